Background: an optimization exercise with open tools, aiming at small area, a short achievable clock period and few clock cycles per item. Do not read the settings as production practice.
The RTL was checked by simulation tests, not by an equivalence proof against the original design.
Runs are listed by start time; runs that overlapped did not see each other's results, and the first one shown may already differ from the original design.
The series may have gaps, and a smaller design here may also do less where the tests do not look.

[design/flow/run.sh]
#!/bin/bash
# synth_recipe.tcl (not shown) runs the flow's synth.tcl, then flattens the netlist and writes it again
# the make line also repeats each setting of config.mk as NAME=value (left out here)
make -C /OpenROAD-flow-scripts/flow DESIGN_CONFIG=/design/flow/config.mk WORK_HOME=/design/flow/orfs CLKGATE_MAP_FILE= SYNTH_SCRIPT=/design/flow/synth_recipe.tcl finish
[design/flow/config.mk]
export PLATFORM = sky130hd
export DESIGN_NAME = direct_mapped_write_through_cache
export DESIGN_NICKNAME = direct_mapped_write_through_cache
export VERILOG_FILES = /design/flow/design.v
export SDC_FILE = /design/flow/constraint.sdc
export NUM_CORES = 4
export LEC_CHECK = 0
export CAP_MARGIN = 20
export CORE_MARGIN = 2
export CORE_UTILIZATION = 40
export SLEW_MARGIN = 20
[design/flow/constraint.sdc]
create_clock -name core_clock -period 6.0 [get_ports {aclk}]
set_input_delay 1.2000 -clock core_clock [delete_from_list [all_inputs] [get_ports {aclk}]]
set_output_delay 1.2000 -clock core_clock [all_outputs]
set_load 0.01 [all_outputs]
[design/flow/design.v]
package dmc_pkg;
    localparam int DMC_LINES       = 16;
    localparam int DMC_BLOCK_BYTES = 4;
    localparam int DMC_MEM_BYTES   = 256;
    localparam int DMC_ADDR_W = 8;
    localparam int DMC_DATA_W = 8;
    localparam int DMC_OP_W   = 2;
    typedef enum logic [DMC_OP_W-1:0] {
        OP_READ    = 2'd0,
        OP_WRITE   = 2'd1,
        OP_PRELOAD = 2'd2,
        OP_NOP     = 2'd3
    } op_t;
    typedef enum logic [6:0] {
        ST_IDLE   = 7'b0000001,
        ST_LOOKUP = 7'b0000010,
        ST_FILL   = 7'b0000100,
        ST_DRAIN  = 7'b0001000,
        ST_RDWAIT = 7'b0010000,
        ST_UPD    = 7'b0100000,
        ST_DONE   = 7'b1000000
    } state_t;
endpackage
module dmc_ram #(
    parameter int WIDTH = 8,
    parameter int DEPTH = 64
) (
    input  logic                                   aclk,
    input  logic                                   we,
    input  logic [(DEPTH > 1 ? $clog2(DEPTH) : 1)-1:0] waddr,
    input  logic [WIDTH-1:0]                       wdata,
    input  logic [(DEPTH > 1 ? $clog2(DEPTH) : 1)-1:0] raddr,
    output logic [WIDTH-1:0]                       rdata
);
    logic [WIDTH-1:0] mem [DEPTH];
    logic [WIDTH-1:0] rdata_reg;
    always_ff @(posedge aclk) begin
        if (we) begin
            mem[waddr] <= wdata;
        end
        rdata_reg <= mem[raddr];
    end
    assign rdata = rdata_reg;
endmodule
module dmc_tag_store #(
    parameter int LINES = dmc_pkg::DMC_LINES,
    parameter int IDX_W = 4,
    parameter int TAG_W = 2
) (
    input  logic             aclk,
    input  logic             aresetn,
    input  logic [IDX_W-1:0] idx,
    input  logic [TAG_W-1:0] tag,
    input  logic             upd,
    output logic             hit
);
    logic             valid_reg [LINES];
    logic [TAG_W-1:0] tag_reg   [LINES];
    always_ff @(posedge aclk) begin
        if (!aresetn) begin
            for (int i = 0; i < LINES; i++) begin
                valid_reg[i] <= 1'b0;
            end
        end else if (upd) begin
            valid_reg[idx] <= 1'b1;
        end
    end
    always_ff @(posedge aclk) begin
        if (upd) begin
            tag_reg[idx] <= tag;
        end
    end
    assign hit = valid_reg[idx] && (tag_reg[idx] == tag);
endmodule
module direct_mapped_write_through_cache #(
    parameter int LINES       = dmc_pkg::DMC_LINES,
    parameter int BLOCK_BYTES = dmc_pkg::DMC_BLOCK_BYTES,
    parameter int MEM_BYTES   = dmc_pkg::DMC_MEM_BYTES
) (
    input  logic                            aclk,
    input  logic                            aresetn,
    input  logic                            s_valid,
    output logic                            s_ready,
    input  logic [dmc_pkg::DMC_OP_W-1:0]    s_opcode,
    input  logic [dmc_pkg::DMC_ADDR_W-1:0]  s_addr,
    input  logic [dmc_pkg::DMC_DATA_W-1:0]  s_write_data,
    output logic                            m_valid,
    input  logic                            m_ready,
    output logic [dmc_pkg::DMC_DATA_W-1:0]  m_read_data,
    output logic                            m_hit
);
    localparam int OB    = $clog2(BLOCK_BYTES);
    localparam int IB    = $clog2(LINES);
    localparam int MB    = $clog2(MEM_BYTES);
    localparam int TB    = MB - OB - IB;
    localparam int OFF_W = (OB > 0) ? OB : 1;
    localparam int IDX_W = (IB > 0) ? IB : 1;
    localparam int TAG_W = (TB > 0) ? TB : 1;
    localparam int LA_W  = ((OB + IB) > 0) ? (OB + IB) : 1;
    localparam int MA_W  = (MB > 0) ? MB : 1;
    localparam logic [31:0]      MEM_MASK  = 32'(MEM_BYTES - 1);
    localparam logic [31:0]      BB_MASK   = 32'(BLOCK_BYTES - 1);
    localparam logic [31:0]      LN_MASK   = 32'(LINES - 1);
    localparam logic [OFF_W-1:0] LAST_BYTE = OFF_W'(BLOCK_BYTES - 1);
    dmc_pkg::state_t                state_reg, state_next;
    dmc_pkg::op_t                   op_reg;
    logic [dmc_pkg::DMC_ADDR_W-1:0] addr_reg;
    logic [dmc_pkg::DMC_DATA_W-1:0] wd_reg;
    logic [OFF_W-1:0]      cnt_reg, cnt_next;
    logic                  fill_wr_reg, fill_wr_next;
    logic [OFF_W-1:0]      fill_cnt_reg;
    logic [dmc_pkg::DMC_DATA_W-1:0] res_data_reg, res_data_next;
    logic                  res_hit_reg, res_hit_next;
    logic                  m_valid_reg, m_valid_next;
    logic [dmc_pkg::DMC_DATA_W-1:0] m_read_data_reg;
    logic                  m_hit_reg;
    logic [31:0]       a_mem, off_w, idx_w, tag_w;
    logic [OFF_W-1:0]  off_s;
    logic [LA_W-1:0]   line_addr, fill_line_addr;
    logic [MA_W-1:0]   mem_addr, fill_mem_addr;
    logic              tag_hit, tag_upd;
    logic              line_we, mem_we;
    logic [LA_W-1:0]   line_waddr;
    logic [dmc_pkg::DMC_DATA_W-1:0] line_wdata, line_rdata, mem_rdata;
    logic              accept, out_free;
    assign a_mem = {{(32 - dmc_pkg::DMC_ADDR_W){1'b0}}, addr_reg} & MEM_MASK;
    assign off_w = a_mem & BB_MASK;
    assign idx_w = (a_mem >> OB) & LN_MASK;
    assign tag_w = a_mem >> (OB + IB);
    assign off_s = OFF_W'(off_w);
    assign line_addr      = LA_W'((idx_w << OB) | off_w);
    assign fill_line_addr = LA_W'((idx_w << OB) | 32'(fill_cnt_reg));
    assign mem_addr       = MA_W'(a_mem);
    assign fill_mem_addr  = MA_W'(((a_mem >> OB) << OB) | 32'(cnt_reg));
    dmc_tag_store #(
        .LINES (LINES),
        .IDX_W (IDX_W),
        .TAG_W (TAG_W)
    ) u_tags (
        .aclk    (aclk),
        .aresetn (aresetn),
        .idx     (IDX_W'(idx_w)),
        .tag     (TAG_W'(tag_w)),
        .upd     (tag_upd),
        .hit     (tag_hit)
    );
    dmc_ram #(
        .WIDTH (dmc_pkg::DMC_DATA_W),
        .DEPTH (LINES * BLOCK_BYTES)
    ) u_line_ram (
        .aclk  (aclk),
        .we    (line_we),
        .waddr (line_waddr),
        .wdata (line_wdata),
        .raddr (line_addr),
        .rdata (line_rdata)
    );
    dmc_ram #(
        .WIDTH (dmc_pkg::DMC_DATA_W),
        .DEPTH (MEM_BYTES)
    ) u_main_ram (
        .aclk  (aclk),
        .we    (mem_we),
        .waddr (mem_addr),
        .wdata (wd_reg),
        .raddr (fill_mem_addr),
        .rdata (mem_rdata)
    );
    assign s_ready  = (state_reg == dmc_pkg::ST_IDLE);
    assign accept   = s_valid && s_ready;
    assign out_free = !m_valid_reg || m_ready;
    assign line_we    = fill_wr_reg || (state_reg == dmc_pkg::ST_UPD);
    assign line_waddr = fill_wr_reg ? fill_line_addr : line_addr;
    assign line_wdata = fill_wr_reg ? mem_rdata : wd_reg;
    assign mem_we     = (state_reg == dmc_pkg::ST_UPD)
                     || ((state_reg == dmc_pkg::ST_LOOKUP) && (op_reg == dmc_pkg::OP_PRELOAD));
    assign tag_upd    = (state_reg == dmc_pkg::ST_DRAIN);
    always_comb begin
        state_next    = state_reg;
        cnt_next      = cnt_reg;
        fill_wr_next  = 1'b0;
        res_data_next = res_data_reg;
        res_hit_next  = res_hit_reg;
        m_valid_next  = m_valid_reg && !m_ready;
        if (fill_wr_reg && (fill_cnt_reg == off_s)) begin
            res_data_next = mem_rdata;
        end
        case (state_reg)
            dmc_pkg::ST_IDLE: begin
                if (accept) begin
                    state_next = dmc_pkg::ST_LOOKUP;
                end
            end
            dmc_pkg::ST_LOOKUP: begin
                res_hit_next = 1'b0;
                case (op_reg)
                    dmc_pkg::OP_PRELOAD: begin
                        res_data_next = wd_reg;
                        state_next    = dmc_pkg::ST_DONE;
                    end
                    dmc_pkg::OP_READ, dmc_pkg::OP_WRITE: begin
                        res_hit_next = tag_hit;
                        if (!tag_hit) begin
                            cnt_next   = '0;
                            state_next = dmc_pkg::ST_FILL;
                        end else if (op_reg == dmc_pkg::OP_WRITE) begin
                            state_next = dmc_pkg::ST_UPD;
                        end else begin
                            state_next = dmc_pkg::ST_RDWAIT;
                        end
                    end
                    default: begin
                        res_data_next = '0;
                        state_next    = dmc_pkg::ST_DONE;
                    end
                endcase
            end
            dmc_pkg::ST_FILL: begin
                fill_wr_next = 1'b1;
                cnt_next     = cnt_reg + 1'b1;
                if (cnt_reg == LAST_BYTE) begin
                    state_next = dmc_pkg::ST_DRAIN;
                end
            end
            dmc_pkg::ST_DRAIN: begin
                state_next = (op_reg == dmc_pkg::OP_WRITE) ? dmc_pkg::ST_UPD : dmc_pkg::ST_DONE;
            end
            dmc_pkg::ST_RDWAIT: begin
                res_data_next = line_rdata;
                state_next    = dmc_pkg::ST_DONE;
            end
            dmc_pkg::ST_UPD: begin
                res_data_next = wd_reg;
                state_next    = dmc_pkg::ST_DONE;
            end
            dmc_pkg::ST_DONE: begin
                if (out_free) begin
                    m_valid_next = 1'b1;
                    state_next   = dmc_pkg::ST_IDLE;
                end
            end
            default: begin
                state_next = dmc_pkg::ST_IDLE;
            end
        endcase
    end
    always_ff @(posedge aclk) begin
        if (!aresetn) begin
            state_reg   <= dmc_pkg::ST_IDLE;
            fill_wr_reg <= 1'b0;
            m_valid_reg <= 1'b0;
        end else begin
            state_reg   <= state_next;
            fill_wr_reg <= fill_wr_next;
            m_valid_reg <= m_valid_next;
        end
    end
    always_ff @(posedge aclk) begin
        if (accept) begin
            op_reg   <= dmc_pkg::op_t'(s_opcode);
            addr_reg <= s_addr;
            wd_reg   <= s_write_data;
        end
        cnt_reg      <= cnt_next;
        fill_cnt_reg <= cnt_reg;
        res_data_reg <= res_data_next;
        res_hit_reg  <= res_hit_next;
        if ((state_reg == dmc_pkg::ST_DONE) && out_free) begin
            m_read_data_reg <= res_data_reg;
            m_hit_reg       <= res_hit_reg;
        end
    end
    assign m_valid     = m_valid_reg;
    assign m_read_data = m_read_data_reg;
    assign m_hit       = m_hit_reg;
endmodule
==> results.toml, run 1 <==
[synth]
netlist_instances = 4730
muxShareOfSynthArea = 0.1611
synth_nets = 4753
yosys.area_share.simple = 0.02775
yosys_warnings = 4
synth_comb_area_leader = "multiplexers"
yosys.area_share.xor_xnor = 0.0003394
async_reset_ff_frac = 0
synth_ff_type = "edfxtp_1"
synth_edf_count = 2622
synth_seq_area_share = 0.7735
synthAdderAreaFrac = 0.0001212
avgSynthCellArea_um2 = 21.82
netlist_area_um2 = 103200
synth_seq_cells = 2677
synth_compound_area_frac = 0.02217
synth.distinct_cells = 68

[cts]
cts_root_buffer = "clkbuf_16"
hold_buffers = 0
htreeDepth = 5
post_cts_buffers = 0
clock_latency_ns = 0.95
clock-sinks = 2677
cts-buffers-inserted = 292
clk_pin_slew_worst_paths_ns = 0.06
tritoncts = "done"
ctsResizeCount = 0
clockBufferDepth = 4

[final_layout]
final_cell_mix = "edfxtp_1, mux4_2, nor2_1"
largest_register_ffs = 2048
drive_above_1_share = 0.2519
nFillCells = 21230
fin_nets = 4966
final_util = 0.4556
final_common_cell = "edfxtp_1"
area_delta_synth_final_pct = 13.31
multiInputGateArea_um2 = 22060
regArea_um2 = 79840

[sta]
max_slew_margin = 0.1717
skew_ns = 0.06956
rsz0062_at_grt = "no"
min_period_ns = 4.526
finalHoldViolCount = 0
clock.fmax_ghz = 0.2209
setup_viol = 0
tightest_slew_ns = 1.241
fin_crit_sh = 0.7544
finalMaxSlewViolations = 0
timing.setup.tns_ns = 0
whs_ns = 0.4298

[die]
dieArea_um2 = 262100
fp.dieH_um = 512.0
core_area_um2 = 256700
die_w_um = 512.0
num_rows = 186
num_io_pins = 33
initial_utilization = 0.4021

[critical_path]
cp.required_ns = 6.54
rr_endpoint = "u_main_ram.mem[20][7]"
ff2ff_setup_slack_ns = 1.47
start_kind = "register"
ff2ff_path_depth = 6
cp-end-kind = "register"
r2r-start = "state_reg[6]"
worstSetupStartpoint = "state_reg[6]"
worstPathMaxFanout = 24
worst_ep_arrival_time_ns = 5.07
worstSetupEndpoint = "u_main_ram.mem[20][7]"
setup.worst_path.class = "register to register"

[placement]
port_buffers = 32
gp_congestion = 0.8679
dp_hpwl_mm = 174.0

[global_routing]
grt_usage = 0.2156
grt_pass1_wl_mm = 400.9
antenna_found_initial = 13
first_global_vias = 50890
grt.overflow.total = 0
grt_max_degree = 154

[hold_path]
hold_class = "register to register"

[route]
ant_nets = 0
drt-pass1-iter-count = 8
drtIter0Drc = 7200
drc = 0
wl_per_cell_um = 33.47
viasPerCell = 6.049
num_vias = 51620
drt-total-wl_mm = 285.6

[outcome]
status = "timing/DRC/antenna clean"

[run]
max_cap_violations = 0
[Yosys cell counts (all sizes together) (33+ instances only)]
| cell | count | area [um2] |
|---|---|---|
| mux2i | 85 | 850.8 |
| edfxtp | 2622 | 78740 |
| nor2 | 387 | 1453 |
| buf | 194 | 1172 |
| dfxtp | 55 | 1101 |
| mux2 | 33 | 371.6 |
| o21ai | 38 | 190.2 |
| a22oi | 125 | 938.4 |
| clkbuf | 84 | 315.3 |
| nand2 | 76 | 285.3 |
| nand3 | 34 | 170.2 |
| mux4 | 684 | 15400 |
[critical path, cell delays in order, from the launching register on]
cell and delay (ns):
dfxtp_1 0.33, or3_1 0.44, nor4_1 0.57, a31o_2 0.70, nand3_2 0.92, buf_4 0.53, nor2_1 0.58
[final cells by class]
type | count | area share
timing repair buffer | 197 | 0.01665
multi-input combinational | 1759 | 0.1887
tap | 3384 | 0.03620
sequential | 2677 | 0.6827
antenna | 4 | 0.00008559
clock buffer | 374 | 0.06736
inverter | 16 | 0.0005135
clock inverter | 122 | 0.007874
[logic make-up (layout without fill, tap and decap cells)]
logic type / count (synthesis) / after routing
flops: 2677 / 2677
mux: 802 / 802
simple gates: 636 / 636
compound gates: 316 / 316
buf+inv: 294 / 709
xor+xnor: 4 / 4
fa+ha+maj: 1 / 1
other cells: 0 / 4
[through the flow]
stage,area [um2],std cells,setup slack [ns]
floorplan,103200,4730,1.404
global placement,108100,8033,1.356
detailed placement,108100,8033,1.632
CTS,116900,8529,1.556
global route,116900,8530,1.357
finish,117000,8533,1.474
[how the worst min path moves through the flow]
stage	startpoint	endpoint	cells after the start
6_report	u_line_ram.rdata_reg[2]	res_data_reg[2]	2
3_3_place_gp	u_line_ram.rdata_reg[4]	res_data_reg[4]	2
3_5_place_dp	u_line_ram.rdata_reg[4]	res_data_reg[4]	2
5_1_grt	u_line_ram.rdata_reg[1]	res_data_reg[1]	2
2_1_floorplan	cnt_reg[1]	fill_cnt_reg[1]	0
4_1_cts	u_line_ram.rdata_reg[2]	res_data_reg[2]	2
[layer usage]
layer / GRT usage / vias up / part of all wire
met5: 0 / - / 0.00014
met4: 0.07171 / 6 / 0.032
met3: 0.04712 / 465 / 0.098
met2: 0.3312 / 2873 / 0.47
met1: 0.3064 / 27920 / 0.40
li1: - / 20350 / -
Testbench counts, summed over its fixed seeds: cycles 54,564, items 12,000.
Power of run 1 is not shown: the default activity estimate is doubtful for this run.
==> inputs of run 2 (changes only) <==
==> design/flow/design.v (replaced) <==
package dmc_pkg;
    localparam int DMC_LINES       = 16;
    localparam int DMC_BLOCK_BYTES = 4;
    localparam int DMC_MEM_BYTES   = 256;
    localparam int DMC_ADDR_W = 8;
    localparam int DMC_DATA_W = 8;
    localparam int DMC_OP_W   = 2;
    typedef enum logic [DMC_OP_W-1:0] {
        OP_READ    = 2'd0,
        OP_WRITE   = 2'd1,
        OP_PRELOAD = 2'd2,
        OP_NOP     = 2'd3
    } op_t;
    typedef enum logic [6:0] {
        ST_IDLE   = 7'b0000001,
        ST_LOOKUP = 7'b0000010,
        ST_FILL   = 7'b0000100,
        ST_DRAIN  = 7'b0001000,
        ST_RDWAIT = 7'b0010000,
        ST_UPD    = 7'b0100000,
        ST_DONE   = 7'b1000000
    } state_t;
endpackage
module dmc_ram (
    input  logic        aclk,
    input  logic [3:0]  wtag_ohn,
    input  logic [15:0] widx_ohn,
    input  logic [3:0]  woff_ohn,
    input  logic [7:0]  wdata,
    input  logic [3:0]  rtag_oh,
    input  logic [15:0] ridx_oh,
    output logic [31:0] rblock
);
    logic [31:0] mem [64];
    always_ff @(posedge aclk) begin
        for (int t = 0; t < 4; t++) begin
            for (int i = 0; i < 16; i++) begin
                for (int b = 0; b < 4; b++) begin
                    if (!(wtag_ohn[t] || widx_ohn[i] || woff_ohn[b])) begin
                        mem[16 * t + i][8*b +: 8] <= wdata;
                    end
                end
            end
        end
    end
    always_comb begin
        logic [31:0] grp;
        rblock = '0;
        for (int t = 0; t < 4; t++) begin
            grp = '0;
            for (int i = 0; i < 16; i++) begin
                grp = grp | (mem[16 * t + i] & {32{ridx_oh[i]}});
            end
            rblock = rblock | (grp & {32{rtag_oh[t]}});
        end
    end
endmodule
module dmc_tag_store (
    input  logic        aclk,
    input  logic        aresetn,
    input  logic [15:0] we_oh,
    input  logic [1:0]  wtag,
    input  logic [31:0] wline,
    input  logic [15:0] ridx_oh,
    output logic        rvalid,
    output logic [1:0]  rtag,
    output logic [31:0] rline
);
    logic        valid_reg [16];
    logic [1:0]  tag_reg   [16];
    logic [31:0] line_reg  [16];
    always_ff @(posedge aclk) begin
        for (int i = 0; i < 16; i++) begin
            if (!aresetn) begin
                valid_reg[i] <= 1'b0;
            end else if (we_oh[i]) begin
                valid_reg[i] <= 1'b1;
            end
            if (we_oh[i]) begin
                tag_reg[i]  <= wtag;
                line_reg[i] <= wline;
            end
        end
    end
    always_comb begin
        rvalid = 1'b0;
        rtag   = '0;
        rline  = '0;
        for (int i = 0; i < 16; i++) begin
            rvalid = rvalid | (valid_reg[i] & ridx_oh[i]);
            rtag   = rtag   | (tag_reg[i]   & {2{ridx_oh[i]}});
            rline  = rline  | (line_reg[i]  & {32{ridx_oh[i]}});
        end
    end
endmodule
module direct_mapped_write_through_cache (
    input  logic                            aclk,
    input  logic                            aresetn,
    input  logic                            s_valid,
    output logic                            s_ready,
    input  logic [dmc_pkg::DMC_OP_W-1:0]    s_opcode,
    input  logic [dmc_pkg::DMC_ADDR_W-1:0]  s_addr,
    input  logic [dmc_pkg::DMC_DATA_W-1:0]  s_write_data,
    output logic                            m_valid,
    input  logic                            m_ready,
    output logic [dmc_pkg::DMC_DATA_W-1:0]  m_read_data,
    output logic                            m_hit
);
    localparam int SD = 3;    
    logic        a_valid;
    logic [1:0]  a_op;
    logic [7:0]  a_addr;
    logic [7:0]  a_wd;
    logic [15:0] a_idx_oh;
    logic [3:0]  a_tag_oh;
    logic        b_valid;
    logic        b_rd, b_wr, b_pl;
    logic [7:0]  b_addr;
    logic [7:0]  b_wd;
    logic        b_rw;        
    logic        b_wp;        
    logic [15:0] b_lwe;       
    logic [3:0]  b_wtag_ohn;  
    logic [15:0] b_idx_ohn;   
    logic [3:0]  b_off_ohn;   
    logic [3:0]  b_off_oh;
    logic [31:0] b_blk;       
    logic [3:0]  b_mfwd;      
    logic [7:0]  b_pwd;       
    logic [31:0] b_line;      
    logic [1:0]  b_tag;
    logic        b_v;
    logic       o_valid;
    logic [7:0] o_data, o_data_n;
    logic       o_hit, o_hit_n;
    logic       s_valid_q [SD];
    logic [7:0] s_data    [SD];
    logic       s_hit     [SD];
    logic [4:1] cnt;          
    logic       ready_reg;
    logic        accept, pop, hold;
    logic [31:0] rd_blk, rd_line;
    logic [1:0]  rd_tag;
    logic        rd_v;
    logic        a_rw, a_wp;
    logic        hit;
    logic [31:0] blk_f, base, line_new;
    logic [7:0]  res_data;
    logic        res_hit;
    logic        lfwd;
    logic [3:0]  mfwd;
    assign accept = s_valid && ready_reg;
    assign pop    = o_valid && m_ready;
    assign hold   = o_valid && !m_ready;
    assign a_rw = aresetn && a_valid && (a_op == dmc_pkg::OP_READ || a_op == dmc_pkg::OP_WRITE);
    assign a_wp = aresetn && a_valid && (a_op == dmc_pkg::OP_WRITE || a_op == dmc_pkg::OP_PRELOAD);
    dmc_tag_store u_tags (
        .aclk    (aclk),
        .aresetn (aresetn),
        .we_oh   (b_lwe),
        .wtag    (b_addr[7:6]),
        .wline   (line_new),
        .ridx_oh (a_idx_oh),
        .rvalid  (rd_v),
        .rtag    (rd_tag),
        .rline   (rd_line)
    );
    dmc_ram u_main_ram (
        .aclk    (aclk),
        .wtag_ohn (b_wtag_ohn),
        .widx_ohn (b_idx_ohn),
        .woff_ohn (b_off_ohn),
        .wdata   (b_wd),
        .rtag_oh (a_tag_oh),
        .ridx_oh (a_idx_oh),
        .rblock  (rd_blk)
    );
    assign lfwd = b_rw && (b_addr[5:2] == a_addr[5:2]);
    always_comb begin
        for (int k = 0; k < 4; k++) begin
            mfwd[k] = b_wp && (b_addr[7:2] == a_addr[7:2]) && b_off_oh[k];
        end
    end
    assign hit = b_v && (b_tag == b_addr[7:6]);
    always_comb begin
        for (int k = 0; k < 4; k++) begin
            blk_f[8*k +: 8]    = b_mfwd[k] ? b_pwd : b_blk[8*k +: 8];
            base[8*k +: 8]     = hit ? b_line[8*k +: 8] : blk_f[8*k +: 8];
            line_new[8*k +: 8] = (b_wr && b_off_oh[k]) ? b_wd : base[8*k +: 8];
        end
    end
    always_comb begin
        res_data = '0;
        if (b_rd) begin
            for (int k = 0; k < 4; k++) begin
                res_data = res_data | (base[8*k +: 8] & {8{b_off_oh[k]}});
            end
        end else if (b_wr || b_pl) begin
            res_data = b_wd;
        end
        res_hit = (b_rd || b_wr) && hit;
    end
    always_ff @(posedge aclk) begin
        a_op   <= s_opcode;
        a_addr <= s_addr;
        a_wd   <= s_write_data;
        for (int i = 0; i < 16; i++) begin
            a_idx_oh[i] <= (s_addr[5:2] == 4'(i));
        end
        for (int t = 0; t < 4; t++) begin
            a_tag_oh[t] <= (s_addr[7:6] == 2'(t));
        end
        b_rd   <= (a_op == dmc_pkg::OP_READ);
        b_wr   <= (a_op == dmc_pkg::OP_WRITE);
        b_pl   <= (a_op == dmc_pkg::OP_PRELOAD);
        b_addr <= a_addr;
        b_wd   <= a_wd;
        b_rw   <= a_rw;
        b_wp   <= a_wp;
        for (int i = 0; i < 16; i++) begin
            b_lwe[i]     <= a_rw && a_idx_oh[i];
            b_idx_ohn[i] <= !a_idx_oh[i];
        end
        for (int t = 0; t < 4; t++) begin
            b_wtag_ohn[t] <= !(a_wp && a_tag_oh[t]);
        end
        for (int k = 0; k < 4; k++) begin
            b_off_oh[k]  <= (a_addr[1:0] == 2'(k));
            b_off_ohn[k] <= (a_addr[1:0] != 2'(k));
        end
        b_blk  <= rd_blk;
        b_mfwd <= mfwd;
        b_pwd  <= b_wd;
        b_line <= lfwd ? line_new : rd_line;
        b_tag  <= lfwd ? b_addr[7:6] : rd_tag;
        b_v    <= lfwd ? 1'b1 : rd_v;
        if (!aresetn) begin
            a_valid <= 1'b0;
            b_valid <= 1'b0;
        end else begin
            a_valid <= accept;
            b_valid <= a_valid;
        end
    end
    always_ff @(posedge aclk) begin
        logic       o_take_q;
        logic       o_take_r;
        logic       r_to_q;
        logic       shift;
        o_take_q = !hold && s_valid_q[0];
        o_take_r = !hold && !s_valid_q[0];
        shift    = o_take_q;
        r_to_q   = b_valid && !o_take_r;
        if (hold) begin
            o_data <= ~o_data_n;
            o_hit  <= ~o_hit_n;
        end else if (s_valid_q[0]) begin
            o_data <= s_data[0];
            o_hit  <= s_hit[0];
        end else begin
            o_data <= res_data;
            o_hit  <= res_hit;
        end
        if (!hold) begin
            o_data_n <= ~(s_valid_q[0] ? s_data[0] : res_data);
            o_hit_n  <= ~(s_valid_q[0] ? s_hit[0]  : res_hit);
        end
        for (int i = 0; i < SD; i++) begin
            logic nv;
            logic take;
            nv   = (i + 1 < SD) ? s_valid_q[(i + 1) % SD] : 1'b0;
            take = r_to_q && (shift ? (s_valid_q[i] && !nv)
                                    : (!s_valid_q[i] && (i == 0 || s_valid_q[(i + SD - 1) % SD])));
            if (take) begin
                s_data[i] <= res_data;
                s_hit[i]  <= res_hit;
            end else if (shift && (i + 1 < SD)) begin
                s_data[i] <= s_data[(i + 1) % SD];
                s_hit[i]  <= s_hit[(i + 1) % SD];
            end
            if (!aresetn) begin
                s_valid_q[i] <= 1'b0;
            end else if (take) begin
                s_valid_q[i] <= 1'b1;
            end else if (shift) begin
                s_valid_q[i] <= nv;
            end
        end
        if (!aresetn) begin
            o_valid <= 1'b0;
        end else begin
            o_valid <= hold || s_valid_q[0] || b_valid;
        end
    end
    always_ff @(posedge aclk) begin
        if (!aresetn) begin
            cnt       <= '0;
            ready_reg <= 1'b1;
        end else begin
            if (accept && !pop) begin
                cnt <= {cnt[3:1], 1'b1};
            end else if (pop && !accept) begin
                cnt <= {1'b0, cnt[4:2]};
            end
            ready_reg <= !(!pop && (cnt[4] || (cnt[3] && s_valid)));
        end
    end
    assign s_ready     = ready_reg;
    assign m_valid     = o_valid;
    assign m_read_data = o_data;
    assign m_hit       = o_hit;
endmodule
--- a/design/flow/config.mk
+++ b/design/flow/config.mk
@@ -5,7 +5,11 @@
 export SDC_FILE = /design/flow/constraint.sdc
 export NUM_CORES = 4
 export LEC_CHECK = 0
+export ABC_CLOCK_PERIOD_IN_PS = 2300
 export CAP_MARGIN = 20
 export CORE_MARGIN = 2
-export CORE_UTILIZATION = 40
+export CORE_UTILIZATION = 70
+export CTS_CLUSTER_DIAMETER = 80
+export CTS_CLUSTER_SIZE = 25
+export SETUP_SLACK_MARGIN = 3.5
 export SLEW_MARGIN = 20
==> results.toml, run 2 <==
[synth]
async_reset_ff_frac = 0
avgSynthCellArea_um2 = 17.77
yosysMostFrequentCell = "edfxtp_1"
yosys_warnings = 10
synth_nets = 5804
synth_common_cells = "edfxtp_1, a22oi_1, a221oi_1, a22o_1, clkbuf_1"
yosysTopAreaCell = "edfxtp_1"
netlist_instances = 5778
netlist_area_um2 = 102700
synth_ff_type = "edfxtp_1"
synth_edf_count = 2628
synth_area_leaders = "edfxtp_1, dfxtp_1, a221oi_1"
synth_seq_area_share = 0.8109
synth.distinct_cells = 52
synth_seq_cells = 2844
netlist.area_leader.share = 0.7688

[sta]
finalMaxSlewViolations = 0
max_slew_margin = 0.1329
skew_ns = 0.02680
finalHoldViolCount = 0
clock.fmax_ghz = 0.3886
tightest_slew_ns = 1.301
rsz0062_at_grt = "yes"
setup_viol = 0
min_period_ns = 2.573
timing.setup.tns_ns = 0
fin_crit_sh = 0.4289

[final_layout]
drive_above_1_share = 0.1285
fin_nets = 5834
final_util = 0.7674
largest_register_ffs = 2048
final_cell_mix = "edfxtp_1, a22oi_1, a22o_1"
fin_cells = 7835
area_delta_synth_final_pct = 8.815
final_common_cell = "edfxtp_1"

[die]
fp.dieH_um = 386.9
initial_utilization = 0.7052
dieArea_um2 = 149700
num_rows = 140
core_area_um2 = 145600
num_io_pins = 33
die_w_um = 386.9

[global_routing]
grt_pass1_wl_mm = 416.5
antenna_found_initial = 9
grt.overflow.total = 0
grt_usage = 0.3929
first_global_vias = 57040
grt_max_degree = 165

[route]
num_vias = 60550
ant_nets = 0
viasPerCell = 7.728
drtIter0Drc = 10680
drt-total-wl_mm = 302.1
drt-pass1-iter-count = 7
wl_per_cell_um = 38.56
drc = 0

[critical_path]
start_kind = "register"
critical-path-max-stage-delay_ns = 0.80
worstPathMaxFanout = 30
path_depth = 3
rr_endpoint = "u_main_ram.mem[4][7]"
ff2ff_setup_slack_ns = 3.43
setup.worst_path.class = "register to register"
r2r-start = "b_off_ohn[0]"
cp_slowest_cell = "nor2_1"
timing.critical_path.buf_inv = 1
worst_path_dominant_cell_family = "simple AND/OR/NAND/NOR gates"
worst_ep_arrival_time_ns = 3.01
crit_chain = "buf_4, or2_2, nor2_1"
ff2ff_path_depth = 3
cp-end-kind = "register"
cp.required_ns = 6.43

[cts]
clock-sinks = 2844
hold_buffers = 0
tritoncts = "done"
clk_pin_slew_worst_paths_ns = 0.10
clockBufferDepth = 3
clock_latency_ns = 0.83
htreeDepth = 4
cts_root_buffer = "clkbuf_16"
cts-buffers-inserted = 134

[run]
max_cap_violations = 0

[hold_path]
hold_depth = 0
hold_class = "register to register"
min_to = "b_wd[5]"
hold_start = "a_wd[5]"

[placement]
placed_cells_incl_taps = 7557
dp_hpwl_mm = 155.7
port_buffers = 32
gp_congestion = 0.8570

[outcome]
status = "timing/DRC/antenna clean"
[run 2: cell count changes in the layout (fill, tap and decap cells not counted), moves of 76 or more]
cell,before,now
nand3_1,22,162
a22oi_1,125,466
nor3_1,21,175
mux2i_1,85,9
clkbuf_16,302,153
dfxtp_1,55,133
mux4_2,684,0
nand4_1,26,121
a22o_1,10,424
nor2_1,385,82
buf_4,134,225
a221oi_1,17,401
[run 2: repair_timing]
item	4_1_cts	5_1_grt
gates cloned	6	8
setup endpoints to repair	769	687
pin swaps	6	8
setup buffers	12	6
resized for setup	141	62
[run 2: logic make-up after synthesis]
kind of cell	after synthesis	synth area share
AOI/OAI and AO/OA	1558	0.1224
xor gates and xnor gates	10	0.0009995
adders and majority gates	4	0.0004876
buffers and inverters	469	0.01784
DFF	2844	0.8109
muxes	75	0.008081
and+or+nand+nor	818	0.03930
[run 2: worst max-delay path by stage]
stage / startpoint / end / slack [ns]
2_1_floorplan: m_ready / s_data[1][0] / 3.51
6_report: b_off_ohn[0] / u_main_ram.mem[4][7] / 3.43
4_1_cts: a_idx_oh[0] / b_blk[26] / 3.35
3_3_place_gp: m_ready / s_hit[0] / 2.06
3_5_place_dp: m_ready / s_hit[0] / 2.05
5_1_grt: b_off_ohn[0] / u_main_ram.mem[4][3] / 3.39
[run 2: cell type report]
type,instances,area [um2]
Clock buffer,227,3956
Multi-Input combinational cell,2467,18300
Tap cell,1917,2399
Timing Repair Buffer,319,3261
Antenna cell,5,12.51
Timing Repair inverter,1,5.005
Fill cell,8148,33870
Inverter,41,157.7
Sequential cell,2844,83430
Clock inverter,14,175.2
[run 2: routing by layer]
layer  part of all wire  GRT usage  vias to the layer above
met5            0.00024          0                        -
met4              0.042     0.1547                       12
met3               0.14    0.09161                      669
met2               0.45     0.5862                     5047
met1               0.36     0.5741                    30760
li1                   -          -                    24060
[run 2: through the flow]
stage / hold slack, ns / area (um2) / setup slack, ns
6_report: 0.3192 / 111700 / 3.427
2_1_floorplan: 0.3089 / 102700 / 3.508
5_1_grt: 0.3307 / 111700 / 3.390
3_3_place_gp: 0.3093 / 106300 / 2.063
4_1_cts: 0.3273 / 111100 / 3.355
3_5_place_dp: 0.3131 / 106300 / 2.051
Testbench counts for the RTL of run 2, summed over its fixed seeds: cycles 12,024, items 12,000.
Power of run 2 is not shown: the default activity estimate is doubtful for this run.
==> inputs of run 3 (changes only) <==
--- a/design/flow/design.v
+++ b/design/flow/design.v
@@ -27,8 +27,7 @@
     input  logic [15:0] widx_ohn,
     input  logic [3:0]  woff_ohn,
     input  logic [7:0]  wdata,
-    input  logic [3:0]  rtag_oh,
-    input  logic [15:0] ridx_oh,
+    input  logic [63:0] rblk_oh,
     output logic [31:0] rblock
 );
     logic [31:0] mem [64];
@@ -44,14 +43,9 @@
         end
     end
     always_comb begin
-        logic [31:0] grp;
         rblock = '0;
-        for (int t = 0; t < 4; t++) begin
-            grp = '0;
-            for (int i = 0; i < 16; i++) begin
-                grp = grp | (mem[16 * t + i] & {32{ridx_oh[i]}});
-            end
-            rblock = rblock | (grp & {32{rtag_oh[t]}});
+        for (int j = 0; j < 64; j++) begin
+            rblock = rblock | (mem[j] & {32{rblk_oh[j]}});
         end
     end
 endmodule
@@ -113,6 +107,7 @@
     logic [7:0]  a_wd;
     logic [15:0] a_idx_oh;
     logic [3:0]  a_tag_oh;
+    logic [63:0] a_blk_oh;    
     logic        b_valid;
     logic        b_rd, b_wr, b_pl;
     logic [7:0]  b_addr;
@@ -171,8 +166,7 @@
         .widx_ohn (b_idx_ohn),
         .woff_ohn (b_off_ohn),
         .wdata   (b_wd),
-        .rtag_oh (a_tag_oh),
-        .ridx_oh (a_idx_oh),
+        .rblk_oh (a_blk_oh),
         .rblock  (rd_blk)
     );
     assign lfwd = b_rw && (b_addr[5:2] == a_addr[5:2]);
@@ -210,6 +204,9 @@
         for (int t = 0; t < 4; t++) begin
             a_tag_oh[t] <= (s_addr[7:6] == 2'(t));
         end
+        for (int j = 0; j < 64; j++) begin
+            a_blk_oh[j] <= accept && (s_addr[7:2] == 6'(j));
+        end
         b_rd   <= (a_op == dmc_pkg::OP_READ);
         b_wr   <= (a_op == dmc_pkg::OP_WRITE);
         b_pl   <= (a_op == dmc_pkg::OP_PRELOAD);
--- a/design/flow/config.mk
+++ b/design/flow/config.mk
@@ -10,6 +10,6 @@
 export CORE_MARGIN = 2
 export CORE_UTILIZATION = 70
 export CTS_CLUSTER_DIAMETER = 80
-export CTS_CLUSTER_SIZE = 25
+export CTS_CLUSTER_SIZE = 28
 export SETUP_SLACK_MARGIN = 3.5
 export SLEW_MARGIN = 20
==> results.toml, run 3 <==
[outcome]
status = "timing/DRC/antenna clean"

[critical_path]
ff2ff_setup_slack_ns = 3.29
worstSetupEndpoint = "s_data[0][4]"
cp.required_ns = 6.54
setup.worst_path.class = "register to register"
worstSetupStartpoint = "b_mfwd[3]"
ff2ff_path_depth = 6
cp-end-kind = "register"
start_kind = "register"
rr_endpoint = "s_data[0][4]"
worstPathMaxFanout = 4
r2r-start = "b_mfwd[3]"
worst_ep_arrival_time_ns = 3.25

[sta]
clock.fmax_ghz = 0.3685
finalMaxSlewViolations = 0
timing.setup.tns_ns = 0
whs_ns = 0.3297
finalHoldViolCount = 0
rsz0062_at_grt = "yes"
skew_ns = 0.03558
min_period_ns = 2.714
setup_viol = 0
fin_crit_sh = 0.4523
max_slew_margin = 0.1641
tightest_slew_ns = 1.247

[synth]
yosysTopAreaCell = "edfxtp_1"
synth_edf_count = 2628
synth.distinct_cells = 53
synth_seq_cells = 2908
yosysMostFrequentCell = "edfxtp_1"
synth_ff_type = "edfxtp_1"
synth_seq_area_share = 0.8147
synth_nets = 5745
netlist_area_um2 = 103700
avgSynthCellArea_um2 = 18.14
synth_area_leaders = "edfxtp_1, dfxtp_1, a221oi_1"
async_reset_ff_frac = 0
synth_common_cells = "edfxtp_1, a221oi_1, a22o_1"
netlist_instances = 5719
yosys_warnings = 10
netlist.area_leader.share = 0.7606

[final_layout]
nFillCells = 8206
fin_nets = 5924
final_common_cell = "edfxtp_1"
multiInputGateArea_um2 = 18420
drive_above_1_share = 0.1583
regArea_um2 = 84780
final_cell_mix = "edfxtp_1, a22o_1, a221oi_1"
final_area_um2 = 113500
largest_register_ffs = 2048
final_util = 0.7693
area_delta_synth_final_pct = 9.361

[route]
wl_per_cell_um = 46.05
num_vias = 65670
drt-total-wl_mm = 366.5
drc = 0
ant_nets = 0
viasPerCell = 8.253
drtIter0Drc = 14200
drt-pass1-iter-count = 9

[cts]
clock-sinks = 2908
tritoncts = "done"
clockBufferDepth = 3
hold_buffers = 0
clock_latency_ns = 0.82
cts-buffers-inserted = 120
clk_pin_slew_worst_paths_ns = 0.10
htreeDepth = 3
cts_root_buffer = "clkbuf_16"

[die]
die_w_um = 389.0
num_io_pins = 33
fp.dieH_um = 389.0
dieArea_um2 = 151300
core_area_um2 = 147500
num_rows = 141
initial_utilization = 0.7035

[global_routing]
first_global_vias = 59070
grt_usage = 0.4796
grt.overflow.total = 0
grt_pass1_wl_mm = 486.9
antenna_found_initial = 30
grt_max_degree = 174

[placement]
port_buffers = 32
placed_area_um2 = 108300
gp_congestion = 0.9727
dp_hpwl_mm = 209.3

[hold_path]
hold_class = "register to register"

[run]
max_cap_violations = 0
==> run 3: cell types whose count changed after synthesis, moves of 21 or more <==
cell,change
o21ai_0,-53
nand4_1,+34
or4_1,+31
a22oi_1,-356
buf_1,-56
clkbuf_1,+37
a221oi_1,+162
a22o_1,+162
dfxtp_1,+64
buf_2,-21
nor2_1,+48
nand3_1,-122
==> run 3: per-stage QoR <==
step                worst slack (ns)  instances
floorplan                      3.501       5719
global placement               1.595       7662
detailed placement             1.851       7663
CTS                            3.377       7907
global route                   3.352       7932
finish                         3.286       7957
==> run 3: area by class of cell <==
type	count	area share
Multi-Input combinational cell	2376	0.1623
Timing Repair inverter	1	0.00004411
Clock inverter	35	0.003452
Inverter	49	0.001654
Timing Repair Buffer	442	0.03323
Clock buffer	191	0.03023
Sequential cell	2908	0.7472
Tap cell	1930	0.02128
Antenna cell	25	0.0005514
==> run 3: logic make-up (layout without fill, tap and decap cells) <==
group | count (synthesis) | in the layout | synth area share
xor+xnor | 10 | 10 | 0.0009889
flops | 2908 | 2908 | 0.8147
fa+ha+maj | 4 | 4 | 0.0004824
compound gates | 1453 | 1453 | 0.1186
buf+inv | 436 | 718 | 0.01624
mux | 79 | 79 | 0.008430
simple gates | 829 | 830 | 0.04063
other cells | 0 | 25 | 0
==> run 3: critical path, stage by stage (launching register included) <==
cell      delay (ns)
dfxtp_4         0.40
mux2_4          0.31
a222oi_1        0.96
mux2i_2         0.14
buf_4           0.23
o31ai_4         0.30
o21ai_1         0.10
==> run 3: layer usage <==
layer / vias up / GRT usage / part of all wire
met1: 32400 / 0.6631 / 0.32
met3: 1440 / 0.2090 / 0.20
met5: - / 0.001276 / 0.00075
met4: 34 / 0.2442 / 0.065
li1: 24200 / - / -
met2: 7590 / 0.6554 / 0.41
==> run 3: worst min-delay path by stage <==
stage | depth (start not counted) | startpoint | end | slack (ns)
6_report | 0 | a_wd[7] | b_wd[7] | 0.33
5_1_grt | 0 | a_wd[4] | b_wd[4] | 0.34
4_1_cts | 0 | a_wd[7] | b_wd[7] | 0.33
3_5_place_dp | 0 | a_wd[7] | b_wd[7] | 0.31
3_3_place_gp | 0 | a_wd[6] | b_wd[6] | 0.31
2_1_floorplan | 0 | a_wd[0] | b_wd[0] | 0.31
==> run 3: what timing repair did <==
action	4_1_cts	5_1_grt
cloned	2	0
setup buffers	16	23
pin swaps	22	33
setup endpoints to repair	540	471
gates resized for setup	177	70
Testbench counts for the RTL of run 3, summed over its fixed seeds: cycles 12,024, items 12,000.
Power of run 3 is not shown: the default activity estimate is doubtful for this run.
==> inputs of run 4 (changes only) <==
--- a/design/flow/design.v
+++ b/design/flow/design.v
@@ -23,8 +23,7 @@
 endpackage
 module dmc_ram (
     input  logic        aclk,
-    input  logic [3:0]  wtag_ohn,
-    input  logic [15:0] widx_ohn,
+    input  logic [63:0] wblk_ohn,
     input  logic [3:0]  woff_ohn,
     input  logic [7:0]  wdata,
     input  logic [63:0] rblk_oh,
@@ -32,12 +31,10 @@
 );
     logic [31:0] mem [64];
     always_ff @(posedge aclk) begin
-        for (int t = 0; t < 4; t++) begin
-            for (int i = 0; i < 16; i++) begin
-                for (int b = 0; b < 4; b++) begin
-                    if (!(wtag_ohn[t] || widx_ohn[i] || woff_ohn[b])) begin
-                        mem[16 * t + i][8*b +: 8] <= wdata;
-                    end
+        for (int j = 0; j < 64; j++) begin
+            for (int b = 0; b < 4; b++) begin
+                if (!(wblk_ohn[j] || woff_ohn[b])) begin
+                    mem[j][8*b +: 8] <= wdata;
                 end
             end
         end
@@ -115,10 +112,10 @@
     logic        b_rw;        
     logic        b_wp;        
     logic [15:0] b_lwe;       
-    logic [3:0]  b_wtag_ohn;  
-    logic [15:0] b_idx_ohn;   
+    logic [63:0] b_mwe_n;     
     logic [3:0]  b_off_ohn;   
     logic [3:0]  b_off_oh;
+    logic [3:0]  b_wr_off;    
     logic [31:0] b_blk;       
     logic [3:0]  b_mfwd;      
     logic [7:0]  b_pwd;       
@@ -162,8 +159,7 @@
     );
     dmc_ram u_main_ram (
         .aclk    (aclk),
-        .wtag_ohn (b_wtag_ohn),
-        .widx_ohn (b_idx_ohn),
+        .wblk_ohn (b_mwe_n),
         .woff_ohn (b_off_ohn),
         .wdata   (b_wd),
         .rblk_oh (a_blk_oh),
@@ -180,7 +176,7 @@
         for (int k = 0; k < 4; k++) begin
             blk_f[8*k +: 8]    = b_mfwd[k] ? b_pwd : b_blk[8*k +: 8];
             base[8*k +: 8]     = hit ? b_line[8*k +: 8] : blk_f[8*k +: 8];
-            line_new[8*k +: 8] = (b_wr && b_off_oh[k]) ? b_wd : base[8*k +: 8];
+            line_new[8*k +: 8] = b_wr_off[k] ? b_wd : base[8*k +: 8];
         end
     end
     always_comb begin
@@ -215,15 +211,17 @@
         b_rw   <= a_rw;
         b_wp   <= a_wp;
         for (int i = 0; i < 16; i++) begin
-            b_lwe[i]     <= a_rw && a_idx_oh[i];
-            b_idx_ohn[i] <= !a_idx_oh[i];
+            b_lwe[i] <= a_rw && a_idx_oh[i];
         end
         for (int t = 0; t < 4; t++) begin
-            b_wtag_ohn[t] <= !(a_wp && a_tag_oh[t]);
+            for (int i = 0; i < 16; i++) begin
+                b_mwe_n[16 * t + i] <= !(a_wp && a_tag_oh[t] && a_idx_oh[i]);
+            end
         end
         for (int k = 0; k < 4; k++) begin
             b_off_oh[k]  <= (a_addr[1:0] == 2'(k));
             b_off_ohn[k] <= (a_addr[1:0] != 2'(k));
+            b_wr_off[k]  <= (a_op == dmc_pkg::OP_WRITE) && (a_addr[1:0] == 2'(k));
         end
         b_blk  <= rd_blk;
         b_mfwd <= mfwd;
==> results.toml, run 4 <==
[critical_path]
r2r-start = "a_blk_oh[47]"
worst_ep_arrival_time_ns = 3.34
setup.worst_path.class = "register to register"
crit_chain = "buf_6, a22o_1, a221oi_1, nand4_1, or4_1"
start_kind = "register"
critical-path-max-stage-delay_ns = 0.66
cp.required_ns = 6.71
worstSetupStartpoint = "a_blk_oh[47]"
cp-end-kind = "register"
worstPathMaxFanout = 20
cp_slowest_cell = "or4_1"
worst_path_dominant_cell_family = "simple AND/OR/NAND/NOR gates"
timing.critical_path.buf_inv = 1

[synth]
yosysTopAreaCell = "edfxtp_1"
async_reset_ff_frac = 0
synth_seq_area_share = 0.8186
avgSynthCellArea_um2 = 18.24
synth_edf_count = 2628
netlist_area_um2 = 104400
netlist_instances = 5726
yosys_warnings = 10
synth_seq_cells = 2956
synth_common_cells = "edfxtp_1, a221oi_1, a22o_1"
yosysMostFrequentCell = "edfxtp_1"
synth_ff_type = "edfxtp_1"
synth.distinct_cells = 52
synth_area_leaders = "edfxtp_1, dfxtp_1, a221oi_1"
netlist.area_leader.share = 0.7557
synth_nets = 5752

[outcome]
status = "timing/DRC/antenna clean"

[die]
dieArea_um2 = 152300
fp.dieH_um = 390.2
num_rows = 141
die_w_um = 390.2
num_io_pins = 33
initial_utilization = 0.7063
core_area_um2 = 147800

[sta]
finalMaxSlewViolations = 0
max_slew_margin = 0.1547
timing.setup.tns_ns = 0
clock.fmax_ghz = 0.3799
setup_viol = 0
rsz0062_at_grt = "yes"
tightest_slew_ns = 1.263
skew_ns = 0.03306
min_period_ns = 2.632
finalHoldViolCount = 0
fin_crit_sh = 0.4387
whs_ns = 0.3321

[final_layout]
largest_register_ffs = 2048
regArea_um2 = 85750
drive_above_1_share = 0.1442
final_area_um2 = 113500
fin_cells = 7894
multiInputGateArea_um2 = 18320
nFillCells = 8354
area_delta_synth_final_pct = 8.666
final_common_cell = "edfxtp_1"
final_cell_mix = "edfxtp_1, a22o_1, a221oi_1"
fin_nets = 5870

[route]
drtIter0Drc = 15210
route.met3.wl_mm = 78.25
dr_wl_met2_mm = 152.3
drt-total-wl_mm = 375.8
top_layer = "met5"
ant_nets = 0
m1WireLength_mm = 117.7
drc = 0
wl_per_cell_um = 47.61
viasPerCell = 8.255
drt-pass1-iter-count = 10
num_vias = 65170

[global_routing]
first_global_vias = 58640
grt_max_degree = 193
grt_usage = 0.4906
grt_pass1_wl_mm = 494.9
grt.overflow.total = 0
antenna_found_initial = 31

[placement]
dp_hpwl_mm = 214.6
placed_area_um2 = 108400
gp_congestion = 0.9745
port_buffers = 32
placed_cells_incl_taps = 7627

[cts]
cts-buffers-inserted = 121
tritoncts = "done"
cts_root_buffer = "clkbuf_16"
clk_pin_slew_worst_paths_ns = 0.11
clock_latency_ns = 0.83
clockBufferDepth = 3
htreeDepth = 3
clock-sinks = 2956

[hold_path]
hold_start = "a_wd[3]"
hold_class = "register to register"

[run]
max_cap_violations = 0
==> run 4: changes by cell type after synthesis, sizes merged, moves of 17 or more <==
cell    change
inv        -17
a221oi     +43
a22o       +43
a22oi      -86
mux2i      +23
nor2      +218
nand3      -28
buf        -24
dfxtp      +48
o21ai      +37
clkbuf     -22
a31oi      -24
nor3      -206
==> run 4: cell type report <==
class                   count  area share
flip-flops and latches   2956      0.7557
repair inverters            1  0.00006616
multi-input cells        2397      0.1614
clock inverters            29    0.002613
well taps                1930     0.02128
inverters                  32    0.001092
clock buffers             202     0.03130
repair buffers            335     0.02622
diodes                     12   0.0002646
==> run 4: cell families after synthesis <==
family	share of synthesized area
simple gates	0.03669
fa+ha+maj	0.0004793
flops	0.8186
buf+inv	0.01389
mux	0.009645
compound gates	0.1197
xor+xnor	0.0009825
==> run 4: path summary, 6_finish.rpt <==
| kind | end | slack [ns] | cells past startpoint |
|---|---|---|---|
| max | b_blk[21] | 3.37 | 5 |
| min | b_wd[3] | 0.33 | 0 |
| max reg2reg | b_blk[21] | 3.37 | 5 |
| min reg2reg | b_wd[3] | 0.33 | 0 |
==> run 4: metal layers <==
layer / vias to the layer above / track usage
met4: 37 / 0.2621
met2: 7706 / 0.6605
met1: 31950 / 0.6681
li1: 23930 / -
met3: 1543 / 0.2314
met5: - / 0.008931
==> run 4: stage by stage <==
stage | setup slack, ns | util
finish | 3.368 | 0.7675
global route | 3.466 | 0.7674
CTS | 3.470 | 0.7637
detailed placement | 2.030 | 0.7334
global placement | 2.039 | 0.7329
floorplan | 3.494 | -
==> run 4: what timing repair did <==
item | CTS | global route
pin swaps | 10 | 19
gates cloned | 1 | 1
resized for setup | 193 | 67
setup endpoints to repair | 656 | 96
setup buffers | 5 | 14
hold buffers | 0 | 0
Testbench counts for the RTL of run 4, summed over its fixed seeds: cycles 12,024, items 12,000.
Power of run 4 is not shown: the default activity estimate is doubtful for this run.
==> inputs of run 5 (changes only) <==
==> design/flow/design.v: back to that of run 2 <==
--- a/design/flow/config.mk
+++ b/design/flow/config.mk
@@ -10,6 +10,6 @@
 export CORE_MARGIN = 2
 export CORE_UTILIZATION = 70
 export CTS_CLUSTER_DIAMETER = 80
-export CTS_CLUSTER_SIZE = 28
-export SETUP_SLACK_MARGIN = 3.5
+export CTS_CLUSTER_SIZE = 25
+export SETUP_SLACK_MARGIN = 3.7
 export SLEW_MARGIN = 20
==> results.toml, run 5 <==
[cts]
clockBufferDepth = 3
cts_root_buffer = "clkbuf_16"
clock-sinks = 2844
hold_buffers = 0
cts-buffers-inserted = 135
htreeDepth = 4
clk_pin_slew_worst_paths_ns = 0.10
clock_latency_ns = 0.82
tritoncts = "done"

[synth]
avgSynthCellArea_um2 = 17.77
async_reset_ff_frac = 0
synth_seq_area_share = 0.8109
synth_seq_cells = 2844
synth_area_leaders = "edfxtp_1, dfxtp_1, a221oi_1"
synth.distinct_cells = 52
synth_nets = 5804
yosysMostFrequentCell = "edfxtp_1"
synth_ff_type = "edfxtp_1"
netlist.area_leader.share = 0.7688
netlist_area_um2 = 102700
synth_edf_count = 2628
yosysTopAreaCell = "edfxtp_1"
synth_common_cells = "edfxtp_1, a22oi_1, a221oi_1, a22o_1, clkbuf_1"
yosys_warnings = 10
netlist_instances = 5778

[sta]
max_slew_margin = 0.2155
clock.fmax_ghz = 0.3949
worst_slack_ns = 3.468
fin_crit_sh = 0.4220
timing.setup.tns_ns = 0
skew_ns = 0.03876
finalMaxSlewViolations = 0
setup_viol = 0
finalHoldViolCount = 0
rsz0062_at_grt = "yes"
tightest_slew_ns = 1.177
min_period_ns = 2.532

[critical_path]
r2r-start = "a_idx_oh[3]"
cp.required_ns = 4.80
crit_chain = "buf_6"
worst_ep_arrival_time_ns = 1.33
ff2ff_path_depth = 6
rr_endpoint = "b_blk[6]"
ff2ff_setup_slack_ns = 3.57
setup.worst_path.class = "register to primary output"
critical-path-max-stage-delay_ns = 0.40
worstPathMaxFanout = 1
worst_path_dominant_cell_family = "flip-flops"
timing.critical_path.buf_inv = 1
start_kind = "register"
cp_slowest_cell = "dfxtp_4"
cp-end-kind = "primary output"

[run]
max_cap_violations = 0

[hold_path]
hold_start = "a_wd[5]"
hold_class = "register to register"
min_to = "b_wd[5]"
hold_depth = 0

[global_routing]
grt_usage = 0.4086
antenna_found_initial = 12
grt_max_degree = 164
grt.overflow.total = 0
first_global_vias = 57270
grt_pass1_wl_mm = 427.9

[route]
wl_per_cell_um = 39.34
viasPerCell = 7.742
drt-pass1-iter-count = 10
num_vias = 60950
drtIter0Drc = 10730
ant_nets = 0
drc = 0
drt-total-wl_mm = 309.7

[placement]
port_buffers = 32
dp_hpwl_mm = 158.4
gp_congestion = 0.8703
place_ws_ns = 2.220

[final_layout]
nFillCells = 8016
drive_above_1_share = 0.1498
largest_register_ffs = 2048
fin_nets = 5893
final_common_cell = "edfxtp_1"
area_delta_synth_final_pct = 9.893
final_cell_mix = "edfxtp_1, a22oi_1, a22o_1"

[die]
core_area_um2 = 145600
die_w_um = 386.9
initial_utilization = 0.7052
fp.dieH_um = 386.9
num_io_pins = 33
num_rows = 140
dieArea_um2 = 149700

[outcome]
status = "timing/DRC/antenna clean"
-- run 5: final cells by class --
cell class,instances,area [um2],share of cell area
sequential,2844,83440,0.7397
multi-input combinational,2469,18650,0.1654
timing repair buffer,375,4076,0.03614
clock buffer,202,3820,0.03386
tap,1917,2399,0.02126
clock inverter,22,245.2,0.002174
inverter,41,158.9,0.001409
timing repair inverter,1,7.507,0.00006655
antenna,2,5.005,0.00004437
-- run 5: how the worst max path moves through the flow --
stage                    from              to  cells past startpoint
floorplan             m_ready    s_data[1][0]                      6
global placement      m_ready        s_hit[1]                      6
detailed placement    m_ready    s_data[1][3]                      7
CTS                 o_data[1]  m_read_data[1]                      1
global route        o_data[6]  m_read_data[6]                      1
finish              o_data[7]  m_read_data[7]                      1
-- run 5: metrics by stage --
step	hold WS (ns)	instance area [um2]	cells	utilization
2_1_floorplan	0.3089	102800	5778	-
3_3_place_gp	0.3101	106300	7556	0.7303
3_5_place_dp	0.3118	106300	7557	0.7304
4_1_cts	0.3284	112200	7847	0.7706
5_1_grt	0.3316	112800	7871	0.7749
6_report	0.3284	112800	7873	0.7750
-- run 5: cell families after synthesis --
family                   share of synthesized area
XOR/XNOR                                 0.0009995
adder cells (fa/ha/maj)                  0.0004876
buffers and inverters                      0.01784
flip-flops                                  0.8109
AND/OR/NAND/NOR                            0.03930
AO/OA/AOI/OAI                               0.1224
multiplexers                              0.008081
-- run 5: what timing repair did --
item	in CTS	in global routing
setup endpoints to repair	1026	738
cloned	13	2
pin swaps	16	12
hold endpoints to repair	0	0
resized for setup	226	77
setup buffers	53	22
-- run 5: routing by layer --
| layer | GRT usage | vias to the layer above | part of all wire |
|---|---|---|---|
| li1 | - | 24140 | - |
| met1 | 0.5913 | 30680 | 0.35 |
| met2 | 0.6067 | 5377 | 0.45 |
| met3 | 0.1006 | 749 | 0.15 |
| met4 | 0.1720 | 6 | 0.049 |
| met5 | 0 | - | 0.00013 |
Testbench counts for the RTL of run 5, summed over its fixed seeds: cycles 12,024, items 12,000.
Power of run 5 is not shown: the default activity estimate is doubtful for this run.
==> inputs of run 6 (changes only) <==
--- a/design/flow/config.mk
+++ b/design/flow/config.mk
@@ -11,5 +11,5 @@
 export CORE_UTILIZATION = 70
 export CTS_CLUSTER_DIAMETER = 80
 export CTS_CLUSTER_SIZE = 25
-export SETUP_SLACK_MARGIN = 3.7
+export SETUP_SLACK_MARGIN = 3.85
 export SLEW_MARGIN = 20
==> results.toml, run 6 <==
[synth]
synth_seq_cells = 2844
synth_ff_type = "edfxtp_1"
yosysMostFrequentCell = "edfxtp_1"
synth_nets = 5804
synth_common_cells = "edfxtp_1, a22oi_1, a221oi_1, a22o_1, clkbuf_1"
netlist_instances = 5778
synth_edf_count = 2628
synth_area_leaders = "edfxtp_1, dfxtp_1, a221oi_1"
synth.distinct_cells = 52
avgSynthCellArea_um2 = 17.77
yosys_warnings = 10
async_reset_ff_frac = 0
synth_seq_area_share = 0.8109
netlist.area_leader.share = 0.7688
netlist_area_um2 = 102700
yosysTopAreaCell = "edfxtp_1"

[route]
route.met3.wl_mm = 53.79
drc = 0
top_layer = "met5"
m1WireLength_mm = 109.5
wl_per_cell_um = 40.70
drt-total-wl_mm = 324.3
num_vias = 62430
dr_wl_met2_mm = 144.5
drt-pass1-iter-count = 9
viasPerCell = 7.835
ant_nets = 0
drtIter0Drc = 11340

[final_layout]
final_cell_mix = "edfxtp_1, a22oi_1, a22o_1"
drive_above_1_share = 0.1808
multiInputGateArea_um2 = 19620
fin_nets = 5983
final_common_cell = "edfxtp_1"
area_delta_synth_final_pct = 12.20
nFillCells = 7611
largest_register_ffs = 2048
regArea_um2 = 83460

[hold_path]
min_to = "b_wd[2]"
hold_start = "a_wd[2]"
hold_class = "register to register"
hold_depth = 0

[sta]
whs_ns = 0.3190
max_slew_margin = 0.1340
skew_ns = 0.03089
fin_crit_sh = 0.4178
tightest_slew_ns = 1.299
clock.fmax_ghz = 0.3989
min_period_ns = 2.507
rsz0062_at_grt = "yes"
timing.setup.tns_ns = 0
finalMaxSlewViolations = 0
setup_viol = 0
finalHoldViolCount = 0

[cts]
tritoncts = "done"
clk_pin_slew_worst_paths_ns = 0.09
cts-buffers-inserted = 133
clock-sinks = 2844
clock_latency_ns = 0.82
clockBufferDepth = 3
htreeDepth = 4
cts_root_buffer = "clkbuf_16"

[die]
num_rows = 140
die_w_um = 386.9
dieArea_um2 = 149700
initial_utilization = 0.7052
core_area_um2 = 145600
num_io_pins = 33
fp.dieH_um = 386.9

[critical_path]
worst_ep_arrival_time_ns = 1.31
path_depth = 1
critical-path-max-stage-delay_ns = 0.37
r2r-start = "b_mfwd[3]"
ff2ff_path_depth = 7
rr_endpoint = "s_data[0][6]"
crit_chain = "buf_6"
cp.required_ns = 4.80
setup.worst_path.class = "register to primary output"
start_kind = "register"
cp-end-kind = "primary output"
worst_path_dominant_cell_family = "flip-flops"
timing.critical_path.buf_inv = 1
worstPathMaxFanout = 1
ff2ff_setup_slack_ns = 3.63
cp_slowest_cell = "dfxtp_4"

[global_routing]
grt_pass1_wl_mm = 436.1
grt.overflow.total = 0
grt_max_degree = 210
grt_usage = 0.4162
first_global_vias = 58010
antenna_found_initial = 13

[placement]
dp_hpwl_mm = 155.7
gp_congestion = 0.8813
port_buffers = 32

[run]
max_cap_violations = 0

[outcome]
status = "timing/DRC/antenna clean"
run 6: cell counts after synthesis:
Identical to the previous run, type by type.
run 6: per-layer routing:
metal,vias to the layer above,global-route usage
li1,24360,-
met1,31390,0.5984
met2,5777,0.6157
met3,888,0.1086
met4,14,0.1790
met5,-,0
run 6: through the flow:
stage          utilization  area (um2)  cells  worst slack (ns)
5_1_grt             0.7911      115200   7963             3.469
3_5_place_dp        0.7303      106300   7547             1.874
6_report            0.7912      115200   7968             3.493
4_1_cts             0.7796      113500   7893             3.462
2_1_floorplan            -      102800   5778             3.505
3_3_place_gp        0.7302      106300   7546             1.870
run 6: final cells by class:
type                       instances  area share
clock inverter                    10   0.0008582
clock buffer                     214     0.03328
inverter                          41    0.001380
tap                             1917     0.02083
multi-input combinational       2469      0.1704
timing repair buffer             467     0.04847
timing repair inverter             1  0.00004346
antenna                            5   0.0001086
sequential                      2844      0.7247
run 6: how the worst max path moves through the flow:
stage	from	end	slack [ns]
3_5_place_dp	m_ready	s_hit[1]	1.87
4_1_cts	o_data[1]	m_read_data[1]	3.46
3_3_place_gp	m_ready	s_hit[1]	1.87
6_report	o_data[2]	m_read_data[2]	3.49
2_1_floorplan	m_ready	s_data[1][0]	3.50
5_1_grt	o_data[2]	m_read_data[2]	3.47
run 6: repair_timing:
action	CTS	global route
gates resized for setup	409	173
setup buffers	100	55
hold buffers	0	0
cloned	22	15
setup endpoints to repair	1369	541
pin swaps	53	82
run 6: kinds of logic (layout without fill, tap and decap cells):
family,after synthesis,after routing,synth area share
flip-flops,2844,2844,0.8109
other,0,5,0
multiplexers,75,75,0.008081
adder cells (fa/ha/maj),4,4,0.0004876
XOR/XNOR,10,10,0.0009995
AO/OA/AOI/OAI,1558,1558,0.1224
buffers and inverters,469,733,0.01784
AND/OR/NAND/NOR,818,822,0.03930
Power of run 6 is not shown: the default activity estimate is doubtful for this run.
==> inputs of run 7 (changes only) <==
--- a/design/flow/config.mk
+++ b/design/flow/config.mk
@@ -10,6 +10,6 @@
 export CORE_MARGIN = 2
 export CORE_UTILIZATION = 70
 export CTS_CLUSTER_DIAMETER = 80
-export CTS_CLUSTER_SIZE = 25
-export SETUP_SLACK_MARGIN = 3.85
+export CTS_CLUSTER_SIZE = 28
+export SETUP_SLACK_MARGIN = 3.7
 export SLEW_MARGIN = 20
==> results.toml, run 7 <==
[critical_path]
cp_slowest_cell = "dfxtp_4"
setup.worst_path.class = "register to primary output"
start_kind = "register"
timing.critical_path.buf_inv = 1
crit_chain = "buf_6"
critical-path-max-stage-delay_ns = 0.41
cp-end-kind = "primary output"
cp.required_ns = 4.80
worst_ep_arrival_time_ns = 1.31
ff2ff_setup_slack_ns = 3.53
worst_path_dominant_cell_family = "flip-flops"
worstPathMaxFanout = 1

[synth]
async_reset_ff_frac = 0
synth_area_leaders = "edfxtp_1, dfxtp_1, a221oi_1"
synth_seq_area_share = 0.8109
yosys_warnings = 10
avgSynthCellArea_um2 = 17.77
netlist_area_um2 = 102700
netlist_instances = 5778
synth_edf_count = 2628
synth_nets = 5804
yosysTopAreaCell = "edfxtp_1"
netlist.area_leader.share = 0.7688
yosysMostFrequentCell = "edfxtp_1"
synth_seq_cells = 2844
synth_ff_type = "edfxtp_1"
synth.distinct_cells = 52
synth_common_cells = "edfxtp_1, a22oi_1, a221oi_1, a22o_1, clkbuf_1"

[final_layout]
fin_nets = 5877
nFillCells = 8026
final_cell_mix = "edfxtp_1, a22oi_1, a22o_1"
drive_above_1_share = 0.1509
largest_register_ffs = 2048
final_common_cell = "edfxtp_1"
area_delta_synth_final_pct = 9.554

[cts]
clockBufferDepth = 3
hold_buffers = 0
tritoncts = "done"
htreeDepth = 3
clock-sinks = 2844
clock_latency_ns = 0.81
clk_pin_slew_worst_paths_ns = 0.10
cts_root_buffer = "clkbuf_16"
cts-buffers-inserted = 120

[sta]
setup_viol = 0
rsz0062_at_grt = "yes"
skew_ns = 0.03867
fin_crit_sh = 0.4183
min_period_ns = 2.510
worst_slack_ns = 3.490
timing.setup.tns_ns = 0
finalHoldViolCount = 0
clock.fmax_ghz = 0.3985
tightest_slew_ns = 1.218
finalMaxSlewViolations = 0
max_slew_margin = 0.1877

[die]
initial_utilization = 0.7052
num_rows = 140
die_w_um = 386.9
fp.dieH_um = 386.9
num_io_pins = 33
core_area_um2 = 145600
dieArea_um2 = 149700

[placement]
place_ws_ns = 2.220
gp_congestion = 0.8703
dp_hpwl_mm = 158.4
port_buffers = 32

[route]
drt-pass1-iter-count = 8
num_vias = 60940
route.met3.wl_mm = 48.43
top_layer = "met5"
viasPerCell = 7.742
dr_wl_met2_mm = 139.0
m1WireLength_mm = 108.4
drc = 0
wl_per_cell_um = 39.33
ant_nets = 0
drt-total-wl_mm = 309.5
drtIter0Drc = 11170

[global_routing]
antenna_found_initial = 13
first_global_vias = 56990
grt_max_degree = 164
grt.overflow.total = 0
grt_usage = 0.4056
grt_pass1_wl_mm = 426.2

[run]
max_cap_violations = 0

[hold_path]
hold_class = "register to register"

[outcome]
status = "timing/DRC/antenna clean"
-- run 7: cell families after synthesis --
logic type	synth area share
fa+ha+maj	0.0004876
buf+inv	0.01784
compound gates	0.1224
mux	0.008081
simple gates	0.03930
flops	0.8109
xor+xnor	0.0009995
-- run 7: cell type report --
type	count	area, um2	share of cell area
repair inverters	1	7.507	0.00006676
clock buffers	175	3286	0.02922
well taps	1917	2399	0.02133
flip-flops and latches	2844	83440	0.7420
multi-input cells	2470	18720	0.1665
repair buffers	373	4013	0.03568
diodes	5	12.51	0.0001113
inverters	41	158.9	0.001413
clock inverters	45	422.9	0.003761
-- run 7: per-layer routing --
layer  GRT usage  up-vias
met2      0.6045     5414
met4      0.1594        6
met1      0.5914    30700
met5           0        -
li1            -    24110
met3     0.09764      706
-- run 7: path summary, 6_finish.rpt --
check | from | end | cells past startpoint
setup / recovery | o_data[1] | m_read_data[1] | 1
hold / removal | a_wd[0] | b_wd[0] | 0
setup reg to reg | b_mfwd[3] | s_data[0][3] | 5
hold reg to reg | a_wd[0] | b_wd[0] | 0
-- run 7: stage by stage --
step | cells | utilization | hold WS [ns] | instance area, um2
after CTS | 7828 | 0.7666 | 0.3290 | 111600
after floorplan | 5778 | - | 0.3089 | 102800
final | 7871 | 0.7726 | 0.3285 | 112500
after global placement | 7556 | 0.7303 | 0.3101 | 106300
after detailed placement | 7557 | 0.7304 | 0.3118 | 106300
after global routing | 7866 | 0.7725 | 0.3318 | 112400
-- run 7: what timing repair did --
item / in CTS / in global routing
pin swaps: 13 / 13
resized for setup: 218 / 91
setup buffers: 38 / 34
setup endpoints to repair: 1027 / 895
gates cloned: 13 / 4
Power of run 7 is not shown: the default activity estimate is doubtful for this run.
==> inputs of run 8 (changes only) <==
--- a/design/flow/config.mk
+++ b/design/flow/config.mk
@@ -8,8 +8,8 @@
 export ABC_CLOCK_PERIOD_IN_PS = 2300
 export CAP_MARGIN = 20
 export CORE_MARGIN = 2
-export CORE_UTILIZATION = 70
+export CORE_UTILIZATION = 75
 export CTS_CLUSTER_DIAMETER = 80
-export CTS_CLUSTER_SIZE = 28
+export CTS_CLUSTER_SIZE = 25
 export SETUP_SLACK_MARGIN = 3.7
 export SLEW_MARGIN = 20
==> results.toml, run 8 <==
[synth]
yosys_warnings = 10
netlist_instances = 5778
synth_nets = 5804
yosysMostFrequentCell = "edfxtp_1"
netlist_area_um2 = 102700
yosysTopAreaCell = "edfxtp_1"
synth_seq_area_share = 0.8109
async_reset_ff_frac = 0
avgSynthCellArea_um2 = 17.77
synth_common_cells = "edfxtp_1, a22oi_1, a221oi_1, a22o_1, clkbuf_1"
netlist.area_leader.share = 0.7688
synth_ff_type = "edfxtp_1"
synth_seq_cells = 2844
synth_comb_area_leader = "compound AO/OA/AOI/OAI gates"
yosys.area_share.xor_xnor = 0.0009995
muxShareOfSynthArea = 0.008081
synthAdderAreaFrac = 0.0004876
synth_edf_count = 2628
synth_compound_area_frac = 0.1224
synth_area_leaders = "edfxtp_1, dfxtp_1, a221oi_1"
yosys.area_share.simple = 0.03930
synth.distinct_cells = 52

[critical_path]
crit_chain = "buf_6"
rr_endpoint = "b_blk[13]"
cp_slowest_cell = "dfxtp_4"
cp.required_ns = 4.80
timing.critical_path.buf_inv = 1
worst_ep_arrival_time_ns = 1.30
ff2ff_path_depth = 6
ff2ff_setup_slack_ns = 3.60
critical-path-max-stage-delay_ns = 0.37
cp-end-kind = "primary output"
start_kind = "register"
r2r-start = "a_idx_oh[0]"
worstPathMaxFanout = 1
setup.worst_path.class = "register to primary output"
worst_path_dominant_cell_family = "flip-flops"

[global_routing]
first_global_vias = 59060
grt_pass1_wl_mm = 433.3
grt.overflow.total = 0
antenna_found_initial = 18
grt_usage = 0.4437
grt_max_degree = 182

[sta]
max_slew_margin = 0.1141
skew_ns = 0.04299
fin_crit_sh = 0.4173
min_period_ns = 2.504
timing.setup.tns_ns = 0
finalMaxSlewViolations = 0
rsz0062_at_grt = "yes"
finalHoldViolCount = 0
tightest_slew_ns = 1.329
clock.fmax_ghz = 0.3994
setup_viol = 0

[final_layout]
fin_nets = 5930
final_cell_mix = "edfxtp_1, a22oi_1, a22o_1"
nFillCells = 6219
largest_register_ffs = 2048
multiInputGateArea_um2 = 19020
regArea_um2 = 83440
final_common_cell = "edfxtp_1"
area_delta_synth_final_pct = 10.40
drive_above_1_share = 0.1617

[cts]
cts-buffers-inserted = 133
tritoncts = "done"
clock-sinks = 2844
clockBufferDepth = 3
cts_root_buffer = "clkbuf_16"
clk_pin_slew_worst_paths_ns = 0.09
clock_latency_ns = 0.83
htreeDepth = 4

[die]
num_io_pins = 33
initial_utilization = 0.7568
die_w_um = 374.0
dieArea_um2 = 139800
fp.dieH_um = 374.0
num_rows = 135
core_area_um2 = 135600

[hold_path]
hold_class = "register to register"
hold_start = "a_wd[7]"
min_to = "b_wd[7]"
hold_depth = 0

[route]
drt-pass1-iter-count = 12
drc = 0
wl_per_cell_um = 40.53
viasPerCell = 8.069
num_vias = 62980
ant_nets = 0
drtIter0Drc = 13020
drt-total-wl_mm = 316.3

[run]
max_cap_violations = 0

[placement]
gp_congestion = 0.8826
port_buffers = 32
dp_hpwl_mm = 159.5

[outcome]
status = "timing/DRC/antenna clean"
==> run 8: cell counts after synthesis <==
Identical to the previous run, type by type.
==> run 8: timing repair <==
item,4_1_cts,5_1_grt
gates cloned,16,10
setup endpoints to repair,1017,781
setup buffers,68,38
resized for setup,251,124
pin swaps,21,38
hold buffers,0,0
==> run 8: layout make-up <==
cell class,instances,area share
Antenna cell,14,0.0003091
Clock buffer,224,0.03331
Clock inverter,17,0.001546
Inverter,41,0.001402
Multi-Input combinational cell,2472,0.1678
Sequential cell,2844,0.7363
Tap cell,1781,0.01966
Timing Repair Buffer,411,0.03961
Timing Repair inverter,1,0.00004416
==> run 8: through the flow <==
| step | util | setup slack, ns | hold WS [ns] | std cells | area, um2 |
|---|---|---|---|---|---|
| floorplan | - | 3.508 | 0.3089 | 5778 | 102800 |
| global placement | 0.7819 | 1.831 | 0.3103 | 7416 | 106100 |
| detailed placement | 0.7824 | 2.197 | 0.3132 | 7417 | 106100 |
| CTS | 0.8267 | 3.461 | 0.3300 | 7742 | 112100 |
| global route | 0.8353 | 3.462 | 0.3373 | 7791 | 113300 |
| finish | 0.8355 | 3.496 | 0.3275 | 7805 | 113300 |
==> run 8: how the worst max path moves through the flow <==
stage	cells past startpoint	slack (ns)	endpoint	start
after floorplan	6	3.51	s_data[1][0]	m_ready
after global placement	6	1.83	s_hit[1]	m_ready
after detailed placement	7	2.20	s_data[1][7]	m_ready
after CTS	1	3.46	m_read_data[1]	o_data[1]
after global routing	1	3.46	m_read_data[1]	o_data[1]
final	1	3.50	m_read_data[1]	o_data[1]
==> run 8: routing by layer <==
metal / up-vias / wire, um / track usage
met5: - / 98 / 0
met1: 31130 / 102700 / 0.6244
met3: 1019 / 54740 / 0.1328
met2: 6569 / 140900 / 0.6440
li1: 24250 / - / -
met4: 14 / 17810 / 0.2252
==> run 8: logic make-up (layout without fill, tap and decap cells) <==
| logic type | after synthesis | in the layout |
|---|---|---|
| muxes | 75 | 75 |
| AOI/OAI and AO/OA | 1558 | 1559 |
| adders and majority gates | 4 | 4 |
| and+or+nand+nor | 818 | 822 |
| DFF | 2844 | 2844 |
| other | 0 | 14 |
| buffers and inverters | 469 | 694 |
| xor gates and xnor gates | 10 | 12 |
Power of run 8 is not shown: the default activity estimate is doubtful for this run.
==> inputs of run 9 (changes only) <==
--- a/design/flow/config.mk
+++ b/design/flow/config.mk
@@ -10,6 +10,6 @@
 export CORE_MARGIN = 2
 export CORE_UTILIZATION = 75
 export CTS_CLUSTER_DIAMETER = 80
-export CTS_CLUSTER_SIZE = 25
+export CTS_CLUSTER_SIZE = 28
 export SETUP_SLACK_MARGIN = 3.7
 export SLEW_MARGIN = 20
==> results.toml, run 9 <==
[global_routing]
grt_max_degree = 182
first_global_vias = 58380
grt.overflow.total = 0
grt_usage = 0.4397
grt_pass1_wl_mm = 430.6
antenna_found_initial = 11

[critical_path]
worstPathMaxFanout = 1
cp_slowest_cell = "dfxtp_4"
crit_chain = "buf_6"
worstSetupStartpoint = "o_data[2]"
worst_ep_arrival_time_ns = 1.30
timing.critical_path.buf_inv = 1
start_kind = "register"
critical-path-max-stage-delay_ns = 0.38
cp.required_ns = 4.80
cp-end-kind = "primary output"
worst_path_dominant_cell_family = "flip-flops"
r2r-start = "a_idx_oh[11]"
setup.worst_path.class = "register to primary output"

[placement]
port_buffers = 32
dp_hpwl_mm = 159.5
placed_cells_incl_taps = 7417
gp_congestion = 0.8826
place_ws_ns = 2.197

[sta]
setup_viol = 0
fin_crit_sh = 0.4160
finalMaxSlewViolations = 0
worst_slack_ns = 3.504
rsz0062_at_grt = "yes"
timing.setup.tns_ns = 0
max_slew_margin = 0.1348
clock.fmax_ghz = 0.4007
min_period_ns = 2.496
tightest_slew_ns = 1.298
finalHoldViolCount = 0
skew_ns = 0.03606

[hold_path]
hold_class = "register to register"
hold_start = "a_wd[5]"

[cts]
clock-sinks = 2844
cts-buffers-inserted = 116
clock_latency_ns = 0.80
tritoncts = "done"
clk_pin_slew_worst_paths_ns = 0.11
htreeDepth = 3
clockBufferDepth = 3
cts_root_buffer = "clkbuf_16"

[die]
initial_utilization = 0.7568
num_rows = 135
core_area_um2 = 135600
dieArea_um2 = 139800
die_w_um = 374.0
fp.dieH_um = 374.0
num_io_pins = 33

[outcome]
status = "timing/DRC/antenna clean"

[synth]
synth_common_cells = "edfxtp_1, a22oi_1, a221oi_1, a22o_1, clkbuf_1"
netlist.area_leader.share = 0.7688
async_reset_ff_frac = 0
yosysTopAreaCell = "edfxtp_1"
avgSynthCellArea_um2 = 17.77
yosys_warnings = 10
netlist_instances = 5778
netlist_area_um2 = 102700
synth_ff_type = "edfxtp_1"
synth_nets = 5804
yosysMostFrequentCell = "edfxtp_1"
synth_area_leaders = "edfxtp_1, dfxtp_1, a221oi_1"
synth_seq_area_share = 0.8109
synth.distinct_cells = 52
synth_edf_count = 2628
synth_seq_cells = 2844

[route]
num_vias = 62310
ant_nets = 0
drc = 0
drt-pass1-iter-count = 7
wl_per_cell_um = 40.55
drt-total-wl_mm = 314.8
drtIter0Drc = 12980
viasPerCell = 8.027

[final_layout]
largest_register_ffs = 2048
final_cell_mix = "edfxtp_1, a22oi_1, a22o_1"
final_util = 0.8307
area_delta_synth_final_pct = 9.769
nFillCells = 6290
fin_nets = 5900
drive_above_1_share = 0.1564
fin_cells = 7763
final_common_cell = "edfxtp_1"

[run]
max_cap_violations = 0
[run 9: routing by layer]
| metal | vias up | GRT usage | wire, um |
|---|---|---|---|
| met3 | 979 | 0.1273 | 55690 |
| met1 | 30840 | 0.6190 | 102000 |
| met5 | - | 0 | 80 |
| li1 | 24160 | - | - |
| met2 | 6318 | 0.6473 | 139100 |
| met4 | 12 | 0.2100 | 17930 |
[run 9: area by class of cell]
cell class                      count  area, um2  area share
Inverter                           41      158.9    0.001410
Multi-Input combinational cell   2470      18850      0.1673
Clock inverter                     25      257.7    0.002287
Tap cell                         1781       2228     0.01978
Timing Repair inverter              1      5.005  0.00004442
Sequential cell                  2844      83440      0.7405
Timing Repair Buffer              400       4418     0.03921
Antenna cell                        5      12.51   0.0001110
Clock buffer                      196       3308     0.02936
[run 9: final timing paths]
kind	slack, ns	depth (start not counted)	endpoint
worst max-delay path	3.50	1	m_read_data[2]
worst min-delay path	0.30	0	b_wd[5]
worst max register to register	3.56	6	b_blk[30]
worst min register to register	0.30	0	b_wd[5]
[run 9: logic make-up after synthesis]
kind of cell,Yosys count,synth area share
adders and majority gates,4,0.0004876
AOI/OAI and AO/OA,1558,0.1224
and+or+nand+nor,818,0.03930
xor gates and xnor gates,10,0.0009995
DFF,2844,0.8109
muxes,75,0.008081
buffers and inverters,469,0.01784
[run 9: stage by stage]
| stage | hold slack [ns] | cell area (um2) |
|---|---|---|
| global route | 0.3036 | 112700 |
| CTS | 0.3073 | 111500 |
| global placement | 0.3103 | 106100 |
| detailed placement | 0.3132 | 106100 |
| floorplan | 0.3089 | 102800 |
| finish | 0.3021 | 112700 |
[run 9: timing repair]
action,in CTS,in global routing
gates resized for setup,246,116
gates cloned,16,9
setup buffers,55,39
pin swaps,22,30
hold buffers,0,0
endpoints found under the setup margin,1041,792
Power of run 9 is not shown: the default activity estimate is doubtful for this run.
==> inputs of run 10 (changes only) <==
--- a/design/flow/config.mk
+++ b/design/flow/config.mk
@@ -8,8 +8,8 @@
 export ABC_CLOCK_PERIOD_IN_PS = 2300
 export CAP_MARGIN = 20
 export CORE_MARGIN = 2
-export CORE_UTILIZATION = 75
+export CORE_UTILIZATION = 70
 export CTS_CLUSTER_DIAMETER = 80
 export CTS_CLUSTER_SIZE = 28
-export SETUP_SLACK_MARGIN = 3.7
+export SETUP_SLACK_MARGIN = 3.75
 export SLEW_MARGIN = 20
==> results.toml, run 10 <==
[critical_path]
worst_ep_arrival_time_ns = 1.28
worst_path_dominant_cell_family = "flip-flops"
timing.critical_path.buf_inv = 1
worstPathMaxFanout = 1
setup.worst_path.class = "register to primary output"
cp.required_ns = 4.80
crit_chain = "buf_6"
cp_slowest_cell = "dfxtp_4"
cp-end-kind = "primary output"
start_kind = "register"
critical-path-max-stage-delay_ns = 0.38

[cts]
clockBufferDepth = 3
htreeDepth = 3
tritoncts = "done"
cts_root_buffer = "clkbuf_16"
clock_latency_ns = 0.79
clk_pin_slew_worst_paths_ns = 0.10
cts-buffers-inserted = 117
clock-sinks = 2844

[global_routing]
grt.overflow.total = 0
first_global_vias = 57650
grt_usage = 0.4022
grt_pass1_wl_mm = 425.3
grt_max_degree = 160
antenna_found_initial = 13

[final_layout]
area_delta_synth_final_pct = 10.53
fin_nets = 5910
drive_above_1_share = 0.1656
largest_register_ffs = 2048
nFillCells = 7847
final_common_cell = "edfxtp_1"
final_cell_mix = "edfxtp_1, a22oi_1, a22o_1"

[placement]
gp_congestion = 0.8889
dp_hpwl_mm = 158.7
port_buffers = 32

[sta]
rsz0062_at_grt = "yes"
skew_ns = 0.02188
timing.setup.tns_ns = 0
clock.fmax_ghz = 0.4029
setup_viol = 0
finalMaxSlewViolations = 0
max_slew_margin = 0.1517
tightest_slew_ns = 1.272
fin_crit_sh = 0.4136
finalHoldViolCount = 0
min_period_ns = 2.482

[die]
core_area_um2 = 145600
fp.dieH_um = 386.9
initial_utilization = 0.7052
die_w_um = 386.9
num_io_pins = 33
num_rows = 140
dieArea_um2 = 149700

[synth]
synth_seq_area_share = 0.8109
synth_comb_area_leader = "compound AO/OA/AOI/OAI gates"
synth_edf_count = 2628
synth_nets = 5804
muxShareOfSynthArea = 0.008081
async_reset_ff_frac = 0
netlist.area_leader.share = 0.7688
yosysMostFrequentCell = "edfxtp_1"
synth_common_cells = "edfxtp_1, a22oi_1, a221oi_1, a22o_1, clkbuf_1"
yosys.area_share.xor_xnor = 0.0009995
yosys.area_share.simple = 0.03930
synth_compound_area_frac = 0.1224
synth_area_leaders = "edfxtp_1, dfxtp_1, a221oi_1"
yosysTopAreaCell = "edfxtp_1"
synth_ff_type = "edfxtp_1"
synth_seq_cells = 2844
synthAdderAreaFrac = 0.0004876
synth.distinct_cells = 52
netlist_area_um2 = 102700
avgSynthCellArea_um2 = 17.77
yosys_warnings = 10
netlist_instances = 5778

[route]
num_vias = 61250
drc = 0
wl_per_cell_um = 38.89
drt-total-wl_mm = 307.5
dr_wl_met2_mm = 140.4
drtIter0Drc = 11240
top_layer = "met5"
route.met3.wl_mm = 46.69
drt-pass1-iter-count = 9
viasPerCell = 7.747
m1WireLength_mm = 107.6
ant_nets = 0

[hold_path]
hold_class = "register to register"

[outcome]
status = "timing/DRC/antenna clean"

[run]
max_cap_violations = 0
## run 10: what timing repair did
| action | CTS | global route |
|---|---|---|
| pin swaps | 36 | 39 |
| setup buffers | 64 | 36 |
| endpoints found under the setup margin | 1139 | 861 |
| gates resized for setup | 303 | 149 |
| cloned | 14 | 8 |
| hold buffers | 0 | 0 |
## run 10: layout make-up
type,instances,area [um2],share of cell area
antenna,5,12.51,0.0001103
timing repair buffer,409,4476,0.03945
multi-input combinational,2470,19220,0.1694
timing repair inverter,1,5.005,0.00004411
clock inverter,24,327.8,0.002889
inverter,41,161.4,0.001423
clock buffer,195,3408,0.03004
tap,1917,2399,0.02114
sequential,2844,83440,0.7355
## run 10: path summary, 6_finish.rpt
path,from,end,slack (ns),cells past startpoint
setup reg to reg,b_mfwd[3],s_data[1][6],3.54,7
hold / removal,a_wd[7],b_wd[7],0.33,0
setup / recovery,o_data[0],m_read_data[0],3.52,1
hold reg to reg,a_wd[7],b_wd[7],0.33,0
## run 10: logic make-up after synthesis
kind of cell,after synthesis
AO/OA/AOI/OAI,1558
XOR/XNOR,10
adder cells (fa/ha/maj),4
buffers and inverters,469
flip-flops,2844
multiplexers,75
AND/OR/NAND/NOR,818
## run 10: metrics by stage
stage            util  std cells  instance area [um2]  setup slack, ns  hold WS [ns]
2_1_floorplan       -       5778               102800            3.505        0.3089
4_1_cts        0.7708       7857               112200            3.484        0.3307
5_1_grt        0.7793       7901               113400            3.506        0.3444
3_3_place_gp   0.7306       7558               106300            1.847        0.3099
3_5_place_dp   0.7308       7560               106400            1.868        0.3118
6_report       0.7794       7906               113500            3.518        0.3278
## run 10: metal layers
layer	global-route usage	vias to the layer above
met4	0.1535	4
li1	-	24200
met5	0	-
met1	0.5919	30990
met2	0.6077	5372
met3	0.08130	688
Power of run 10 is not shown: the default activity estimate is doubtful for this run.

separate check: timing with driven ports:
In the flow no input, the clock included, has a driving cell. The finished layouts below were timed again as built, in two steps.
Step 1, drivers: a clkbuf_16 drives aclk and a buf_2 each remaining input, both assumed.
Step 2, shift: input delay + t, output delay - t, t = (earliest + latest rising clock arrival at the registers) / 2. This alone moves slack from input paths to output paths.
Three values: ideal ports, drivers, drivers and shift; two values: the first two.
run | t, ns | setup WS [ns] | worst hold slack (ns) | worst register clock-pin slew, ns | worst slew at a driven data input, ns
run 1 | 1.014 | 1.474 / 1.474 / 1.474 | 0.430 / 0.430 / 0.430 | 0.07 / 0.07 | 0.05
run 2 | 0.911 | 3.427 / 3.391 / 2.789 | 0.319 / 0.319 / 0.319 | 0.10 / 0.10 | 0.10
run 3 | 0.898 | 3.286 / 3.286 / 2.732 | 0.330 / 0.330 / 0.330 | 0.11 / 0.11 | 0.06
run 4 | 0.903 | 3.368 / 3.368 / 2.671 | 0.332 / 0.332 / 0.332 | 0.11 / 0.11 | 0.09
run 5 | 0.890 | 3.468 / 3.381 / 2.923 | 0.328 / 0.328 / 0.328 | 0.10 / 0.10 | 0.12
run 6 | 0.889 | 3.493 / 3.411 / 3.104 | 0.319 / 0.319 / 0.319 | 0.10 / 0.10 | 0.05
run 7 | 0.877 | 3.490 / 3.402 / 2.954 | 0.329 / 0.329 / 0.329 | 0.11 / 0.11 | 0.12
run 8 | 0.896 | 3.496 / 3.408 / 3.049 | 0.328 / 0.328 / 0.328 | 0.11 / 0.11 | 0.05
run 9 | 0.871 | 3.504 / 3.418 / 3.227 | 0.302 / 0.302 / 0.302 | 0.12 / 0.12 | 0.05
run 10 | 0.875 | 3.518 / 3.426 / 3.222 | 0.328 / 0.328 / 0.328 | 0.11 / 0.11 | 0.09
After both steps every run listed still meets setup and hold. For run 4, which loses most, drivers alone change the setup slack by 0.000 ns; drivers and shift together by -0.697 ns.
